Source: an optimization exercise on an open RTL-to-GDS flow (aim: small area, a short achievable clock period and few clock cycles per item). Production flows keep margins and buffers that such runs may drop. RTL that was checked went through simulation tests only; none was proved equivalent to the original. The runs stand in the order in which they began. Some may have run side by side, so a run need not build on the results above it, and the first need not be the original design. Not every run is shown, and edits may drop behaviour that the tests do not exercise. Function not checked in run 2: the RTL went through the layout flow alone. Power is estimated from default activity; no workload was simulated.

==> flow/design.v <==
`default_nettype none
package pil_pkg;
    localparam int LIST_DEPTH = 16;
    localparam int POS_W   = 8;
    localparam int VAL_W   = 32;
    localparam int OCNT_W  = 9;
    localparam int IDX_W   = (LIST_DEPTH > 1) ? $clog2(LIST_DEPTH) : 1;
    localparam int CNT_W   = $clog2(LIST_DEPTH + 1);
    typedef enum logic {
        CMD_INSERT = 1'b0,
        CMD_READ   = 1'b1
    } t_cmd;
    typedef enum logic [1:0] {
        ST_OK     = 2'd0,
        ST_BEYOND = 2'd1,
        ST_FULL   = 2'd2,
        ST_RANGE  = 2'd3
    } t_status;
    typedef struct packed {
        t_cmd                     command;
        logic signed [VAL_W-1:0]  value;
        logic [POS_W-1:0]         position;
    } t_in_beat;
    typedef struct packed {
        t_status                  status;
        logic signed [VAL_W-1:0]  read_value;
        logic [OCNT_W-1:0]        element_count;
        logic signed [VAL_W-1:0]  element_sum;
    } t_out_beat;
    typedef struct packed {
        logic                     insert_en;
        logic [POS_W-1:0]         position;
        logic [VAL_W-1:0]         value;
    } t_cell_ctl;
endpackage
`default_nettype wire
`default_nettype none
import pil_pkg::*;
module pil_cell
(
    input  wire logic              i_clk,
    input  pil_pkg::t_cell_ctl         i_ctl,
    input  wire logic [pil_pkg::POS_W-1:0]  i_index,
    input  wire logic [pil_pkg::VAL_W-1:0]  i_prev,
    output logic [pil_pkg::VAL_W-1:0]       o_val
);
    logic [VAL_W-1:0] r_val;
    logic [VAL_W-1:0] n_val;
    always_comb begin
        n_val = r_val;
        if (i_ctl.insert_en) begin
            if (i_index == i_ctl.position) begin
                n_val = i_ctl.value;
            end else if (i_index > i_ctl.position) begin
                n_val = i_prev;
            end
        end
    end
    always_ff @(posedge i_clk) begin
        r_val <= n_val;
    end
    assign o_val = r_val;
endmodule
`default_nettype wire
`default_nettype none
import pil_pkg::*;
module pil_ctrl
(
    input  wire logic      i_clk,
    input  wire logic      i_rst_n,
    input  wire logic      i_accept,
    input  pil_pkg::t_in_beat  i_beat,
    output pil_pkg::t_cell_ctl      o_ctl,
    output pil_pkg::t_out_beat      o_res
);
    logic [CNT_W-1:0]  r_count;
    logic [CNT_W-1:0]  n_count;
    logic [VAL_W-1:0]  r_sum;
    logic [VAL_W-1:0]  n_sum;
    logic [OCNT_W-1:0] w_pos_ext;
    logic [OCNT_W-1:0] w_cnt_ext;
    logic              w_full;
    logic              w_insert;
    pil_pkg::t_status           w_status;
    assign w_pos_ext = {1'b0, i_beat.position};
    assign w_cnt_ext = OCNT_W'(r_count);
    assign w_full    = (r_count == CNT_W'(LIST_DEPTH));
    always_comb begin
        w_status = ST_OK;
        if (i_beat.command == CMD_INSERT) begin
            if (w_pos_ext > w_cnt_ext) begin
                w_status = ST_BEYOND;
            end else if (w_full) begin
                w_status = ST_FULL;
            end
        end else begin
            if (!(w_pos_ext < w_cnt_ext)) begin
                w_status = ST_RANGE;
            end
        end
    end
    assign w_insert = i_accept && (i_beat.command == CMD_INSERT) && (w_status == ST_OK);
    always_comb begin
        n_count = r_count;
        n_sum   = r_sum;
        if (w_insert) begin
            n_count = r_count + CNT_W'(1);
            n_sum   = r_sum + i_beat.value;
        end
    end
    always_ff @(posedge i_clk) begin
        if (!i_rst_n) begin
            r_count <= '0;
            r_sum   <= '0;
        end else begin
            r_count <= n_count;
            r_sum   <= n_sum;
        end
    end
    assign o_ctl.insert_en = w_insert;
    assign o_ctl.position  = i_beat.position;
    assign o_ctl.value     = i_beat.value;
    assign o_res.status        = w_status;
    assign o_res.read_value    = '0;
    assign o_res.element_count = OCNT_W'(n_count);
    assign o_res.element_sum   = n_sum;
endmodule
`default_nettype wire
`default_nettype none
import pil_pkg::*;
module positional_insert_list
(
    input  wire logic      i_clk,
    input  wire logic      i_rst_n,
    input  wire logic      i_in_valid,
    output logic           o_in_stall,
    input  wire logic [40:0] i_in_data,
    output logic           o_out_valid,
    input  wire logic      i_out_stall,
    output logic [74:0]    o_out_data
);
    pil_pkg::t_in_beat             w_in;
    logic                 w_accept;
    pil_pkg::t_cell_ctl            w_ctl;
    pil_pkg::t_out_beat            w_res;
    pil_pkg::t_out_beat            w_beat;
    logic [VAL_W-1:0]     w_cell_val [LIST_DEPTH];
    logic [VAL_W-1:0]     w_read;
    logic                 r_out_valid;
    logic                 n_out_valid;
    pil_pkg::t_out_beat            r_out_data;
    assign w_in = i_in_data;
    assign o_in_stall = r_out_valid && i_out_stall;
    assign w_accept   = i_in_valid && !o_in_stall;
    pil_ctrl u_ctrl (
        .i_clk    (i_clk),
        .i_rst_n  (i_rst_n),
        .i_accept (w_accept),
        .i_beat   (w_in),
        .o_ctl    (w_ctl),
        .o_res    (w_res)
    );
    for (genvar g = 0; g < LIST_DEPTH; g++) begin : g_cell
        if (g == 0) begin : g_head
            pil_cell u_cell (
                .i_clk   (i_clk),
                .i_ctl   (w_ctl),
                .i_index (POS_W'(g)),
                .i_prev  (w_ctl.value),
                .o_val   (w_cell_val[g])
            );
        end else begin : g_body
            pil_cell u_cell (
                .i_clk   (i_clk),
                .i_ctl   (w_ctl),
                .i_index (POS_W'(g)),
                .i_prev  (w_cell_val[g-1]),
                .o_val   (w_cell_val[g])
            );
        end
    end
    assign w_read = w_cell_val[w_in.position[IDX_W-1:0]];
    always_comb begin
        w_beat = w_res;
        if ((w_in.command == CMD_READ) && (w_res.status == ST_OK)) begin
            w_beat.read_value = w_read;
        end
    end
    always_comb begin
        n_out_valid = r_out_valid;
        if (w_accept) begin
            n_out_valid = 1'b1;
        end else if (!i_out_stall) begin
            n_out_valid = 1'b0;
        end
    end
    always_ff @(posedge i_clk) begin
        if (!i_rst_n) begin
            r_out_valid <= 1'b0;
        end else begin
            r_out_valid <= n_out_valid;
        end
    end
    always_ff @(posedge i_clk) begin
        if (w_accept) begin
            r_out_data <= w_beat;
        end
    end
    assign o_out_valid = r_out_valid;
    assign o_out_data  = r_out_data;
endmodule
`default_nettype wire
==> flow/run.sh <==
#!/bin/bash
# synth_recipe.tcl (not shown) runs the flow's synth.tcl, then flattens the netlist and writes it again
# the make line also repeats each setting of config.mk as NAME=value (left out here)
make -C /OpenROAD-flow-scripts/flow DESIGN_CONFIG=/design/flow/config.mk WORK_HOME=/design/flow/orfs CLKGATE_MAP_FILE= SYNTH_SCRIPT=/design/flow/synth_recipe.tcl finish
==> flow/config.mk <==
export PLATFORM = sky130hd
export DESIGN_NAME = positional_insert_list
export DESIGN_NICKNAME = positional_insert_list
export VERILOG_FILES = /design/flow/design.v
export SDC_FILE = /design/flow/constraint.sdc
export NUM_CORES = 4
export LEC_CHECK = 0
export CAP_MARGIN = 20
export CORE_MARGIN = 2
export CORE_UTILIZATION = 40
export PLACE_DENSITY = 0.6
export SLEW_MARGIN = 20
==> flow/constraint.sdc <==
create_clock -name core_clock -period 3.8 [get_ports {i_clk}]
set_input_delay 0.7600 -clock core_clock [delete_from_list [all_inputs] [get_ports {i_clk}]]
set_output_delay 0.7600 -clock core_clock [all_outputs]
set_load 0.01 [all_outputs]
==> run summary, run 1 <==
* Status: no timing/DRC/antenna violations
* H-tree depth at 3
* DRT Pass-1 Iters at 6
* Routed length on met3 at 11.9 mm
* Initial Utilization at 40.2%
* Residual DRC at 0
* Core area at 75600 sq um
* Post-Route WL at 113 mm
* Average via count per standard cell at 6.42
* Vias in the first global route at 22032
* Most frequent cells in the layout: edfxtp_1 (583), mux2_2 (489), buf_4 (178)
* Crit start category: input port
* First-pass GRT wire length at 159 mm
* R2r worst-path depth at 11
* Die ar. at 78200 sq um
* Slowest library cell on the worst path: clkdlybuf4s50_1
* Endpoints failing setup at 0
* Placed inst area at 34500 sq um
* Total CTS buffers at 69
* N_diodes at 0
* Crit Path Max Fanout at 5
* WL per Instance at 32.6 um
* Initial antenna violation count at 3
* PD cells at 414 nW/um^2
* Tightest Pin Transition at 1070 ps
* Die Wd at 280 um
* Total number of yosys warnings at 4
* F_max at 0.304 GHz
* Period utilisation layout at 86.7%
* CP Capture Type: register
* Post-cts sizing count at 0
* Syn_area_per_cell at 13.9 sq um
* Relative slew slack at 28.2%
* Post-Syn Area at 30400 sq um
* HPWL Detailed at 71.4 mm
* CTS Buffer Depth at 3
* Worst path required time at 4310 ps
* Vias at 22210
* Area Growth Syn to Fin at 21.0%
* # rows at 101
* Final Hold Fails at 0
* DR WL met2 at 52.1 mm
* RSZ-0062 raised after global routing: false
* Layout cell share with drive strength beyond 1 at 35.2%
* Internal reg-to-reg setup slack at 710 ps
* Chip Height at 280 um
* All-layer global routing usage at 28.3%
* Total Nets Final at 2510
* Peak VDD IR at 350 uV
* Hold Crit Class: register to register
* Worst Hold Path EP: u_ctrl.r_sum[27]$_SDFF_PN0_
* Uppermost layer routed: met5
* Top FF cell, synth: edfxtp_1
* Met1 WL at 43.5 mm
* Leakage at 12.6 nW
* Gpl congestion at 0.915
* Hold path cells at 2
* Io pins at 122
* Antenna-violating nets left at 0
* Overflow after GRT at 0
* Worst Hold Slack at 486 ps
* Worst skew pair latency at 610 ps
* Top cell by count, worst path: a221o_1
* Share of flip-flops with an asynchronous set or reset at 0%
* Post-synth EDFFs at 583
* Clock Sinks at 621
* R2r startpoint: u_ctrl.r_count[1]$_SDFF_PN0_
* CP cell instances: clkdlybuf4s50_1 -> ha_1 -> fa_1 -> a21o_1 -> a221o_1 -> nand2_1 -> a21oi_2 -> a221o_1 -> buf_4 -> or3_1 -> a31oi_1
* Fin crit period at 3290 ps
* Clock transition at path regs at 60 ps
* Setup CP Type: input port to register
* Clk root buf: clkbuf_16
* Total negative slack at 0 ps
* Register area share after synthesis at 60.1%
* # hold bufs at CTS at 0
* Slowest stage delay, CP at 460 ps
* Max Slew Vio Count at 0
* WP data arrival at 3800 ps
* CTS tree: done
* Worst hold start: u_ctrl.r_sum[27]$_SDFF_PN0_
* Pin count of the biggest net entering global routing at 36
* Port bufs at 117
* Finished Cell Area at 36700 sq um
* Skew final at 20.7 ps
* Post-CTS setup buffers at 0
* Netlist cell types at 74
* Leading cell type in the layout, fill and taps excluded: edfxtp_1
* MaxCap Viol Count at 0
* FF-to-FF End: g_cell[1].g_body.u_cell.r_val[22]$_DFFE_PP_
* Drt initial violations at 2920
* Yosys reg bits at 621
* Cell count after synthesis at 2187
layout make-up:
cell class,instances,area [sq um]
clock buffers,88,1890
clock inverters,36,354
fillers,6553,38800
inverters,17,65.1
multi-input cells,1381,11600
flip-flops and latches,621,18300
well taps,978,1220
repair buffers,336,3310
per-layer routing:
metal / up-vias / GRT usage [%]
met4: 6 / 12.2
met1: 11248 / 37.5
met3: 323 / 5.35
li1: 9154 / -
met2: 1479 / 45.4
met5: - / 0
worst max-delay path, delay by kind of cell:
family | cells | cell delay (ps)
AOI/OAI and AO/OA | 5 | 1220
buffers and inverters | 2 | 640
adders and majority gates | 2 | 700
and+or+nand+nor | 2 | 480
worst max-delay path by stage:
stage | from | endpoint | depth (start not counted)
floorplan | i_in_data[0] | g_cell[6].g_body.u_cell.r_val[0]$_DFFE_PP_ | 11
detailed placement | i_in_data[8] | r_out_data[30]$_DFFE_PP_ | 10
global route | i_in_data[20] | u_ctrl.r_sum[31]$_SDFF_PN0_ | 12
CTS | i_in_data[8] | u_ctrl.r_sum[26]$_SDFF_PN0_ | 11
global placement | i_in_data[8] | u_ctrl.r_sum[26]$_SDFF_PN0_ | 11
finish | i_in_data[8] | u_ctrl.r_sum[26]$_SDFF_PN0_ | 11
power breakdown:
part	switching [mW]	internal [mW]	total (mW)
logic	0.587	0.343	0.929
clock network	2.85	4.00	6.85
registers	0.0162	7.43	7.44
cell usage after synthesis, drive strengths merged, types with 17 or more instances:
cell type,number,area (sq um)
nor2,103,387
nand3,40,205
nand2,86,323
mux2,491,5530
nor3,27,135
ha,38,475
a21oi,66,338
a222oi,26,260
a22o,17,149
clkbuf,104,390
a22oi,125,938
nand4,29,181
edfxtp,583,17500
buf,67,295
dfxtp,38,761
o21ai,56,280
and2,31,194
state kept, by name (all words and copies together) (netlist names):
name	cells
g_cell.g_body.u_cell.r_val	480
u_ctrl.r_sum	32
r_out_valid	1
r_out_data	71
g_cell.g_head.u_cell.r_val	32
u_ctrl.r_count	5
cell families after synthesis:
logic type	count (synthesis)	synth area share, %
flip-flops	621	60.1
multiplexers	507	18.7
AO/OA/AOI/OAI	433	10.3
AND/OR/NAND/NOR	374	6.01
buffers and inverters	188	2.47
adder cells (fa/ha/maj)	39	1.63
XOR/XNOR	24	0.692
other	1	0.0123
metrics by stage:
step / power (mW) / utilization [%] / cells / setup WS [ps]
floorplan: 7.99 / - / 2190 / -130
global placement: 8.50 / 45.6 / 3333 / -135
detailed placement: 8.50 / 45.6 / 3333 / -102
CTS: 15.3 / 48.6 / 3457 / 512
global route: 15.6 / 48.6 / 3457 / 358
finish: 15.2 / 48.6 / 3457 / 505
Testbench counts, summed over its fixed seeds: cycles 16,512, items 16,384.
==> run 2: changes to the inputs <==
==> flow/design.v (replaced) <==
`default_nettype none
package pil_pkg;
    localparam int LIST_DEPTH = 16;
    localparam int POS_W   = 8;
    localparam int VAL_W   = 32;
    localparam int OCNT_W  = 9;
    localparam int IDX_W   = (LIST_DEPTH > 1) ? $clog2(LIST_DEPTH) : 1;
    localparam int CNT_W   = $clog2(LIST_DEPTH + 1);
    typedef enum logic {
        CMD_INSERT = 1'b0,
        CMD_READ   = 1'b1
    } t_cmd;
    typedef enum logic [1:0] {
        ST_OK     = 2'd0,
        ST_BEYOND = 2'd1,
        ST_FULL   = 2'd2,
        ST_RANGE  = 2'd3
    } t_status;
    typedef struct packed {
        t_cmd                     command;
        logic signed [VAL_W-1:0]  value;
        logic [POS_W-1:0]         position;
    } t_in_beat;
    typedef struct packed {
        t_status                  status;
        logic signed [VAL_W-1:0]  read_value;
        logic [OCNT_W-1:0]        element_count;
        logic signed [VAL_W-1:0]  element_sum;
    } t_out_beat;
    typedef struct packed {
        logic                     insert_en;
        logic [POS_W-1:0]         position;
        logic [VAL_W-1:0]         value;
    } t_cell_ctl;
endpackage
`default_nettype wire
`default_nettype none
import pil_pkg::*;
module pil_cell
(
    input  wire logic                      i_clk,
    input  wire logic                      i_load,
    input  wire logic                      i_shift,
    input  wire logic                      i_hold,
    input  wire logic [pil_pkg::VAL_W-1:0] i_value,
    input  wire logic [pil_pkg::VAL_W-1:0] i_prev,
    output logic [pil_pkg::VAL_W-1:0]      o_val
);
    logic [VAL_W-1:0] r_val;
    always_ff @(posedge i_clk) begin
        r_val <= ({VAL_W{i_load}}  & i_value)
               | ({VAL_W{i_shift}} & i_prev)
               | ({VAL_W{i_hold}}  & r_val);
    end
    assign o_val = r_val;
endmodule
`default_nettype wire
`default_nettype none
import pil_pkg::*;
module pil_ctrl
(
    input  wire logic                      i_clk,
    input  wire logic                      i_rst_n,
    input  wire logic                      i_accept,
    input  pil_pkg::t_in_beat              i_beat,
    output logic                           o_ins_ok,
    output logic                           o_rd_ok,
    output pil_pkg::t_status               o_status,
    output logic [pil_pkg::CNT_W-1:0]      o_count
);
    logic [CNT_W-1:0] r_count;
    logic             w_low;       
    logic             w_le;        
    logic             w_lt;        
    logic             w_full;
    logic             w_is_read;
    assign w_is_read = (i_beat.command == CMD_READ);
    assign w_low     = (i_beat.position[POS_W-1:5] == '0);
    assign w_full    = r_count[CNT_W-1];
    assign w_le      = w_low && (i_beat.position[4:0] <= r_count);
    assign w_lt      = w_low && (i_beat.position[4:0] <  r_count);
    always_comb begin
        if (w_is_read) begin
            o_status = w_lt ? ST_OK : ST_RANGE;
        end else if (!w_le) begin
            o_status = ST_BEYOND;
        end else if (w_full) begin
            o_status = ST_FULL;
        end else begin
            o_status = ST_OK;
        end
    end
    assign o_ins_ok = !w_is_read && w_le && !w_full;
    assign o_rd_ok  = w_is_read && w_lt;
    always_ff @(posedge i_clk) begin
        if (!i_rst_n) begin
            r_count <= '0;
        end else if (i_accept && o_ins_ok) begin
            r_count <= r_count + CNT_W'(1);
        end
    end
    assign o_count = r_count;
endmodule
`default_nettype wire
`default_nettype none
import pil_pkg::*;
module positional_insert_list
(
    input  wire logic      i_clk,
    input  wire logic      i_rst_n,
    input  wire logic      i_in_valid,
    output logic           o_in_stall,
    input  wire logic [40:0] i_in_data,
    output logic           o_out_valid,
    input  wire logic      i_out_stall,
    output logic [74:0]    o_out_data
);
    logic                 w_adv;
    logic                 w_accept;
    logic                 w_ins_ok;
    logic                 w_rd_ok;
    pil_pkg::t_status     w_status;
    logic [CNT_W-1:0]     w_count;
    logic                 r1_valid;
    logic                 r1_ins;
    logic                 r1_rd;
    pil_pkg::t_status     r1_status;
    logic [3:0]           r1_p;
    logic [VAL_W-1:0]     r1_val;
    logic                 w_exec_ins;
    logic [LIST_DEPTH-1:0] w_load;
    logic [LIST_DEPTH-1:0] w_shift;
    logic [LIST_DEPTH-1:0] w_hold;
    logic [LIST_DEPTH-1:0] w_rsel;
    logic [VAL_W-1:0]     w_cell_val [LIST_DEPTH];
    logic [VAL_W-1:0]     w_read;
    logic                 r2_valid;
    pil_pkg::t_status     r2_status;
    logic [VAL_W-1:0]     r2_read;
    logic [CNT_W-1:0]     r2_count;
    logic [VAL_W-1:0]     r_sum;
    assign w_adv      = !i_out_stall;
    assign o_in_stall = i_out_stall;
    assign w_accept   = w_adv && i_in_valid;
    pil_ctrl u_ctrl (
        .i_clk    (i_clk),
        .i_rst_n  (i_rst_n),
        .i_accept (w_accept),
        .i_beat   (i_in_data),
        .o_ins_ok (w_ins_ok),
        .o_rd_ok  (w_rd_ok),
        .o_status (w_status),
        .o_count  (w_count)
    );
    always_ff @(posedge i_clk) begin
        if (!i_rst_n) begin
            r1_valid <= 1'b0;
            r1_ins   <= 1'b0;
        end else if (w_adv) begin
            r1_valid <= i_in_valid;
            r1_ins   <= i_in_valid && w_ins_ok;
        end
    end
    always_ff @(posedge i_clk) begin
        if (w_adv) begin
            r1_rd     <= w_rd_ok;
            r1_status <= w_status;
            r1_p      <= i_in_data[3:0];
            r1_val    <= i_in_data[39:8];
        end
    end
    assign w_exec_ins = w_adv && r1_ins;
    for (genvar g = 0; g < LIST_DEPTH; g++) begin : g_sel
        assign w_load[g]  = w_exec_ins && (r1_p == 4'(g));
        assign w_shift[g] = w_exec_ins && (r1_p <  4'(g));
        assign w_hold[g]  = !(w_exec_ins && (r1_p <= 4'(g)));
        assign w_rsel[g]  = w_adv && r1_rd && (r1_p == 4'(g));
    end
    for (genvar g = 0; g < LIST_DEPTH; g++) begin : g_cell
        pil_cell u_cell (
            .i_clk   (i_clk),
            .i_load  (w_load[g]),
            .i_shift (w_shift[g]),
            .i_hold  (w_hold[g]),
            .i_value (r1_val),
            .i_prev  ((g == 0) ? r1_val : w_cell_val[(g == 0) ? 0 : g-1]),
            .o_val   (w_cell_val[g])
        );
    end
    always_comb begin
        w_read = {VAL_W{!w_adv}} & r2_read;
        for (int i = 0; i < LIST_DEPTH; i++) begin
            w_read = w_read | ({VAL_W{w_rsel[i]}} & w_cell_val[i]);
        end
    end
    always_ff @(posedge i_clk) begin
        if (!i_rst_n) begin
            r2_valid <= 1'b0;
            r_sum    <= '0;
        end else begin
            if (w_adv) begin
                r2_valid <= r1_valid;
            end
            if (w_exec_ins) begin
                r_sum <= r_sum + r1_val;
            end
        end
    end
    always_ff @(posedge i_clk) begin
        r2_read <= w_read;
        if (w_adv) begin
            r2_status <= r1_status;
            r2_count  <= w_count;
        end
    end
    assign o_out_valid = r2_valid;
    assign o_out_data  = {r2_status, r2_read, OCNT_W'(r2_count), r_sum};
endmodule
`default_nettype wire
--- a/flow/config.mk
+++ b/flow/config.mk
@@ -9,4 +9,5 @@
 export CORE_MARGIN = 2
 export CORE_UTILIZATION = 40
 export PLACE_DENSITY = 0.6
+export SETUP_SLACK_MARGIN = 1.3
 export SLEW_MARGIN = 20
==> run 2 against run 1 <==
Synthesized area decreased by 10%. Combinational power fell by 14%. Worst hold slack got worse by 110 ps. Global-route usage up 3.6 points. Flip-flop and latch count up 9. Critical path depth grew 3. Sequential power shrank 5.9%. First-iteration DRC count increased by 83%. Largest power group unchanged.
==> run summary, run 2 <==
* Vias in the first global route at 25657
* Port bufs at 117
* Vias at 26572
* Finished Cell Area at 33000 sq um
* Skew final at 27.0 ps
* Period utilisation layout at 76.6%
* Total number of yosys warnings at 4
* DRT Pass-1 Iters at 13
* Setup CP Type: register to register
* Residual DRC at 0
* Syn_area_per_cell at 9.53 sq um
* Netlist cell types at 63
* Post-Layout Cell Count at 3896
* Most frequent cells in the layout: dfxtp_1 (551), a222oi_1 (385), inv_1 (370)
* Clk root buf: clkbuf_16
* F_max at 0.344 GHz
* PD cells at 438 nW/um^2
* Final worst slack at 889 ps
* Slowest library cell on the worst path: edfxtp_1
* WL per Instance at 29.6 um
* Final Hold Fails at 0
* HPWL Detailed at 69.0 mm
* Initial Utilization at 40.4%
* Placed cell count at 3711
* Net Sw Power at 3.45 mW
* Top-area cell type share of the netlist area at 40.6%
* Die ar. at 70100 sq um
* Slowest stage delay, CP at 410 ps
* Post-Route WL at 115 mm
* Top FF cell, synth: dfxtp_1
* Yosys reg bits at 630
* Total power at 14.4 mW
* CTS tree: done
* Switching fraction of total power at 23.9%
* Drt initial violations at 5331
* Antenna-violating nets left at 0
* # rows at 95
* Worst path required time at 4310 ps
* Reg power frac at 48.5%
* Chip Height at 265 um
* Buf/Inv on CP at 3
* Leading area contributor after synthesis: dfxtp_1
* CP Capture Type: register
* Crit Path Max Fanout at 3
* Cell Int Power at 11.0 mW
* Average via count per standard cell at 6.82
* Crit start category: register
* First-pass GRT wire length at 168 mm
* Pin count of the biggest net entering global routing at 114
* H-tree depth at 3
* WP data arrival at 3420 ps
* Share of total power in the clock network at 46.0%
* Gpl congestion at 0.925
* Total negative slack at 0 ps
* Tightest Pin Transition at 1280 ps
* Worst skew pair latency at 620 ps
* Post-synth top cells: dfxtp_1 (552), a222oi_1 (385), inv_1 (372)
* # hold bufs at CTS at 0
* Cell family with most CP delay: compound AO/OA/AOI/OAI gates
* Fin crit period at 2910 ps
* Gate power share at 5.5%
* Layout cell share with drive strength beyond 1 at 13.2%
* Cell count after synthesis at 2855
* Overflow after GRT at 0
* Largest Register: g_cell.u_cell.r_val
* Hold Crit Class: input port to register
* Core area at 67300 sq um
* Peak VDD IR at 327 uV
* Synth top area cells: dfxtp_1 (41%), a222oi_1 (14%), edfxtp_1 (8.6%), inv_1 (5.1%), a22oi_1 (4.0%)
* CP cell instances: buf_12 -> ha_4 -> inv_2 -> fa_2 -> nor2b_4 -> o31ai_4 -> a31oi_4 -> a221oi_4 -> buf_4 -> o211ai_1 -> a31oi_1 -> xor2_1 -> o21ai_1 -> and2_1
* Max Slew Vio Count at 0
* Leading cell type in the layout, fill and taps excluded: dfxtp_1
* Post-Syn Area at 27200 sq um
* All-layer global routing usage at 31.9%
* Area Growth Syn to Fin at 21.3%
* CTS Buffer Depth at 3
* Total CTS buffers at 69
* Largest register FFs at 480
* Placed inst area at 30000 sq um
* Share of flip-flops with an asynchronous set or reset at 0%
* Cell with the most instances after synthesis: dfxtp_1
* Post-synth EDFFs at 78
* Relative slew slack at 14.7%
* Filler Cells Inserted at 6092
* MaxCap Viol Count at 0
* Io pins at 122
* Clock Sinks at 630
* Die Wd at 265 um
* Initial antenna violation count at 2
* Status: no timing/DRC/antenna violations
* Leakage at 14.9 nW
* Endpoints failing setup at 0
* Clock transition at path regs at 60 ps
* RSZ-0062 raised after global routing: true
* Register area share after synthesis at 49.2%
* Setup slack at placement at 591 ps
* Total Nets Final at 3058
run 2: cell count changes after synthesis, sizes merged, moves of 107 or more:
| cell | previous run | this run |
|---|---|---|
| edfxtp | 583 | 78 |
| a222oi | 26 | 385 |
| nand2 | 86 | 193 |
| dfxtp | 38 | 552 |
| clkbuf | 104 | 228 |
| inv | 15 | 372 |
| mux2 | 491 | 1 |
run 2: cell type report:
cell class	instances	area (sq um)	share of cell area, %
sequential	630	13400	40.6
multi-input combinational	1585	11800	35.8
timing repair buffer	317	3110	9.42
clock buffer	96	1990	6.03
inverter	372	1400	4.24
tap	873	1090	3.31
clock inverter	22	201	0.611
antenna	1	2.50	0.00759
run 2: kinds of logic after synthesis:
logic type | synth area share (%)
other cells | 0.0138
fa+ha+maj | 1.78
buf+inv | 9.09
compound gates | 28.9
flops | 49.2
mux | 1.49
xor+xnor | 0.740
simple gates | 8.72
run 2: through the flow:
stage	utilization, %	hold slack, ps
6_report	49.0	379
5_1_grt	49.0	394
4_1_cts	48.7	451
3_5_place_dp	44.6	408
3_3_place_gp	44.6	413
2_1_floorplan	-	400
run 2: repair_timing:
action	4_1_cts	5_1_grt
setup buffers	45	17
cloned	4	0
pin swaps	23	16
resized for setup	26	29
setup endpoints to repair	242	174
endpoints found under the hold margin	0	0
run 2: final timing paths:
check,start,end,slack (ps),depth (start not counted)
worst min-delay path,i_in_data[1],r1_p[1]$_DFFE_PN_,380,1
worst max register to register,r1_val[0]$_DFFE_PN_,r_sum[22]$_SDFFE_PN0P_,890,14
worst min register to register,r1_status[1]$_DFFE_PN_,r2_status[1]$_DFFE_PN_,440,0
worst max-delay path,r1_val[0]$_DFFE_PN_,r_sum[22]$_SDFFE_PN0P_,890,14
run 2: power by group through the flow:
| stage | Combinational [mW] | Sequential, mW | Clock, mW |
|---|---|---|---|
| detailed placement | 0.646 | 7.20 | 0 |
| floorplan | 0.414 | 7.08 | 0 |
| CTS | 0.761 | 6.99 | 6.69 |
| finish | 0.801 | 7.00 | 6.64 |
| global route | 0.837 | 7.01 | 6.98 |
| global placement | 0.632 | 7.19 | 0 |
run 2: routing by layer:
layer | part of all wire (%) | vias up | track usage [%]
li1 | - | 11163 | -
met1 | 36 | 12726 | 38.7
met2 | 44 | 2094 | 50.1
met3 | 13 | 589 | 7.73
met4 | 7.5 | 0 | 21.5
met5 | 0 | - | 0
==> run 3: changes to the inputs <==
--- a/flow/design.v
+++ b/flow/design.v
@@ -66,9 +66,15 @@
     output logic                           o_ins_ok,
     output logic                           o_rd_ok,
     output pil_pkg::t_status               o_status,
-    output logic [pil_pkg::CNT_W-1:0]      o_count
+    output logic [pil_pkg::CNT_W-1:0]      o_count,
+    output logic [pil_pkg::VAL_W/2-1:0]    o_sum_lo,
+    output logic                           o_carry
 );
+    localparam int H = VAL_W / 2;
     logic [CNT_W-1:0] r_count;
+    logic [CNT_W-1:0] w_count_inc;
+    logic [H-1:0]     r_sum_lo;
+    logic [H:0]       w_add_lo;
     logic             w_low;       
     logic             w_le;        
     logic             w_lt;        
@@ -92,14 +98,20 @@
     end
     assign o_ins_ok = !w_is_read && w_le && !w_full;
     assign o_rd_ok  = w_is_read && w_lt;
+    assign w_count_inc = r_count + CNT_W'(1);
+    assign w_add_lo    = {1'b0, r_sum_lo} + {1'b0, i_beat.value[H-1:0]};
     always_ff @(posedge i_clk) begin
         if (!i_rst_n) begin
-            r_count <= '0;
+            r_count  <= '0;
+            r_sum_lo <= '0;
         end else if (i_accept && o_ins_ok) begin
-            r_count <= r_count + CNT_W'(1);
-        end
-    end
-    assign o_count = r_count;
+            r_count  <= w_count_inc;
+            r_sum_lo <= w_add_lo[H-1:0];
+        end
+    end
+    assign o_count  = r_count;
+    assign o_sum_lo = r_sum_lo;
+    assign o_carry  = w_add_lo[H];
 endmodule
 `default_nettype wire
 `default_nettype none
@@ -121,12 +133,15 @@
     logic                 w_rd_ok;
     pil_pkg::t_status     w_status;
     logic [CNT_W-1:0]     w_count;
+    logic [VAL_W/2-1:0]   w_sum_lo;
+    logic                 w_carry;
     logic                 r1_valid;
     logic                 r1_ins;
     logic                 r1_rd;
     pil_pkg::t_status     r1_status;
     logic [3:0]           r1_p;
     logic [VAL_W-1:0]     r1_val;
+    logic                 r1_carry;
     logic                 w_exec_ins;
     logic [LIST_DEPTH-1:0] w_load;
     logic [LIST_DEPTH-1:0] w_shift;
@@ -138,7 +153,8 @@
     pil_pkg::t_status     r2_status;
     logic [VAL_W-1:0]     r2_read;
     logic [CNT_W-1:0]     r2_count;
-    logic [VAL_W-1:0]     r_sum;
+    logic [VAL_W/2-1:0]   r2_sum_lo;
+    logic [VAL_W/2-1:0]   r_sum_hi;
     assign w_adv      = !i_out_stall;
     assign o_in_stall = i_out_stall;
     assign w_accept   = w_adv && i_in_valid;
@@ -150,7 +166,9 @@
         .o_ins_ok (w_ins_ok),
         .o_rd_ok  (w_rd_ok),
         .o_status (w_status),
-        .o_count  (w_count)
+        .o_count  (w_count),
+        .o_sum_lo (w_sum_lo),
+        .o_carry  (w_carry)
     );
     always_ff @(posedge i_clk) begin
         if (!i_rst_n) begin
@@ -167,6 +185,7 @@
             r1_status <= w_status;
             r1_p      <= i_in_data[3:0];
             r1_val    <= i_in_data[39:8];
+            r1_carry  <= w_carry;
         end
     end
     assign w_exec_ins = w_adv && r1_ins;
@@ -196,13 +215,13 @@
     always_ff @(posedge i_clk) begin
         if (!i_rst_n) begin
             r2_valid <= 1'b0;
-            r_sum    <= '0;
+            r_sum_hi <= '0;
         end else begin
             if (w_adv) begin
                 r2_valid <= r1_valid;
             end
             if (w_exec_ins) begin
-                r_sum <= r_sum + r1_val;
+                r_sum_hi <= r_sum_hi + r1_val[VAL_W-1:VAL_W/2] + (VAL_W/2)'(r1_carry);
             end
         end
     end
@@ -211,9 +230,10 @@
         if (w_adv) begin
             r2_status <= r1_status;
             r2_count  <= w_count;
+            r2_sum_lo <= w_sum_lo;
         end
     end
     assign o_out_valid = r2_valid;
-    assign o_out_data  = {r2_status, r2_read, OCNT_W'(r2_count), r_sum};
+    assign o_out_data  = {r2_status, r2_read, OCNT_W'(r2_count), r_sum_hi, r2_sum_lo};
 endmodule
 `default_nettype wire
--- a/flow/config.mk
+++ b/flow/config.mk
@@ -9,5 +9,5 @@
 export CORE_MARGIN = 2
 export CORE_UTILIZATION = 40
 export PLACE_DENSITY = 0.6
-export SETUP_SLACK_MARGIN = 1.3
+export SETUP_SLACK_MARGIN = 1.5
 export SLEW_MARGIN = 20
==> run 3 against run 2 <==
Still clean. Utilization up 0.64 points. Setup slack better by 240 ps. Combinational power fell by 1%. Worst hold slack better by 1.9 ps. First-iteration DRC count fell by 8.1%. Via count shrank 1.3%. Critical path depth decreased by 4. Critical path type unchanged. Critical endpoint is now r_sum_hi[10]$_SDFFE_PN0P_. Highest routed layer unchanged.
==> run summary, run 3 <==
* Status: no timing/DRC/antenna violations
* Total number of yosys warnings at 4
* CTS tree: done
* Levels on crit path at 10
* Skew final at 21.1 ps
* Peak VDD IR at 279 uV
* Crit start category: register
* Final Hold Fails at 0
* Cell with the most instances after synthesis: dfxtp_1
* F_max at 0.374 GHz
* Worst path required time at 4290 ps
* CP Capture Type: register
* Synth top area cells: dfxtp_1 (40%), a222oi_1 (14%), edfxtp_1 (10%), a22oi_1 (6.3%), inv_1 (5.0%)
* GRT met3 Usage at 7.27%
* Drt initial violations at 4901
* Met2 Usage GRT at 47.6%
* Vias at 26220
* Register area share after synthesis at 50.0%
* Leading area contributor after synthesis: dfxtp_1
* Most frequent cells in the layout: dfxtp_1 (545), a222oi_1 (382), inv_1 (366)
* Overflow after GRT at 0
* Total power at 15.2 mW
* Total Nets Final at 3034
* Period utilisation layout at 70.3%
* Post-Layout Cell Count at 3937
* N_diodes at 0
* Residual DRC at 0
* CP cell instances: inv_4 -> fa_2 -> inv_2 -> fa_2 -> a21o_1 -> a311o_1 -> a21o_1 -> a41oi_2 -> nor4_2 -> a311o_1
* Core area at 68700 sq um
* # hold bufs at CTS at 0
* # rows at 96
* Finished Cell Area at 34100 sq um
* Placed inst area at 30400 sq um
* Relative slew slack at 41.2%
* Total CTS buffers at 72
* Io pins at 122
* Clock Sinks at 647
* Top-area cell type share of the netlist area at 39.8%
* Chip Height at 268 um
* DRT Pass-1 Iters at 12
* Vias in the first global route at 25226
* Setup CP Type: register to register
* Crit Path Max Fanout at 3
* Post-synth EDFFs at 95
* Max Slew Vio Count at 0
* Initial antenna violation count at 3
* Hold path cells at 1
* Area Growth Syn to Fin at 22.8%
* HPWL Detailed at 65.5 mm
* WL per Instance at 28.6 um
* Die ar. at 71600 sq um
* CTS Buffer Depth at 3
* R2r worst-path depth at 10
* Port bufs at 117
* Slowest library cell on the worst path: edfxtp_1
* Top FF cell, synth: dfxtp_1
* Syn_area_per_cell at 9.85 sq um
* Gpl congestion at 0.915
* Endpoints failing setup at 0
* Met1 usage at 37.7%
* Average via count per standard cell at 6.66
* Total negative slack at 0 ps
* Worst Hold Slack at 381 ps
* Worst skew pair latency at 620 ps
* PD cells at 445 nW/um^2
* Fin crit period at 2670 ps
* Yosys reg bits at 647
* Initial Utilization at 40.4%
* RSZ-0062 raised after global routing: true
* Layout cell share with drive strength beyond 1 at 14.2%
* Placed cell count at 3710
* H-tree depth at 3
* Largest register FFs at 480
* Cell family with most CP delay: compound AO/OA/AOI/OAI gates
* Share of flip-flops with an asynchronous set or reset at 0%
* Leading cell type in the layout, fill and taps excluded: dfxtp_1
* All-layer global routing usage at 30.1%
* Die Wd at 268 um
* Tightest Pin Transition at 883 ps
* Pin count of the biggest net entering global routing at 129
* Netlist cell types at 66
* Leakage at 15.9 nW
* Largest Register: g_cell.u_cell.r_val
* GR peak layer: met2
* Post-Syn Area at 27800 sq um
* Clock transition at path regs at 60 ps
* First-pass GRT wire length at 162 mm
* Cell count after synthesis at 2822
* WP data arrival at 3160 ps
* Clk root buf: clkbuf_16
* Post-synth top cells: dfxtp_1 (552), a222oi_1 (382), inv_1 (370)
* Hold Crit Class: input port to register
* MaxCap Viol Count at 0
* Post-Route WL at 112 mm
* Antenna-violating nets left at 0
* Top flop regs: g_cell.u_cell.r_val (480), r1_val (32), r2_read (32)
* Buf/Inv on CP at 2
* Slowest stage delay, CP at 510 ps
==> run 3: per-layer routing <==
metal / up-vias / share of wire, %
met3: 482 / 12
li1: 11146 / -
met4: 0 / 6.2
met2: 1897 / 44
met1: 12695 / 37
met5: - / 0
==> run 3: kinds of logic after synthesis <==
group / after synthesis / share of synthesized area [%]
compound gates: 938 / 27.4
flops: 647 / 50.0
buf+inv: 639 / 9.23
simple gates: 475 / 8.52
mux: 68 / 2.45
fa+ha+maj: 39 / 1.84
xor+xnor: 15 / 0.473
other cells: 1 / 0.0135
==> run 3: area by class of cell <==
class	count	area, sq um
Timing Repair Buffer	318	3290
Inverter	371	1400
Fill cell	6226	34600
Tap cell	931	1160
Clock buffer	112	2200
Sequential cell	647	13900
Clock inverter	18	198
Multi-Input combinational cell	1540	12000
==> run 3: what timing repair did <==
item                                    4_1_cts  5_1_grt
pin swaps                                    32       30
hold endpoints to repair                      0        0
resized for setup                           117       58
setup buffers                                74       18
gates cloned                                  2        3
endpoints found under the setup margin      459      269
==> run 3: path summary, 6_finish.rpt <==
check | slack (ps) | from | end
max | 1130 | r1_val[16]$_DFFE_PN_ | r_sum_hi[10]$_SDFFE_PN0P_
min | 380 | i_in_data[0] | r1_p[0]$_DFFE_PN_
max reg2reg | 1130 | r1_val[16]$_DFFE_PN_ | r_sum_hi[10]$_SDFFE_PN0P_
min reg2reg | 440 | r1_status[1]$_DFFE_PN_ | r2_status[1]$_DFFE_PN_
==> run 3: power breakdown <==
part | switching [mW] | internal, mW | total, mW
clock | 2.89 | 4.19 | 7.08
sequential | 0.220 | 7.09 | 7.31
combinational | 0.456 | 0.336 | 0.792
==> run 3: worst register-to-register path: stages (launching register included) <==
cell and delay (ps):
edfxtp_1 510, inv_4 160, fa_2 230, inv_2 40
fa_2 330, a21o_1 190, a311o_1 390, a21o_1 200
a41oi_2 170, nor4_2 60, a311o_1 280
==> run 3: per-stage QoR <==
stage / worst slack, ps / utilization [%]
2_1_floorplan: 1050 / -
3_3_place_gp: 550 / 44.1
3_5_place_dp: 543 / 44.2
4_1_cts: 1170 / 49.0
5_1_grt: 1040 / 49.7
6_report: 1130 / 49.7
Testbench counts for the RTL of run 3, summed over its fixed seeds: cycles 16,640, items 16,384.
==> run 4: changes to the inputs <==
--- a/flow/design.v
+++ b/flow/design.v
@@ -67,14 +67,17 @@
     output logic                           o_rd_ok,
     output pil_pkg::t_status               o_status,
     output logic [pil_pkg::CNT_W-1:0]      o_count,
-    output logic [pil_pkg::VAL_W/2-1:0]    o_sum_lo,
-    output logic                           o_carry
+    output logic [pil_pkg::VAL_W-1:0]      o_sum
 );
-    localparam int H = VAL_W / 2;
+    localparam int C = 8;
+    localparam int N = VAL_W / C;
     logic [CNT_W-1:0] r_count;
     logic [CNT_W-1:0] w_count_inc;
-    logic [H-1:0]     r_sum_lo;
-    logic [H:0]       w_add_lo;
+    logic [VAL_W-1:0] r_acc;
+    logic [N-1:1]     r_pend;
+    logic [VAL_W-1:0] w_acc_add;
+    logic [N-1:0]     w_cout;
+    logic [VAL_W-1:0] w_pend_vec;
     logic             w_low;       
     logic             w_le;        
     logic             w_lt;        
@@ -99,19 +102,35 @@
     assign o_ins_ok = !w_is_read && w_le && !w_full;
     assign o_rd_ok  = w_is_read && w_lt;
     assign w_count_inc = r_count + CNT_W'(1);
-    assign w_add_lo    = {1'b0, r_sum_lo} + {1'b0, i_beat.value[H-1:0]};
+    for (genvar k = 0; k < N; k++) begin : g_chunk
+        logic w_cin;
+        if (k == 0) begin : g_first
+            assign w_cin = 1'b0;
+        end else begin : g_rest
+            assign w_cin = r_pend[k];
+        end
+        assign {w_cout[k], w_acc_add[k*C +: C]} =
+            {1'b0, r_acc[k*C +: C]} + {1'b0, i_beat.value[k*C +: C]} + (C+1)'(w_cin);
+    end
     always_ff @(posedge i_clk) begin
         if (!i_rst_n) begin
-            r_count  <= '0;
-            r_sum_lo <= '0;
+            r_count <= '0;
+            r_acc   <= '0;
+            r_pend  <= '0;
         end else if (i_accept && o_ins_ok) begin
-            r_count  <= w_count_inc;
-            r_sum_lo <= w_add_lo[H-1:0];
-        end
-    end
-    assign o_count  = r_count;
-    assign o_sum_lo = r_sum_lo;
-    assign o_carry  = w_add_lo[H];
+            r_count <= w_count_inc;
+            r_acc   <= w_acc_add;
+            r_pend  <= w_cout[N-2:0];
+        end
+    end
+    always_comb begin
+        w_pend_vec = '0;
+        for (int k = 1; k < N; k++) begin
+            w_pend_vec[k*C] = r_pend[k];
+        end
+    end
+    assign o_count = r_count;
+    assign o_sum   = r_acc + w_pend_vec;
 endmodule
 `default_nettype wire
 `default_nettype none
@@ -133,15 +152,13 @@
     logic                 w_rd_ok;
     pil_pkg::t_status     w_status;
     logic [CNT_W-1:0]     w_count;
-    logic [VAL_W/2-1:0]   w_sum_lo;
-    logic                 w_carry;
+    logic [VAL_W-1:0]     w_sum;
     logic                 r1_valid;
     logic                 r1_ins;
     logic                 r1_rd;
     pil_pkg::t_status     r1_status;
     logic [3:0]           r1_p;
     logic [VAL_W-1:0]     r1_val;
-    logic                 r1_carry;
     logic                 w_exec_ins;
     logic [LIST_DEPTH-1:0] w_load;
     logic [LIST_DEPTH-1:0] w_shift;
@@ -153,8 +170,7 @@
     pil_pkg::t_status     r2_status;
     logic [VAL_W-1:0]     r2_read;
     logic [CNT_W-1:0]     r2_count;
-    logic [VAL_W/2-1:0]   r2_sum_lo;
-    logic [VAL_W/2-1:0]   r_sum_hi;
+    logic [VAL_W-1:0]     r2_sum;
     assign w_adv      = !i_out_stall;
     assign o_in_stall = i_out_stall;
     assign w_accept   = w_adv && i_in_valid;
@@ -167,8 +183,7 @@
         .o_rd_ok  (w_rd_ok),
         .o_status (w_status),
         .o_count  (w_count),
-        .o_sum_lo (w_sum_lo),
-        .o_carry  (w_carry)
+        .o_sum    (w_sum)
     );
     always_ff @(posedge i_clk) begin
         if (!i_rst_n) begin
@@ -185,7 +200,6 @@
             r1_status <= w_status;
             r1_p      <= i_in_data[3:0];
             r1_val    <= i_in_data[39:8];
-            r1_carry  <= w_carry;
         end
     end
     assign w_exec_ins = w_adv && r1_ins;
@@ -215,14 +229,10 @@
     always_ff @(posedge i_clk) begin
         if (!i_rst_n) begin
             r2_valid <= 1'b0;
-            r_sum_hi <= '0;
         end else begin
             if (w_adv) begin
                 r2_valid <= r1_valid;
             end
-            if (w_exec_ins) begin
-                r_sum_hi <= r_sum_hi + r1_val[VAL_W-1:VAL_W/2] + (VAL_W/2)'(r1_carry);
-            end
         end
     end
     always_ff @(posedge i_clk) begin
@@ -230,10 +240,10 @@
         if (w_adv) begin
             r2_status <= r1_status;
             r2_count  <= w_count;
-            r2_sum_lo <= w_sum_lo;
+            r2_sum    <= w_sum;
         end
     end
     assign o_out_valid = r2_valid;
-    assign o_out_data  = {r2_status, r2_read, OCNT_W'(r2_count), r_sum_hi, r2_sum_lo};
+    assign o_out_data  = {r2_status, r2_read, OCNT_W'(r2_count), r2_sum};
 endmodule
 `default_nettype wire
==> flow/flow/run.sh (new file) <==
#!/bin/bash
# The standard layout (standard.sh: standard synthesis, then the ORFS
# flow to finish), with one change: the buffers that buffer_ports puts on
# every input and output port are sky130_fd_sc_hd__buf_2 cells instead of the
# delay cells the resizer picks by default. Every port still gets its buffer.
# The make output goes to standard.log here; the ORFS tools' own logs stay
# under orfs/logs/.
set -euo pipefail
bash standard.sh 'BUFFER_PORTS_ARGS=-buffer_cell sky130_fd_sc_hd__buf_2' finish > standard.log 2>&1
==> flow/standard.sh (new file) <==
#!/bin/bash
# synth_recipe.tcl (not shown) runs the flow's synth.tcl, then flattens the netlist and writes it again
# the make line also repeats each setting of config.mk as NAME=value (left out here)
make -C /OpenROAD-flow-scripts/flow DESIGN_CONFIG=/design/flow/config.mk WORK_HOME=/design/flow/orfs CLKGATE_MAP_FILE= SYNTH_SCRIPT=/design/flow/synth_recipe.tcl "${@:-finish}"
--- a/flow/config.mk
+++ b/flow/config.mk
@@ -8,6 +8,8 @@
 export CAP_MARGIN = 20
 export CORE_MARGIN = 2
 export CORE_UTILIZATION = 40
+export CTS_CLUSTER_DIAMETER = 100
+export CTS_CLUSTER_SIZE = 30
 export PLACE_DENSITY = 0.6
 export SETUP_SLACK_MARGIN = 1.5
 export SLEW_MARGIN = 20
removed: flow/run.sh
==> run 4 against run 3 <==
Highest routed layer is now met5. Flip-flop and latch count is 18 higher. Largest power group unchanged. Still clean on timing, DRC and antenna. Die area is 1.9% higher. Design area is 4.8% lower.
==> run summary, run 4 <==
* First-pass GRT wire length at 172 mm
* Hold Crit Class: input port to register
* Post-Syn Area at 28300 sq um
* Clock Sinks at 665
* Total number of yosys warnings at 4
* WL per Instance at 30.9 um
* Clk root buf: clkbuf_16
* Worst path required time at 4390 ps
* Status: no timing/DRC/antenna violations
* PD cells at 381 nW/um^2
* Vias at 26724
* Register area share after synthesis at 50.9%
* F_max at 0.423 GHz
* Skew final at 25.7 ps
* CP Capture Type: register
* Cell with the most instances after synthesis: dfxtp_1
* RSZ-0062 raised after global routing: true
* Total Nets Final at 3012
* Gpl congestion at 0.905
* Crit Path Max Fanout at 14
* Initial Utilization at 40.4%
* Chip Height at 270 um
* Antenna-violating nets left at 0
* Period utilisation layout at 62.2%
* Synth top area cells: dfxtp_1 (39%), a222oi_1 (14%), edfxtp_1 (12%), a22oi_1 (5.4%), inv_1 (5.1%)
* Worst Hold Slack at 300 ps
* CTS Buffer Depth at 3
* Final Hold Fails at 0
* Adder-cell area share of the yosys netlist at 2.17%
* Max Slew Vio Count at 0
* Post-Route WL at 120 mm
* Pin count of the biggest net entering global routing at 97
* Relative slew slack at 33.3%
* Simple-gate share of the synthesized area at 7.00%
* Average via count per standard cell at 6.88
* DRT Pass-1 Iters at 14
* Share of flip-flops with an asynchronous set or reset at 0%
* Endpoints failing setup at 0
* Io pins at 122
* Largest register FFs at 480
* Register area at 14400 sq um
* Leading area contributor after synthesis: dfxtp_1
* Overflow after GRT at 0
* Area Growth Syn to Fin at 14.7%
* All-layer global routing usage at 31.1%
* H-tree depth at 1
* MaxCap Viol Count at 0
* Leakage at 14.8 nW
* Total negative slack at 0 ps
* Yosys reg bits at 665
* Leading cell type in the layout, fill and taps excluded: dfxtp_1
* Most frequent cells in the layout: dfxtp_1 (549), a222oi_1 (384), inv_1 (379)
* CTS tree: done
* Largest family of logic cells by synthesized area: compound AO/OA/AOI/OAI gates
* Compound-Gate Fraction of Synth Area at 26.8%
* HPWL Detailed at 70.7 mm
* Post-synth EDFFs at 110
* Syn_area_per_cell at 9.90 sq um
* Initial antenna violation count at 2
* Clock transition at path regs at 110 ps
* Top-area cell type share of the netlist area at 39.2%
* Setup CP Type: register to register
* Residual DRC at 0
* Tightest Pin Transition at 1000 ps
* Layout cell share with drive strength beyond 1 at 15.0%
* Core area at 70000 sq um
* # rows at 97
* Filler Cells Inserted at 6491
* Fin crit period at 2360 ps
* Final core area utilization at 46.4%
* Peak VDD IR at 290 uV
* # hold bufs at CTS at 0
* WP data arrival at 2950 ps
* Port bufs at 117
* Post-synthesis mux area share at 2.78%
* Worst skew pair latency at 650 ps
* Drt initial violations at 5888
* Xor and xnor area share after synthesis at 1.30%
* Netlist cell types at 71
* Vias in the first global route at 25601
* Top FF cell, synth: dfxtp_1
* Total CTS buffers at 29
* Placed cell count at 3758
* Largest Register: g_cell.u_cell.r_val
* Cell count after synthesis at 2859
* Die ar. at 72900 sq um
* Post-Layout Cell Count at 3887
* Crit start category: register
* Area occupied by multi-input gates at 11900 sq um
* Post-synth top cells: dfxtp_1 (555), a222oi_1 (384), inv_1 (381)
* Die Wd at 270 um
==> run 4: changes by cell type in the layout (fill, tap and decap cells not counted), sizes merged, moves of 30 or more <==
cell and change:
o22ai +100, buf +86, clkbuf -70, clkdlybuf4s50 -55, dlygate4sd2 -50, nand2 -36
a21oi +35, a221o -33, and3 -33, a22oi -30
==> run 4: timing repair <==
action                     in CTS  in global routing
resized for setup              67                 43
setup buffers                  42                 19
pin swaps                      20                 24
cloned                          8                  4
setup endpoints to repair     497                220
==> run 4: through the flow <==
stage / setup WS, ps / cell area [sq um] / power [mW]
global placement: 531 / 30300 / 8.23
detailed placement: 435 / 30300 / 8.25
finish: 1440 / 32500 / 12.4
floorplan: 1110 / 28400 / 7.94
CTS: 1480 / 32000 / 12.3
global route: 1410 / 32500 / 12.7
==> run 4: area by class of cell <==
cell class | instances | area share, %
Sequential cell | 665 | 44.4
Multi-Input combinational cell | 1552 | 36.7
Clock inverter | 13 | 0.489
Tap cell | 940 | 3.62
Antenna cell | 2 | 0.0154
Timing Repair Buffer | 291 | 7.78
Inverter | 383 | 4.44
Clock buffer | 41 | 2.57
==> run 4: worst max-delay path, stage by stage, from the launching register on <==
cell and delay, ps:
edfxtp_1 500, buf_6 240, or2_2 460, a21oi_4 570, buf_4 320, a222oi_1 110, inv_1 90
==> run 4: final timing paths <==
check	start	end	slack [ps]	cells after the start
setup / recovery	r1_p[1]$_DFFE_PN_	g_cell[5].u_cell.r_val[16]$_DFF_P_	1440	6
hold / removal	i_in_data[16]	r1_val[8]$_DFFE_PN_	300	1
setup reg to reg	r1_p[1]$_DFFE_PN_	g_cell[5].u_cell.r_val[16]$_DFF_P_	1440	6
hold reg to reg	r1_status[0]$_DFFE_PN_	r2_status[0]$_DFFE_PN_	460	0
==> run 4: cells by family (layout without fill, tap and decap cells) <==
group	count (synthesis)	in the layout
AO/OA/AOI/OAI	966	968
XOR/XNOR	42	42
adder cells (fa/ha/maj)	45	45
buffers and inverters	650	728
flip-flops	665	665
multiplexers	78	78
other	1	6
AND/OR/NAND/NOR	412	415
==> run 4: routing by layer <==
metal	up-vias	GRT usage (%)	wire (um)	share of wire, %
met5	-	0	12	0.010
met2	2320	47.9	51300	43
li1	11088	-	-	-
met1	12758	40.0	43600	36
met4	2	18.0	8670	7.2
met3	556	7.09	16500	14
==> run 4: where the power goes <==
group          switching [mW]  internal, mW  leakage (nW)
Clock                    2.46          1.69         0.488
Sequential              0.239          7.28          5.54
Combinational           0.437         0.256          8.72
Total                    3.14          9.23          14.8
Testbench counts for the RTL of run 4, summed over its fixed seeds: cycles 16,640, items 16,384.
==> run 5: changes to the inputs <==
--- a/flow/design.v
+++ b/flow/design.v
@@ -157,7 +157,8 @@
     logic                 r1_ins;
     logic                 r1_rd;
     pil_pkg::t_status     r1_status;
-    logic [3:0]           r1_p;
+    logic [LIST_DEPTH-1:0] r1_eq;      
+    logic [LIST_DEPTH-1:0] r1_gt;      
     logic [VAL_W-1:0]     r1_val;
     logic                 w_exec_ins;
     logic [LIST_DEPTH-1:0] w_load;
@@ -185,6 +186,12 @@
         .o_count  (w_count),
         .o_sum    (w_sum)
     );
+    logic [LIST_DEPTH-1:0] w_eq;
+    logic [LIST_DEPTH-1:0] w_gt;
+    for (genvar g = 0; g < LIST_DEPTH; g++) begin : g_dec
+        assign w_eq[g] = (i_in_data[3:0] == 4'(g));
+        assign w_gt[g] = (i_in_data[3:0] <  4'(g));
+    end
     always_ff @(posedge i_clk) begin
         if (!i_rst_n) begin
             r1_valid <= 1'b0;
@@ -198,16 +205,17 @@
         if (w_adv) begin
             r1_rd     <= w_rd_ok;
             r1_status <= w_status;
-            r1_p      <= i_in_data[3:0];
+            r1_eq     <= w_eq;
+            r1_gt     <= w_gt;
             r1_val    <= i_in_data[39:8];
         end
     end
     assign w_exec_ins = w_adv && r1_ins;
     for (genvar g = 0; g < LIST_DEPTH; g++) begin : g_sel
-        assign w_load[g]  = w_exec_ins && (r1_p == 4'(g));
-        assign w_shift[g] = w_exec_ins && (r1_p <  4'(g));
-        assign w_hold[g]  = !(w_exec_ins && (r1_p <= 4'(g)));
-        assign w_rsel[g]  = w_adv && r1_rd && (r1_p == 4'(g));
+        assign w_load[g]  = w_exec_ins && r1_eq[g];
+        assign w_shift[g] = w_exec_ins && r1_gt[g];
+        assign w_hold[g]  = !(w_exec_ins && (r1_eq[g] || r1_gt[g]));
+        assign w_rsel[g]  = w_adv && r1_rd && r1_eq[g];
     end
     for (genvar g = 0; g < LIST_DEPTH; g++) begin : g_cell
         pil_cell u_cell (
--- a/flow/config.mk
+++ b/flow/config.mk
@@ -8,8 +8,8 @@
 export CAP_MARGIN = 20
 export CORE_MARGIN = 2
 export CORE_UTILIZATION = 40
-export CTS_CLUSTER_DIAMETER = 100
-export CTS_CLUSTER_SIZE = 30
+export CTS_CLUSTER_DIAMETER = 80
+export CTS_CLUSTER_SIZE = 24
 export PLACE_DENSITY = 0.6
-export SETUP_SLACK_MARGIN = 1.5
+export SETUP_SLACK_MARGIN = 1.7
 export SLEW_MARGIN = 20
==> run 5 against run 4 <==
Cell count rose by 10%. Via count fell by 0.93%. Setup slack improved by 280 ps. Register-to-register slack better by 280 ps. Utilization down 0.88 points. Design area increased by 2.2%. Sequential share of layout area increased by 1.5 points. Die area rose by 4.1%. Worst hold slack improved by 52 ps. Combinational power up 47%. Synthesized area grew 4.2%. Critical endpoint is now o_in_stall. Largest cell class unchanged. Largest power group unchanged. Highest routed layer unchanged.
==> run summary, run 5 <==
* Pin count of the biggest net entering global routing at 69
* Skew final at 24.9 ps
* Clock transition at path regs at 90 ps
* Chip Height at 276 um
* Uppermost layer routed: met5
* Total number of yosys warnings at 4
* Gate power share at 7.2%
* All-layer global routing usage at 29.9%
* Relative slew slack at 37.5%
* Post-synthesis mux area share at 0.170%
* Io pins at 122
* WL per Instance at 27.3 um
* Antenna-violating nets left at 0
* Compound-Gate Fraction of Synth Area at 22.5%
* Setup slack at placement at 774 ps
* Max Slew Vio Count at 0
* Largest register FFs at 480
* First-pass GRT wire length at 168 mm
* Reg power frac at 57.9%
* Cell Int Power at 10.4 mW
* Residual DRC at 0
* Total negative slack at 0 ps
* Register area share after synthesis at 51.6%
* Leading cell type in the layout, fill and taps excluded: nand2_1
* Worst path required time at 3040 ps
* Die ar. at 75900 sq um
* Final Hold Fails at 0
* CP Capture Type: output port
* Peak VDD IR at 288 uV
* Post-Layout Cell Count at 4283
* Leading area contributor after synthesis: dfxtp_1
* Post-Syn Area at 29500 sq um
* Layout cell share with drive strength beyond 1 at 13.4%
* Initial antenna violation count at 3
* Share of flip-flops with an asynchronous set or reset at 0%
* MaxCap Viol Count at 0
* Routed length on met3 at 14.1 mm
* WP data arrival at 1320 ps
* Crit Path Max Fanout at 17
* Adder-cell area share of the yosys netlist at 2.09%
* Hold Crit Class: input port to register
* Port bufs at 117
* Netlist cell types at 67
* DRT Pass-1 Iters at 6
* Synth top area cells: dfxtp_1 (38%), a22oi_1 (16%), edfxtp_1 (14%), nand2_1 (13%), buf_2 (2.2%)
* RSZ-0062 raised after global routing: true
* Top FF cell, synth: dfxtp_1
* Worst skew pair latency at 620 ps
* Vias at 26476
* Die Wd at 276 um
* Drt initial violations at 3761
* Share of total power in the clock network at 34.8%
* Final worst slack at 1720 ps
* Largest family of logic cells by synthesized area: compound AO/OA/AOI/OAI gates
* Most frequent cells in the layout: nand2_1 (1050), a22oi_1 (624), dfxtp_1 (544)
* Crit start category: input port
* Placed cell count at 4165
* Overflow after GRT at 0
* Post-synth top cells: nand2_1 (1051), a22oi_1 (624), dfxtp_1 (555)
* Syn_area_per_cell at 9.01 sq um
* Fin crit period at 2080 ps
* Endpoints failing setup at 0
* Clock Sinks at 692
* Post-synth EDFFs at 137
* Period utilisation layout at 54.8%
* CTS Buffer Depth at 3
* Met1 WL at 47.0 mm
* Simple-gate share of the synthesized area at 17.7%
* Clk root buf: clkbuf_16
* Tightest Pin Transition at 937 ps
* Total Nets Final at 3384
* Leakage at 14.0 nW
* Worst Hold Slack at 352 ps
* Switching fraction of total power at 26.2%
* Yosys reg bits at 692
* Finished Cell Area at 33200 sq um
* Vias in the first global route at 24699
* Filler Cells Inserted at 6922
* DR WL met2 at 49.9 mm
* Xor and xnor area share after synthesis at 1.22%
* Status: no timing/DRC/antenna violations
* Cell count after synthesis at 3274
* HPWL Detailed at 66.4 mm
* Placed inst area at 31300 sq um
* H-tree depth at 2
* Area Growth Syn to Fin at 12.6%
* Initial Utilization at 40.4%
* # rows at 99
* Total CTS buffers at 38
* Setup CP Type: input port to output port
* PD cells at 424 nW/um^2
* Average via count per standard cell at 6.18
* Net Sw Power at 3.68 mW
* Core area at 73000 sq um
* Largest Register: g_cell.u_cell.r_val
* Top-area cell type share of the netlist area at 37.7%
* F_max at 0.480 GHz
* Gpl congestion at 0.856
* Post-Route WL at 117 mm
* CTS tree: done
* Cell with the most instances after synthesis: nand2_1
==> run 5: logic make-up (layout without fill, tap and decap cells) <==
kind of cell    count (synthesis)  count (layout)
compound gates                896             896
other cells                     1               5
fa+ha+maj                      45              45
mux                             5               5
flops                         692             692
buf+inv                       312             358
simple gates                 1282            1282
xor+xnor                       41              41
==> run 5: worst paths after layout <==
kind	start	to	slack [ps]	cells past startpoint
worst max-delay path	i_out_stall	o_in_stall	1720	3
worst min-delay path	i_in_data[26]	r1_val[18]$_DFFE_PN_	350	1
worst max register to register	r1_eq[13]$_DFFE_PN_	r2_read[17]$_DFF_P_	1720	6
worst min register to register	r1_status[1]$_DFFE_PN_	r2_status[1]$_DFFE_PN_	440	0
==> run 5: critical path, cell delays in order <==
cell and delay, ps:
buf_6 190, buf_16 210, buf_2 160
==> run 5: what timing repair did <==
action	CTS	global route
gates resized for setup	19	39
endpoints found under the setup margin	348	62
cloned	0	2
hold buffers	0	0
pin swaps	10	16
setup buffers	37	9
==> run 5: metrics by stage <==
step | total power, mW | utilization, %
final | 14.1 | 45.5
after global routing | 14.5 | 45.5
after CTS | 14.1 | 45.2
after detailed placement | 9.22 | 42.8
after global placement | 9.21 | 42.8
after floorplan | 8.71 | -
==> run 5: layout make-up <==
type,count,area [sq um],area share [%]
flip-flops and latches,692,15200,45.9
multi-input cells,2273,13200,39.9
repair buffers,261,2090,6.29
well taps,959,1200,3.61
clock buffers,57,1150,3.46
clock inverters,12,140,0.422
inverters,28,133,0.400
diodes,1,2.50,0.00754
==> run 5: metal layers <==
layer,up-vias,global-route usage (%)
li1,11721,-
met1,12590,41.8
met2,1782,44.7
met3,379,5.91
met4,4,13.5
met5,-,0
==> run 5: power by group through the flow <==
stage	clock, mW	combinational [mW]	sequential [mW]
finish	4.90	1.02	8.16
global route	5.22	1.08	8.19
CTS	4.95	0.959	8.14
detailed placement	0	0.866	8.35
global placement	0	0.857	8.36
floorplan	0	0.564	8.14
Testbench counts for the RTL of run 5, summed over its fixed seeds: cycles 16,640, items 16,384.
==> run 6: changes to the inputs <==
--- a/flow/config.mk
+++ b/flow/config.mk
@@ -11,5 +11,5 @@
 export CTS_CLUSTER_DIAMETER = 80
 export CTS_CLUSTER_SIZE = 24
 export PLACE_DENSITY = 0.6
-export SETUP_SLACK_MARGIN = 1.7
+export SETUP_SLACK_MARGIN = 1.6
 export SLEW_MARGIN = 20
==> run 6 against run 5 <==
Still clean on timing, DRC and antenna. Worst hold slack gained 2.5 ps. Power is 1.8% lower. Clock-buffer cell count shrank 4. Clock skew grew 7.0 ps. Register-to-register slack lost 100 ps. Critical path type is now register to register.
==> run summary, run 6 <==
* Status: no timing/DRC/antenna violations
* Slowest library cell on the worst path: and2_2
* Top cell by count, worst path: buf_4
* Die Wd at 276 um
* Share of flip-flops with an asynchronous set or reset at 0%
* N_diodes at 0
* Post-Route WL at 114 mm
* Initial antenna violation count at 2
* Drt initial violations at 3398
* Total number of yosys warnings at 4
* Initial Utilization at 40.4%
* Max Slew Vio Count at 0
* Buf/Inv on CP at 2
* Filler Cells Inserted at 6973
* Setup CP Type: register to register
* Leading cell type in the layout, fill and taps excluded: nand2_1
* Top FF cell, synth: dfxtp_1
* Average via count per standard cell at 6.15
* Residual DRC at 0
* Total CTS buffers at 39
* Clk root buf: clkbuf_16
* Setup slack at placement at 982 ps
* MaxCap Viol Count at 0
* PD cells at 425 nW/um^2
* All-layer global routing usage at 29.3%
* Net Sw Power at 3.69 mW
* Relative slew slack at 43.5%
* Clock Sinks at 692
* WP data arrival at 2740 ps
* CP Capture Type: register
* HPWL Detailed at 66.0 mm
* R2r startpoint: r1_ins$_SDFFE_PN0N_
* Fin crit period at 2180 ps
* Share of total power in the clock network at 34.2%
* Crit Path Max Fanout at 31
* Cell Int Power at 10.1 mW
* Register area share after synthesis at 51.6%
* Vias at 26102
* First-pass GRT wire length at 165 mm
* Port bufs at 117
* Most frequent cells in the layout: nand2_1 (1051), a22oi_1 (624), dfxtp_1 (548)
* Layout cell share with drive strength beyond 1 at 11.8%
* DRT Pass-1 Iters at 9
* Final worst slack at 1620 ps
* Worst path required time at 4360 ps
* Total negative slack at 0 ps
* # rows at 99
* Slowest stage delay, CP at 560 ps
* Cell with the most instances after synthesis: nand2_1
* Placed cell count at 4159
* Netlist cell types at 67
* Hold path cells at 1
* Top-area cell type share of the netlist area at 37.7%
* Cell family with most CP delay: simple AND/OR/NAND/NOR gates
* Yosys reg bits at 692
* RSZ-0062 raised after global routing: true
* # hold bufs at CTS at 0
* Switching fraction of total power at 26.7%
* Io pins at 122
* Crit start category: register
* Cell count after synthesis at 3274
* Leakage at 13.6 nW
* Vias in the first global route at 24587
* Endpoints failing setup at 0
* Clock transition at path regs at 100 ps
* Antenna-violating nets left at 0
* R2r worst-path depth at 6
* Synth top area cells: dfxtp_1 (38%), a22oi_1 (16%), edfxtp_1 (14%), nand2_1 (13%), buf_2 (2.2%)
* Die ar. at 75900 sq um
* Hold Crit Class: input port to register
* Period utilisation layout at 57.4%
* Post-synth top cells: nand2_1 (1051), a22oi_1 (624), dfxtp_1 (555)
* Worst Hold Slack at 354 ps
* F_max at 0.458 GHz
* Chip Height at 276 um
* Post-Syn Area at 29500 sq um
* Area Growth Syn to Fin at 10.3%
* CTS Buffer Depth at 3
* Worst hold start: i_in_data[16]
* Gate power share at 6.8%
* Tightest Pin Transition at 846 ps
* Largest Register: g_cell.u_cell.r_val
* Post-Layout Cell Count at 4245
* Skew final at 31.9 ps
* Final Hold Fails at 0
* CTS tree: done
* Worst skew pair latency at 620 ps
* Worst Hold Path EP: r1_val[8]$_DFFE_PN_
* Internal reg-to-reg setup slack at 1620 ps
* FF-to-FF End: g_cell[10].u_cell.r_val[4]$_DFF_P_
* Reg power frac at 59.0%
* Overflow after GRT at 0
* Gpl congestion at 0.866
* Pin count of the biggest net entering global routing at 66
* Largest register FFs at 480
* CP Launch Point: r1_ins$_SDFFE_PN0N_
* WL per Instance at 26.8 um
* H-tree depth at 2
* Post-synth EDFFs at 137
* Core area at 73000 sq um
* Syn_area_per_cell at 9.01 sq um
* Leading area contributor after synthesis: dfxtp_1
* Total Nets Final at 3347
* CP cell instances: nor2b_1 -> buf_4 -> and2_2 -> buf_4 -> a22oi_1 -> nand2_1
* Peak VDD IR at 294 uV
## run 6: cell types whose count changed in the layout (fill, tap and decap cells not counted), sizes merged
cell / delta
buf: -35
clkbuf: -8
clkinv: +3
inv: +2
bufinv: -1
clkinvlp: +1
diode: -1
nor2: +1
## run 6: layer usage
layer	vias to the layer above	routed length (um)	part of all wire, %	global-route usage (%)
met5	-	23	0.020	0
met4	4	5750	5.1	12.9
met3	383	14400	13	7.26
met2	1765	47200	42	43.2
met1	12316	46400	41	40.7
li1	11634	-	-	-
## run 6: cell type report
type / count / area (sq um) / area share (%)
tap: 959 / 1200 / 3.69
sequential: 692 / 15200 / 46.9
clock buffer: 53 / 1050 / 3.22
inverter: 28 / 135 / 0.416
multi-input combinational: 2274 / 13200 / 40.5
timing repair buffer: 222 / 1570 / 4.81
clock inverter: 17 / 171 / 0.527
## run 6: power groups by stage
stage | combinational (mW) | clock [mW] | sequential [mW]
after floorplan | 0.562 | 0 | 8.14
final | 0.936 | 4.73 | 8.16
after CTS | 0.902 | 4.79 | 8.14
after detailed placement | 0.864 | 0 | 8.33
after global placement | 0.852 | 0 | 8.34
after global routing | 1.01 | 5.04 | 8.19
## run 6: per-stage QoR
step	total power [mW]	cell area (sq um)	utilization, %
finish	13.8	32500	44.6
global route	14.2	32500	44.6
CTS	13.8	32400	44.4
detailed placement	9.19	31000	42.6
global placement	9.19	31000	42.5
floorplan	8.71	29600	-
## run 6: worst max path at each step
| stage | endpoint | slack (ps) | cells past startpoint |
|---|---|---|---|
| floorplan | u_ctrl.r_pend[3]$_SDFFE_PN0P_ | 1410 | 10 |
| global placement | u_ctrl.r_acc[14]$_SDFFE_PN0P_ | 1030 | 9 |
| detailed placement | u_ctrl.r_acc[14]$_SDFFE_PN0P_ | 980 | 9 |
| CTS | g_cell[5].u_cell.r_val[16]$_DFF_P_ | 1580 | 5 |
| global route | u_ctrl.r_pend[2]$_SDFFE_PN0P_ | 1590 | 10 |
| finish | g_cell[10].u_cell.r_val[4]$_DFF_P_ | 1620 | 6 |
## run 6: cell families (layout without fill, tap and decap cells)
| logic type | count (synthesis) | after routing | synth area share, % |
|---|---|---|---|
| adders and majority gates | 45 | 45 | 2.09 |
| and+or+nand+nor | 1282 | 1283 | 17.7 |
| other | 1 | 4 | 0.0127 |
| xor gates and xnor gates | 41 | 41 | 1.22 |
| AOI/OAI and AO/OA | 896 | 896 | 22.5 |
| DFF | 692 | 692 | 51.6 |
| muxes | 5 | 5 | 0.170 |
| buffers and inverters | 312 | 320 | 4.69 |
## run 6: repair_timing
item / 4_1_cts / 5_1_grt
endpoints found under the setup margin: 182 / 122
cloned: 0 / 1
pin swaps: 2 / 7
setup buffers: 10 / 3
gates resized for setup: 12 / 27
==> run 7: changes to the inputs <==
--- a/flow/config.mk
+++ b/flow/config.mk
@@ -11,5 +11,5 @@
 export CTS_CLUSTER_DIAMETER = 80
 export CTS_CLUSTER_SIZE = 24
 export PLACE_DENSITY = 0.6
-export SETUP_SLACK_MARGIN = 1.6
+export SETUP_SLACK_MARGIN = 1.8
 export SLEW_MARGIN = 20
==> run 7 against run 6 <==
Via count rose by 2.9%. Worst hold slack improved by 18 ps. Clock-buffer cell count did not move. Critical path depth fell by 3. Clock power rose by 0.8%. Design area rose by 3.0%. Clock skew barely moved. Non-clock buffer count rose by 72. Global-route usage rose by 0.86 points. Critical endpoint is now o_in_stall.
==> run summary, run 7 <==
* Register area at 15300 sq um
* R2r startpoint: u_ctrl.r_acc[8]$_SDFFE_PN0P_
* Die Wd at 276 um
* Io pins at 122
* Endpoints failing setup at 0
* Area Growth Syn to Fin at 13.6%
* Leading cell type in the layout, fill and taps excluded: nand2_1
* F_max at 0.467 GHz
* MaxCap Viol Count at 0
* Post-Route WL at 120 mm
* Total power at 14.0 mW
* Leakage at 14.1 nW
* Largest Register: g_cell.u_cell.r_val
* Top FF cell, synth: dfxtp_1
* DRT Pass-1 Iters at 9
* Initial antenna violation count at 3
* Total CTS buffers at 37
* Worst Hold Slack at 372 ps
* # rows at 99
* WP data arrival at 1380 ps
* Synth top area cells: dfxtp_1 (38%), a22oi_1 (16%), edfxtp_1 (14%), nand2_1 (13%), buf_2 (2.2%)
* CP Launch Point: i_out_stall
* Crit Path Max Fanout at 17
* Period utilisation layout at 56.4%
* CTS tree: done
* Worst skew pair latency at 610 ps
* Fin crit period at 2140 ps
* Met1 WL at 47.5 mm
* Clk root buf: clkbuf_16
* HPWL Detailed at 70.7 mm
* Post-synth top cells: nand2_1 (1051), a22oi_1 (624), dfxtp_1 (555)
* Register area share after synthesis at 51.6%
* Chip Height at 276 um
* Total negative slack at 0 ps
* Leading area contributor after synthesis: dfxtp_1
* Relative slew slack at 34.5%
* Final Hold Fails at 0
* Filler Cells Inserted at 6943
* Status: no timing/DRC/antenna violations
* Cell with the most instances after synthesis: nand2_1
* Worst path required time at 3040 ps
* Vias in the first global route at 24733
* Residual DRC at 0
* Port bufs at 117
* N_diodes at 0
* Drt initial violations at 3669
* Share of flip-flops with an asynchronous set or reset at 0%
* Uppermost layer routed: met5
* First-pass GRT wire length at 169 mm
* Setup CP Type: input port to output port
* Pin count of the biggest net entering global routing at 69
* Total number of yosys warnings at 4
* Final worst slack at 1660 ps
* Core area at 73000 sq um
* Average via count per standard cell at 6.23
* Max Slew Vio Count at 0
* Area occupied by multi-input gates at 13400 sq um
* Final core area utilization at 45.9%
* Netlist cell types at 67
* Syn_area_per_cell at 9.01 sq um
* CP Capture Type: output port
* Tightest Pin Transition at 983 ps
* Largest register FFs at 480
* Post-Syn Area at 29500 sq um
* DR WL met2 at 49.9 mm
* H-tree depth at 2
* Gpl congestion at 0.880
* Initial Utilization at 40.4%
* Clock transition at path regs at 90 ps
* Post-synth EDFFs at 137
* Most frequent cells in the layout: nand2_1 (1050), a22oi_1 (624), dfxtp_1 (541)
* All-layer global routing usage at 30.2%
* Overflow after GRT at 0
* Peak VDD IR at 237 uV
* Clock Sinks at 692
* Yosys reg bits at 692
* Skew final at 31.7 ps
* Routed length on met3 at 15.6 mm
* Cell count after synthesis at 3274
* WL per Instance at 27.8 um
* PD cells at 417 nW/um^2
* Worst hold start: i_in_data[16]
* Crit start category: input port
* # hold bufs at CTS at 0
* Hold Crit Class: input port to register
* Top-area cell type share of the netlist area at 37.7%
* Vias at 26868
* CTS Buffer Depth at 3
* Die ar. at 75900 sq um
* RSZ-0062 raised after global routing: true
* Antenna-violating nets left at 0
* Setup slack at placement at 908 ps
* Layout cell share with drive strength beyond 1 at 14.7%
* Total Nets Final at 3419
run 7: changes by cell type in the layout (fill, tap and decap cells not counted), moves of 7 or more:
cell | before | now
dfxtp_1 | 548 | 541
buf_6 | 3 | 20
and2_4 | 3 | 14
o21ai_1 | 11 | 20
buf_4 | 89 | 137
and2_2 | 28 | 20
o21ai_0 | 61 | 50
run 7: routing by layer:
| metal | vias up | track usage (%) |
|---|---|---|
| met1 | 12701 | 41.8 |
| li1 | 11767 | - |
| met3 | 478 | 7.26 |
| met5 | - | 0 |
| met4 | 6 | 13.7 |
| met2 | 1916 | 44.5 |
run 7: path summary, 6_finish.rpt:
| check | to | slack [ps] | cells past startpoint |
|---|---|---|---|
| worst max-delay path | o_in_stall | 1660 | 3 |
| worst min-delay path | r1_val[8]$_DFFE_PN_ | 370 | 1 |
| worst max register to register | u_ctrl.r_pend[2]$_SDFFE_PN0P_ | 1660 | 10 |
| worst min register to register | r2_status[1]$_DFFE_PN_ | 430 | 0 |
run 7: repair_timing:
item / 4_1_cts / 5_1_grt
setup buffers: 41 / 23
pin swaps: 14 / 27
setup endpoints to repair: 493 / 447
cloned: 1 / 6
gates resized for setup: 50 / 76
endpoints found under the hold margin: 0 / 0
run 7: power breakdown:
part / total [mW] / switching (mW) / leakage (nW) / internal, mW
logic: 1.03 / 0.659 / 7.69 / 0.367
registers: 8.16 / 0.379 / 5.83 / 7.78
clock network: 4.77 / 2.60 / 0.588 / 2.17
total: 14.0 / 3.64 / 14.1 / 10.3
run 7: cell type report:
class | count | area share, %
Tap cell | 959 | 3.58
Timing Repair Buffer | 294 | 6.88
Sequential cell | 692 | 45.5
Inverter | 28 | 0.396
Clock inverter | 14 | 0.538
Clock buffer | 53 | 3.10
Multi-Input combinational cell | 2276 | 40.0
run 7: critical path, cell delays in order:
cell	delay, ps
buf_4	240
buf_16	210
buf_2	160
run 7: stage by stage:
step	cells	cell area [sq um]
final	4316	33500
after global routing	4316	33500
after CTS	4287	33000
after detailed placement	4178	31200
after global placement	4177	31200
after floorplan	3277	29800
run 7: cell families (layout without fill, tap and decap cells):
logic type / after synthesis / count (layout) / synth area share (%)
fa+ha+maj: 45 / 45 / 2.09
xor+xnor: 41 / 41 / 1.22
other cells: 1 / 4 / 0.0127
simple gates: 1282 / 1285 / 17.7
buf+inv: 312 / 389 / 4.69
mux: 5 / 5 / 0.170
flops: 692 / 692 / 51.6
compound gates: 896 / 896 / 22.5
==> run 8: changes to the inputs <==
--- a/flow/config.mk
+++ b/flow/config.mk
@@ -7,9 +7,9 @@
 export LEC_CHECK = 0
 export CAP_MARGIN = 20
 export CORE_MARGIN = 2
-export CORE_UTILIZATION = 40
+export CORE_UTILIZATION = 50
 export CTS_CLUSTER_DIAMETER = 80
 export CTS_CLUSTER_SIZE = 24
-export PLACE_DENSITY = 0.6
-export SETUP_SLACK_MARGIN = 1.8
+export PLACE_DENSITY = 0.7
+export SETUP_SLACK_MARGIN = 1.7
 export SLEW_MARGIN = 20
==> run 8 against run 7 <==
Synthesized cell count stayed put. Synthesized area is the same. Sequential power about the same. Setup slack better by 4.5 ps. Cell count shrank 5.1%. Wire length is 2.6% lower. Utilization up 9.9 points. Register-to-register slack hardly changed. Critical endpoint is now u_ctrl.r_pend[2]$_SDFFE_PN0P_. Highest routed layer unchanged.
==> run summary, run 8 <==
* Status: no timing/DRC/antenna violations
* Period utilisation layout at 56.2%
* Top FF cell, synth: dfxtp_1
* Initial Utilization at 50.3%
* Total Nets Final at 3387
* PD cells at 418 nW/um^2
* Uppermost layer routed: met5
* Area Growth Syn to Fin at 11.1%
* CP Capture Type: register
* # rows at 89
* Layout cell share with drive strength beyond 1 at 13.5%
* Clk root buf: clkbuf_16
* Largest family of logic cells by synthesized area: compound AO/OA/AOI/OAI gates
* Relative slew slack at 41.5%
* All-layer global routing usage at 37.5%
* Clock transition at path regs at 90 ps
* Endpoints failing setup at 0
* Slowest library cell on the worst path: dfxtp_4
* Port bufs at 117
* Most frequent cells in the layout: nand2_1 (1050), a22oi_1 (624), dfxtp_1 (544)
* Buf/Inv on CP at 2
* Yosys reg bits at 692
* Skew final at 34.2 ps
* MaxCap Viol Count at 0
* Core area at 58700 sq um
* Initial antenna violation count at 6
* Hold Crit Class: input port to register
* Pin count of the biggest net entering global routing at 60
* Routed length on met3 at 17.6 mm
* Chip Height at 247 um
* Cell family with most CP delay: compound AO/OA/AOI/OAI gates
* Register area share after synthesis at 51.6%
* Register area at 15200 sq um
* H-tree depth at 2
* RSZ-0062 raised after global routing: true
* Fin crit period at 2140 ps
* Gpl congestion at 0.900
* Max Slew Vio Count at 0
* Post-synth top cells: nand2_1 (1051), a22oi_1 (624), dfxtp_1 (555)
* Total negative slack at 0 ps
* CP cell instances: inv_4 -> fa_2 -> inv_1 -> fa_2 -> a21o_1 -> a311o_1 -> a21oi_2 -> nor2b_1 -> o21ai_1 -> a221oi_1
* Total number of yosys warnings at 4
* Filler Cells Inserted at 5115
* Total CTS buffers at 36
* Netlist cell types at 67
* Worst skew pair latency at 620 ps
* # hold bufs at CTS at 0
* Leading area contributor after synthesis: dfxtp_1
* Adder-cell area share of the yosys netlist at 2.09%
* Post-Route WL at 117 mm
* F_max at 0.468 GHz
* Peak VDD IR at 414 uV
* WL per Instance at 28.6 um
* Total power at 13.7 mW
* DR WL met2 at 48.6 mm
* DRT Pass-1 Iters at 8
* Cell with the most instances after synthesis: nand2_1
* Worst Hold Slack at 355 ps
* Compound-Gate Fraction of Synth Area at 22.5%
* Xor and xnor area share after synthesis at 1.22%
* Tightest Pin Transition at 877 ps
* Die ar. at 60900 sq um
* Vias at 27600
* Overflow after GRT at 0
* Antenna-violating nets left at 0
* CTS tree: done
* Simple-gate share of the synthesized area at 17.7%
* HPWL Detailed at 66.7 mm
* Final Hold Fails at 0
* Cell count after synthesis at 3274
* Setup CP Type: register to register
* Slowest stage delay, CP at 380 ps
* Die Wd at 247 um
* Leakage at 13.9 nW
* Residual DRC at 0
* WP data arrival at 2590 ps
* Drt initial violations at 4158
* Post-synth EDFFs at 137
* Worst path required time at 4250 ps
* Share of flip-flops with an asynchronous set or reset at 0%
* Crit Path Max Fanout at 2
* Average via count per standard cell at 6.74
* Syn_area_per_cell at 9.01 sq um
* First-pass GRT wire length at 169 mm
* Area occupied by multi-input gates at 13300 sq um
* Crit start category: register
* Top-area cell type share of the netlist area at 37.7%
* Clock Sinks at 692
* Post-synthesis mux area share at 0.170%
* Vias in the first global route at 26138
* Io pins at 122
* Largest Register: g_cell.u_cell.r_val
* Synth top area cells: dfxtp_1 (38%), a22oi_1 (16%), edfxtp_1 (14%), nand2_1 (13%), buf_2 (2.2%)
* Post-Syn Area at 29500 sq um
* Met1 WL at 41.6 mm
* CTS Buffer Depth at 3
* Leading cell type in the layout, fill and taps excluded: nand2_1
* Top cell by count, worst path: fa_2
* Largest register FFs at 480
[run 8: timing repair]
item,4_1_cts,5_1_grt
setup endpoints to repair,388,152
resized for setup,40,40
gates cloned,3,1
pin swaps,16,16
setup buffers,43,13
[run 8: final timing paths]
path	startpoint	to	slack, ps	depth (start not counted)
hold / removal	i_in_data[8]	r1_val[0]$_DFFE_PN_	350	1
setup / recovery	u_ctrl.r_pend[1]$_SDFFE_PN0P_	u_ctrl.r_pend[2]$_SDFFE_PN0P_	1660	10
setup reg to reg	u_ctrl.r_pend[1]$_SDFFE_PN0P_	u_ctrl.r_pend[2]$_SDFFE_PN0P_	1660	10
hold reg to reg	g_cell[15].u_cell.r_val[1]$_DFF_P_	g_cell[15].u_cell.r_val[1]$_DFF_P_	450	2
[run 8: metrics by stage]
stage / util, % / std cells / worst slack, ps / cell area, sq um
2_1_floorplan: - / 3277 / 1410 / 29800
3_3_place_gp: 52.3 / 3965 / 689 / 30700
3_5_place_dp: 52.6 / 3972 / 666 / 30900
4_1_cts: 55.5 / 4082 / 1650 / 32600
5_1_grt: 55.8 / 4097 / 1540 / 32800
6_report: 55.8 / 4097 / 1660 / 32800
[run 8: cell families after synthesis]
kind of cell	Yosys count
xor gates and xnor gates	41
and+or+nand+nor	1282
DFF	692
AOI/OAI and AO/OA	896
buffers and inverters	312
muxes	5
other	1
adders and majority gates	45
[run 8: area by class of cell]
cell class	instances	share of cell area, %
tap	773	2.95
clock buffer	55	3.10
timing repair buffer	265	6.11
clock inverter	9	0.309
multi-input combinational	2274	40.6
antenna	1	0.00764
inverter	28	0.435
sequential	692	46.5
[run 8: layer usage]
metal | global-route usage [%] | up-vias
met5 | 0.327 | -
met4 | 22.8 | 12
met3 | 11.4 | 677
met2 | 55.8 | 2331
met1 | 47.9 | 12891
li1 | - | 11689
[run 8: report_power, final]
part	total [mW]	internal [mW]	leakage [nW]	switching [mW]
combinational	1.04	0.368	7.50	0.670
clock	4.52	1.98	0.542	2.55
sequential	8.15	7.78	5.82	0.369
==> run 9: changes to the inputs <==
--- a/flow/config.mk
+++ b/flow/config.mk
@@ -7,9 +7,10 @@
 export LEC_CHECK = 0
 export CAP_MARGIN = 20
 export CORE_MARGIN = 2
-export CORE_UTILIZATION = 50
+export CORE_UTILIZATION = 40
 export CTS_CLUSTER_DIAMETER = 80
 export CTS_CLUSTER_SIZE = 24
-export PLACE_DENSITY = 0.7
+export GPL_TIMING_DRIVEN = 0
+export PLACE_DENSITY = 0.6
 export SETUP_SLACK_MARGIN = 1.7
 export SLEW_MARGIN = 20
==> run 9 against run 8 <==
Global-route usage is 5.6 points lower. Register-to-register slack hardly changed. Setup slack better by 8.4 ps. Critical endpoint is now r2_read[20]$_DFF_P_. Largest power group unchanged.
==> run summary, run 9 <==
* Average via count per standard cell at 6.12
* Clock transition at path regs at 100 ps
* Pin count of the biggest net entering global routing at 108
* R2r startpoint: r1_eq[2]$_DFFE_PN_
* WP data arrival at 2580 ps
* Vias in the first global route at 24686
* Max Slew Vio Count at 0
* Status: no timing/DRC/antenna violations
* Final Hold Fails at 0
* Total number of yosys warnings at 4
* Most frequent cells in the layout: nand2_1 (1050), a22oi_1 (620), dfxtp_1 (547)
* Slowest library cell on the worst path: edfxtp_1
* RSZ-0062 raised after global routing: true
* All-layer global routing usage at 32.0%
* CP Capture Type: register
* Yosys reg bits at 692
* Antenna-violating nets left at 0
* R2r worst-path depth at 6
* Drt initial violations at 4155
* DRT Pass-1 Iters at 8
* Share of flip-flops with an asynchronous set or reset at 0%
* CTS tree: done
* Port bufs at 116
* Internal reg-to-reg setup slack at 1670 ps
* # rows at 99
* Endpoints failing setup at 0
* Total Nets Final at 3569
* Slowest stage delay, CP at 490 ps
* Relative slew slack at 35.3%
* FF-to-FF End: r2_read[20]$_DFF_P_
* PD cells at 431 nW/um^2
* Post-synth EDFFs at 137
* Peak VDD IR at 369 uV
* Clk root buf: clkbuf_16
* Leading cell type in the layout, fill and taps excluded: nand2_1
* Total CTS buffers at 40
* Finished Cell Area at 33800 sq um
* Area Growth Syn to Fin at 14.6%
* H-tree depth at 2
* HPWL Detailed at 85.6 mm
* Leakage at 14.4 nW
* Core area at 73000 sq um
* Worst path required time at 4250 ps
* Largest register FFs at 480
* F_max at 0.470 GHz
* First-pass GRT wire length at 176 mm
* Period utilisation layout at 56.0%
* CTS Buffer Depth at 3
* Hold Crit Class: input port to register
* Worst skew pair latency at 640 ps
* Cell count after synthesis at 3274
* Worst Setup EP: r2_read[20]$_DFF_P_
* CP cell instances: clkbuf_4 -> buf_4 -> a22oi_1 -> nand3_1 -> o21ai_1 -> o21ai_0
* Top-area cell type share of the netlist area at 37.7%
* Netlist cell types at 67
* Residual DRC at 0
* Register area share after synthesis at 51.6%
* Syn_area_per_cell at 9.01 sq um
* Post-Route WL at 124 mm
* Top FF cell, synth: dfxtp_1
* Crit Path Max Fanout at 11
* Synth top area cells: dfxtp_1 (38%), a22oi_1 (16%), edfxtp_1 (14%), nand2_1 (13%), buf_2 (2.2%)
* Largest Register: g_cell.u_cell.r_val
* Io pins at 122
* CP Launch Point: r1_eq[2]$_DFFE_PN_
* Leading area contributor after synthesis: dfxtp_1
* Post-synth top cells: nand2_1 (1051), a22oi_1 (624), dfxtp_1 (555)
* Layout cell share with drive strength beyond 1 at 15.7%
* WL per Instance at 27.6 um
* Vias at 27362
* Crit start category: register
* Tightest Pin Transition at 971 ps
* Post-Syn Area at 29500 sq um
* Cell with the most instances after synthesis: nand2_1
* Die ar. at 75900 sq um
* Gpl congestion at 0.977
* Total negative slack at 0 ps
* Initial Utilization at 40.4%
* MaxCap Viol Count at 0
* Setup CP Type: register to register
* Fin crit period at 2130 ps
* Initial antenna violation count at 4
* Die Wd at 276 um
* Placed inst area at 31600 sq um
* Skew final at 46.9 ps
* Chip Height at 276 um
* Clock Sinks at 692
* Overflow after GRT at 0
[run 9: cell type report]
type / instances / area (sq um)
fillers: 7038 / 39200
flip-flops and latches: 692 / 15200
multi-input cells: 2274 / 13300
plain buffers: 284 / 1620
well taps: 959 / 1200
clock buffers: 54 / 1120
repair buffers: 159 / 935
clock inverters: 19 / 268
inverters: 28 / 141
diodes: 2 / 5.00
[run 9: cells by family (layout without fill, tap and decap cells)]
logic type | count (synthesis) | in the layout | share of synthesized area (%)
other | 1 | 6 | 0.0127
adder cells (fa/ha/maj) | 45 | 45 | 2.09
flip-flops | 692 | 692 | 51.6
AND/OR/NAND/NOR | 1282 | 1283 | 17.7
buffers and inverters | 312 | 544 | 4.69
AO/OA/AOI/OAI | 896 | 896 | 22.5
XOR/XNOR | 41 | 41 | 1.22
multiplexers | 5 | 5 | 0.170
[run 9: worst min-delay path by stage]
stage                                 from                endpoint  slack [ps]  cells past startpoint
floorplan           r1_status[0]$_DFFE_PN_  r2_status[0]$_DFFE_PN_         400                      0
global placement    r1_status[0]$_DFFE_PN_  r2_status[0]$_DFFE_PN_         410                      0
detailed placement  r1_status[0]$_DFFE_PN_  r2_status[0]$_DFFE_PN_         410                      0
CTS                          i_in_data[29]    r1_val[21]$_DFFE_PN_         320                      1
global route                 i_in_data[26]    r1_val[18]$_DFFE_PN_         330                      1
finish                       i_in_data[13]     r1_val[5]$_DFFE_PN_         340                      1
[run 9: routing by layer]
metal / global-route usage (%) / part of all wire [%] / vias up
met2: 46.6 / 42 / 1868
met3: 8.49 / 13 / 372
met5: 0 / 0.035 / -
met1: 43.8 / 40 / 13028
met4: 15.4 / 5.4 / 6
li1: - / - / 12088
[run 9: what timing repair did]
| item | in CTS | in global routing |
|---|---|---|
| gates cloned | 1 | 0 |
| endpoints found under the setup margin | 332 | 429 |
| pin swaps | 6 | 17 |
| resized for setup | 151 | 90 |
| hold buffers | 0 | 0 |
| setup buffers | 30 | 12 |
[run 9: stage by stage]
step	utilization, %	worst slack (ps)	instances	hold WS [ps]	total power, mW
2_1_floorplan	-	1410	3277	400	8.71
3_3_place_gp	43.2	415	4352	409	9.32
3_5_place_dp	43.3	574	4353	406	9.34
4_1_cts	45.9	1680	4457	324	14.5
5_1_grt	46.3	1550	4469	330	14.9
6_report	46.3	1670	4471	341	14.6
[run 9: critical path, delay by kind of cell, from the launching register on]
| family | cells | cell delay (ps) |
|---|---|---|
| buf+inv | 2 | 670 |
| simple gates | 1 | 140 |
| compound gates | 3 | 620 |
| flops | 1 | 490 |
[run 9: power by group]
part           leakage, nW  internal [mW]  switching (mW)
sequential            5.82           7.78           0.324
combinational         7.93          0.375           0.865
clock                0.671           2.38            2.84
total                 14.4           10.5            4.03

[what the ideal ports hide]
Ports are ideal in the flow. The routed layouts listed here were re-timed in OpenROAD. Step 1 (the two cells are an assumption about what drives the block):
set clk [get_ports {i_clk}]
set_driving_cell -lib_cell sky130_fd_sc_hd__clkbuf_16 $clk
set_driving_cell -lib_cell sky130_fd_sc_hd__buf_2 [delete_from_list [all_inputs] $clk]
Step 2 also shifts input and output timing later by t, the mid clock arrival at the registers, as if the neighbouring blocks saw the same clock. a / b / c = ideal / step 1 / step 2; a / b = the first two.
| run | t, ns | setup slack, ns | worst setup path after step 2 | clock arrival spread, ns | worst register clock-pin slew, ns |
|---|---|---|---|---|---|
| run 1 | 0.669 | 0.505 / 0.547 / -0.122 | input to register | 0.021 / 0.022 | 0.07 / 0.07 |
| run 2 | 0.669 | 0.889 / 0.889 / 0.803 | input to register | 0.031 / 0.032 | 0.07 / 0.07 |
| run 3 | 0.669 | 1.129 / 1.129 / 0.924 | input to register | 0.021 / 0.021 | 0.06 / 0.06 |
| run 4 | 0.702 | 1.438 / 1.438 / 0.954 | input to register | 0.027 / 0.027 | 0.12 / 0.12 |
| run 5 | 0.677 | 1.718 / 1.673 / 1.140 | input to register | 0.026 / 0.026 | 0.10 / 0.10 |
| run 6 | 0.669 | 1.618 / 1.618 / 1.077 | input to register | 0.039 / 0.038 | 0.11 / 0.11 |
| run 7 | 0.657 | 1.658 / 1.630 / 1.113 | input to register | 0.041 / 0.041 | 0.10 / 0.10 |
| run 8 | 0.665 | 1.663 / 1.663 / 1.066 | input to register | 0.034 / 0.034 | 0.10 / 0.10 |
| run 9 | 0.685 | 1.671 / 1.651 / 1.050 | input to register | 0.049 / 0.048 | 0.11 / 0.11 |
Met with ideal ports but missed after step 2: setup timing in run 1. For run 1, which loses most, drivers alone change the setup slack by +0.042 ns; drivers and shift together by -0.627 ns.
